This is an optimization exercise on Yosys and OpenROAD, whose aim is small area and few clock cycles, not a production implementation.
Where RTL was checked, it was by simulation tests only, not by an equivalence proof against the original.
Runs are listed by start time; runs that overlapped did not see each other's results, and the first one shown may already differ from the original design.
The series may have gaps, and a smaller design here may also do less where the tests do not look.
Function not checked in runs 1 and 2: the RTL went through the layout flow alone.
Power is estimated from default activity; no workload was simulated.

==> design.v <==
module pipeline (
    input  logic        clock,
    input  logic        reset,
    input  logic [31:0] mem_rdata,
    output logic [1:0]  mem_command,
    output logic [31:0] mem_addr,
    output logic [31:0] mem_wdata,
    output logic        commit_valid,
    output logic        commit_wr_en,
    output logic [4:0]  commit_wr_idx,
    output logic [31:0] commit_wr_data,
    output logic [31:0] commit_npc,
    output logic [31:0] commit_inst
);
    logic [31:0] rf [1:31];  
    logic [31:0] ir;
    logic        e_valid;
    logic [31:0] m_inst;
    logic [31:0] m_result;   
    logic [31:0] m_wdata;    
    logic        m_valid;
    logic        m_wr;       
    logic        m_load;     
    logic        m_store;
    logic [31:2] m_npc;      
    logic [6:0] opcode;
    logic [2:0] funct3;
    logic [6:0] funct7;
    logic [4:0] rd, rs1, rs2;
    logic       is_reg, is_imm, is_load, is_store;
    logic       op_sub, op_and, op_or, op_xor;
    assign opcode = ir[6:0];
    assign rd     = ir[11:7];
    assign funct3 = ir[14:12];
    assign rs1    = ir[19:15];
    assign rs2    = ir[24:20];
    assign funct7 = ir[31:25];
    always_comb begin
        is_reg = 1'b0;
        op_sub = 1'b0;
        op_and = 1'b0;
        op_or  = 1'b0;
        op_xor = 1'b0;
        if (opcode == 7'b0110011) begin
            case ({funct7, funct3})
                {7'b0000000, 3'b000}: is_reg = 1'b1;
                {7'b0100000, 3'b000}: begin is_reg = 1'b1; op_sub = 1'b1; end
                {7'b0000000, 3'b111}: begin is_reg = 1'b1; op_and = 1'b1; end
                {7'b0000000, 3'b110}: begin is_reg = 1'b1; op_or  = 1'b1; end
                {7'b0000000, 3'b100}: begin is_reg = 1'b1; op_xor = 1'b1; end
                default: ;
            endcase
        end
    end
    assign is_imm   = (opcode == 7'b0010011) && (funct3 == 3'b000);
    assign is_load  = (opcode == 7'b0000011) && (funct3 == 3'b010);
    assign is_store = (opcode == 7'b0100011) && (funct3 == 3'b010);
    logic rd_nz;
    assign rd_nz = (rd != 5'd0);
    logic [4:0]  m_rd;
    logic [31:0] m_value;      
    logic        m_data;       
    logic [31:0] rs1_value, rs2_value;
    logic [31:0] imm;
    logic [31:0] operand_b;
    logic [31:0] sum;
    logic [31:0] alu_result;
    assign m_rd    = m_inst[11:7];
    assign m_value = m_load ? mem_rdata : m_result;
    assign m_data  = m_load || m_store;
    always_comb begin
        rs1_value = '0;
        rs2_value = '0;
        for (int i = 1; i < 32; i++) begin
            if (rs1 == 5'(i)) rs1_value = rf[i];
            if (rs2 == 5'(i)) rs2_value = rf[i];
        end
        if (m_wr && (m_rd == rs1)) rs1_value = m_value;
        if (m_wr && (m_rd == rs2)) rs2_value = m_value;
    end
    assign imm = is_store ? {{20{ir[31]}}, ir[31:25], ir[11:7]}
                          : {{20{ir[31]}}, ir[31:20]};
    assign operand_b = is_reg ? rs2_value : imm;
    assign sum = rs1_value + (op_sub ? ~operand_b : operand_b) + {31'd0, op_sub};
    always_comb begin
        if (op_and)      alu_result = rs1_value & rs2_value;
        else if (op_or)  alu_result = rs1_value | rs2_value;
        else if (op_xor) alu_result = rs1_value ^ rs2_value;
        else             alu_result = sum;
    end
    logic [31:2] npc_next;
    assign npc_next = m_npc + 30'd1;
    always_ff @(posedge clock) begin
        if (reset) begin
            e_valid <= 1'b0;
            m_valid <= 1'b0;
            m_wr    <= 1'b0;
            m_load  <= 1'b0;
            m_store <= 1'b0;
            m_npc   <= '0;
        end else begin
            e_valid <= !m_data;    
            m_valid <= e_valid;
            m_wr    <= e_valid && rd_nz && (is_reg || is_imm || is_load);
            m_load  <= e_valid && rd_nz && is_load;   
            m_store <= e_valid && is_store;
            if (e_valid) m_npc <= npc_next;
        end
    end
    always_ff @(posedge clock) begin
        ir       <= mem_rdata;
        m_inst   <= ir;
        m_result <= alu_result;
        m_wdata  <= rs2_value;
    end
    logic [31:0] rf_wdata;
    assign rf_wdata = reset ? 32'd0 : m_value;
    always_ff @(posedge clock) begin
        for (int i = 1; i < 32; i++) begin
            if (reset || (m_wr && (m_rd == 5'(i)))) rf[i] <= rf_wdata;
        end
    end
    assign mem_command = m_store ? 2'd2 : 2'd1;
    assign mem_addr    = m_data  ? m_result
                       : e_valid ? {npc_next, 2'b00} : {m_npc, 2'b00};
    assign mem_wdata   = m_wdata;
    assign commit_valid   = m_valid;
    assign commit_wr_en   = m_wr;
    assign commit_wr_idx  = m_rd;
    assign commit_wr_data = m_value;
    assign commit_npc     = {m_npc, 2'b00};
    assign commit_inst    = m_inst;
endmodule
==> run.sh <==
#!/bin/bash
# synth_recipe.tcl (not shown) runs the flow's synth.tcl, then flattens the netlist and writes it again
# the make line also repeats each setting of config.mk as NAME=value (left out here)
make -C /OpenROAD-flow-scripts/flow DESIGN_CONFIG=/design/flow/config.mk WORK_HOME=/design/flow/orfs CLKGATE_MAP_FILE= SYNTH_SCRIPT=/design/flow/synth_recipe.tcl finish
==> config.mk <==
export PLATFORM = sky130hd
export DESIGN_NAME = pipeline
export DESIGN_NICKNAME = pipeline
export VERILOG_FILES = /design/flow/design.v
export SDC_FILE = /design/flow/constraint.sdc
export NUM_CORES = 4
export LEC_CHECK = 0
export CAP_MARGIN = 20
export CORE_MARGIN = 2
export CORE_UTILIZATION = 40
export SLEW_MARGIN = 20
==> constraint.sdc <==
create_clock -name core_clock -period 5.5 [get_ports {clock}]
set_input_delay 1.1000 -clock core_clock [delete_from_list [all_inputs] [get_ports {clock}]]
set_output_delay 1.1000 -clock core_clock [all_outputs]
set_load 0.01 [all_outputs]
==> run_summary.xml, run 1 <==
<?xml version="1.0" encoding="UTF-8"?>
<metrics>
  <group name="status">
    <metric name="status" unit="">complete, but fails checks</metric>
    <metric name="failed_layout_checks" unit="">negative setup slack</metric>
  </group>
  <group name="routing">
    <metric name="antenna_violating_nets_left" unit="">0</metric>
    <metric name="remaining_drc_errors" unit="">0</metric>
    <metric name="drt-wirelength-per-cell" unit="um">40.2</metric>
    <metric name="detail_route.iter0.violations" unit="">9597</metric>
    <metric name="vias_per_cell" unit="">6.87</metric>
    <metric name="dr_total_vias" unit="">48000</metric>
    <metric name="drt_first_pass_iters" unit="">9</metric>
    <metric name="postRouteWirelength" unit="mm">281</metric>
  </group>
  <group name="critical_path">
    <metric name="timing.setup.critical_path_class" unit="">flip-flop to flip-flop</metric>
    <metric name="worstPathCellList" unit="">buf_6 -&gt; nand3_1 -&gt; buf_4 -&gt; nor2_4 -&gt; buf_4 -&gt; buf_4 -&gt; buf_4 -&gt; buf_4 -&gt; a22o_1 -&gt; a221oi_1 -&gt; nand4_1 -&gt; o21ai_0 -&gt; and3_1 -&gt; a21oi_1 -&gt; ha_1 -&gt; a2111oi_1 -&gt; nand2_1 -&gt; o22ai_4 -&gt; o221ai_4 -&gt; mux2i_1 -&gt; nor4_2</metric>
    <metric name="worst_setup_path_end_kind" unit="">flip-flop</metric>
    <metric name="timing.critical_path.fanout_max" unit="">21</metric>
    <metric name="type_of_element_launching_the_critical_path" unit="">flip-flop</metric>
    <metric name="worst_ep_required_time" unit="ns">6.17</metric>
    <metric name="cpMaxStageDelayCell" unit="">sky130_fd_sc_hd__dfxtp_2</metric>
    <metric name="cp_slowest_stage_delay" unit="ns">0.45</metric>
    <metric name="worst_path_most_repeated_cell" unit="">sky130_fd_sc_hd__buf_4</metric>
    <metric name="arrival_time_worst_endpoint" unit="ns">6.26</metric>
  </group>
  <group name="layout">
    <metric name="highest_count_cells_in_the_layout_ignoring_fill_and_taps" unit="">sky130_fd_sc_hd__edfxtp_1 (992), sky130_fd_sc_hd__buf_4 (690), sky130_fd_sc_hd__a22oi_1 (569)</metric>
    <metric name="fillerInstances" unit="">11400</metric>
    <metric name="sequential_cell_area" unit="um^2">33100</metric>
    <metric name="area.growth.synth_to_final" unit="%">28.7</metric>
    <metric name="finalNetCount" unit="">5258</metric>
    <metric name="finalNonFillerCells" unit="">6994</metric>
    <metric name="area_of_combinational_cells_with_multiple_inputs" unit="um^2">19400</metric>
    <metric name="ratio_of_cells_with_drive_above_1_in_the_final_layout" unit="">0.234</metric>
    <metric name="finish.utilization" unit="">0.519</metric>
    <metric name="layout.cells.most_common" unit="">sky130_fd_sc_hd__edfxtp_1</metric>
    <metric name="design_area" unit="um^2">68200</metric>
  </group>
  <group name="grt">
    <metric name="largest_net_degree_at_the_start_of_global_routing" unit="">64</metric>
    <metric name="grt_antenna_before_repair" unit="">13</metric>
    <metric name="grt_first_pass_wirelength" unit="mm">375</metric>
    <metric name="global_route.overflow_total" unit="">0</metric>
    <metric name="grt_util_all_layers" unit="">0.401</metric>
    <metric name="grt_pass1_vias" unit="">45100</metric>
  </group>
  <group name="clock_tree">
    <metric name="tritoncts_clock_tree" unit="">built</metric>
    <metric name="clock_tree.buffer_depth" unit="">3</metric>
    <metric name="clk-insertion-delay-late" unit="ns">0.79</metric>
    <metric name="cts_root_buf" unit="">sky130_fd_sc_hd__clkbuf_16</metric>
    <metric name="cts.clk_slew.worst_paths" unit="ns">0.06</metric>
    <metric name="holdBufCountCts" unit="">0</metric>
    <metric name="ctsHtreeMaxLevel" unit="">3</metric>
    <metric name="tritoncts.num_buffers" unit="">117</metric>
    <metric name="cts_sinks" unit="">1155</metric>
  </group>
  <group name="power">
    <metric name="power_density" unit="nW/um^2">399</metric>
    <metric name="sequential_group_share_of_total_power" unit="">0.471</metric>
    <metric name="total_switching_power" unit="W">0.00841</metric>
    <metric name="power.ir.vdd_worst" unit="mV">0.322</metric>
    <metric name="clockPowerShare" unit="">0.316</metric>
    <metric name="internal_power" unit="W">0.0188</metric>
    <metric name="combinational_power_share" unit="">0.213</metric>
    <metric name="power.share.switching" unit="">0.309</metric>
    <metric name="p_leak" unit="nW">25.4</metric>
  </group>
  <group name="sta">
    <metric name="fmaxAchievable" unit="MHz">179</metric>
    <metric name="worst_clock_skew" unit="ns">0.0338</metric>
    <metric name="final_min_period_over_clock_period" unit="">1.02</metric>
    <metric name="fin_ws" unit="ns">-0.0955</metric>
    <metric name="hold-worst-slack" unit="ns">0.358</metric>
    <metric name="timing.final.crit_period" unit="ns">5.60</metric>
    <metric name="timing_max_transition_violations_final" unit="">0</metric>
    <metric name="rsz0062_at_grt" unit="">yes</metric>
    <metric name="timing.max_slew.rel_slack" unit="">0.183</metric>
    <metric name="max_slew.worst_pin.slew" unit="ns">1.23</metric>
    <metric name="finalHoldViolations" unit="">0</metric>
    <metric name="setup_viol_count_final" unit="">9</metric>
  </group>
  <group name="yosys">
    <metric name="synth-async-reset-ratio" unit="">0</metric>
    <metric name="synthesis.instances" unit="">4322</metric>
    <metric name="synth.avg_cell_area" unit="um^2">12.3</metric>
    <metric name="synthesis.yosys.warnings" unit="">2</metric>
    <metric name="netlist_area_before_placement" unit="um^2">53000</metric>
    <metric name="yosys.cell_types.count" unit="">97</metric>
    <metric name="ys_dominant_reg_cell" unit="">sky130_fd_sc_hd__edfxtp_1</metric>
    <metric name="synth.yosys.seq_area_share" unit="">0.624</metric>
    <metric name="ys_ff_latch" unit="">1155</metric>
    <metric name="synth_edf_count" unit="">992</metric>
  </group>
  <group name="placement">
    <metric name="count_of_input_and_output_buffers" unit="">200</metric>
    <metric name="dpl_worst_slack" unit="ns">-0.575</metric>
    <metric name="finalWeightedCongestion" unit="">1.06</metric>
    <metric name="placed_cells_incl_taps" unit="">6723</metric>
    <metric name="post-dp-hpwl" unit="mm">192</metric>
    <metric name="area_post_placement" unit="um^2">63000</metric>
  </group>
  <group name="die">
    <metric name="initial_core_util" unit="">0.403</metric>
    <metric name="die_w" unit="um">368</metric>
    <metric name="core" unit="um^2">131000</metric>
    <metric name="rows" unit="">133</metric>
    <metric name="dieArea" unit="um^2">135000</metric>
    <metric name="fp.dieH" unit="um">368</metric>
    <metric name="io_pins" unit="">203</metric>
  </group>
  <group name="flow_run">
    <metric name="maxCapViolations" unit="">0</metric>
  </group>
  <group name="hold_path">
    <metric name="hold_class" unit="">flip-flop to flip-flop</metric>
  </group>
</metrics>
==> logic make-up after synthesis <==
| family | synth area share |
|---|---|
| AO/OA/AOI/OAI | 0.193 |
| XOR/XNOR | 0.0137 |
| adder cells (fa/ha/maj) | 0.0228 |
| buffers and inverters | 0.0340 |
| AND/OR/NAND/NOR | 0.0921 |
| other | 0.0000707 |
| flip-flops | 0.624 |
| multiplexers | 0.0206 |
==> layer usage <==
metal | global-route usage | up-vias | share of wire
met5 | 0.00748 | - | 0.00067
met4 | 0.283 | 10 | 0.088
met3 | 0.145 | 1285 | 0.15
met2 | 0.589 | 4690 | 0.42
met1 | 0.488 | 23300 | 0.34
li1 | - | 18800 | -
==> sequential cells by signal (all words and copies together), names as in the netlist <==
register,count
ir,32
m_load,1
rf,992
m_wr,1
m_store,1
m_result,32
m_npc,30
e_valid,1
m_valid,1
m_wdata,32
m_inst,32
==> metrics by stage <==
stage               total power (W)  setup TNS (ns)
finish                       0.0272          -0.297
global placement             0.0182           -9.16
detailed placement           0.0182           -7.15
floorplan                    0.0147               0
CTS                          0.0267       -0.000332
global route                 0.0278           -3.05
==> power by group through the flow <==
| stage | Sequential (W) | Combinational [W] | Clock, W |
|---|---|---|---|
| finish | 0.0128 | 0.00580 | 0.00860 |
| CTS | 0.0127 | 0.00542 | 0.00860 |
| detailed placement | 0.0129 | 0.00534 | 0 |
| global route | 0.0129 | 0.00600 | 0.00894 |
| global placement | 0.0129 | 0.00530 | 0 |
| floorplan | 0.0124 | 0.00227 | 0 |
==> synth_stat cells (all sizes together), types with 36 or more instances <==
| cell | count | area share |
|---|---|---|
| xnor2 | 51 | 0.0084 |
| a222oi | 40 | 0.0076 |
| nand2 | 295 | 0.021 |
| buf | 110 | 0.011 |
| mux2i | 90 | 0.017 |
| nor3 | 45 | 0.0042 |
| nand3 | 107 | 0.010 |
| a211oi | 41 | 0.0058 |
| nor2 | 291 | 0.021 |
| o22ai | 47 | 0.0058 |
| inv | 125 | 0.0089 |
| a31oi | 40 | 0.0047 |
| a22oi | 573 | 0.081 |
| clkbuf | 194 | 0.014 |
| a21oi | 210 | 0.020 |
| nand4 | 93 | 0.011 |
| edfxtp | 992 | 0.56 |
| and3 | 36 | 0.0043 |
| ha | 95 | 0.022 |
| o21ai | 167 | 0.016 |
| a22o | 59 | 0.0097 |
| dfxtp | 163 | 0.062 |
| a221oi | 79 | 0.013 |
==> worst max-delay path: cells and delay by family (launching register included) <==
family,cells,cell delay (ns)
buffers and inverters,6,1.52
AOI/OAI and AO/OA,7,1.52
and+or+nand+nor,6,1.50
DFF,1,0.45
adders and majority gates,1,0.34
muxes,1,0.16
==> timing repair <==
item,4_1_cts,5_1_grt
cloned,1,1
setup buffers,4,33
resized for setup,61,94
pin swaps,16,32
setup endpoints to repair,21,20
==> worst paths after layout <==
kind / start / end / slack, ns / depth (start not counted)
max: ir[17] / m_result[31] / -0.1 / 21
min: ir[3] / m_inst[3] / 0.36 / 0
max reg2reg: ir[17] / m_result[31] / -0.1 / 21
min reg2reg: ir[3] / m_inst[3] / 0.36 / 0
==> final cells by class <==
| cell class | count | share of cell area |
|---|---|---|
| well taps | 1755 | 0.0322 |
| multi-input cells | 2736 | 0.285 |
| diodes | 7 | 0.000257 |
| flip-flops and latches | 1155 | 0.485 |
| inverters | 128 | 0.00704 |
| clock inverters | 79 | 0.0138 |
| repair buffers | 990 | 0.131 |
| clock buffers | 144 | 0.0462 |
==> run 2, diff against run 1 <==
--- a/design.v
+++ b/design.v
@@ -17,7 +17,6 @@
     logic        e_valid;
     logic [31:0] m_inst;
     logic [31:0] m_result;   
-    logic [31:0] m_wdata;    
     logic        m_valid;
     logic        m_wr;       
     logic        m_load;     
@@ -60,7 +59,8 @@
     logic [4:0]  m_rd;
     logic [31:0] m_value;      
     logic        m_data;       
-    logic [31:0] rs1_value, rs2_value;
+    logic [4:0]  rs2_sel;
+    logic [31:0] rs1_value, rs2_read, rs2_value;
     logic [31:0] imm;
     logic [31:0] operand_b;
     logic [31:0] sum;
@@ -68,13 +68,15 @@
     assign m_rd    = m_inst[11:7];
     assign m_value = m_load ? mem_rdata : m_result;
     assign m_data  = m_load || m_store;
+    assign rs2_sel = m_store ? m_inst[24:20] : rs2;
     always_comb begin
         rs1_value = '0;
-        rs2_value = '0;
+        rs2_read  = '0;
         for (int i = 1; i < 32; i++) begin
-            if (rs1 == 5'(i)) rs1_value = rf[i];
-            if (rs2 == 5'(i)) rs2_value = rf[i];
+            if (rs1 == 5'(i))     rs1_value = rf[i];
+            if (rs2_sel == 5'(i)) rs2_read  = rf[i];
         end
+        rs2_value = rs2_read;
         if (m_wr && (m_rd == rs1)) rs1_value = m_value;
         if (m_wr && (m_rd == rs2)) rs2_value = m_value;
     end
@@ -89,7 +91,9 @@
         else             alu_result = sum;
     end
     logic [31:2] npc_next;
+    logic        e_go;       
     assign npc_next = m_npc + 30'd1;
+    assign e_go     = e_valid && !m_store;
     always_ff @(posedge clock) begin
         if (reset) begin
             e_valid <= 1'b0;
@@ -99,19 +103,18 @@
             m_store <= 1'b0;
             m_npc   <= '0;
         end else begin
-            e_valid <= !m_data;    
-            m_valid <= e_valid;
-            m_wr    <= e_valid && rd_nz && (is_reg || is_imm || is_load);
-            m_load  <= e_valid && rd_nz && is_load;   
-            m_store <= e_valid && is_store;
-            if (e_valid) m_npc <= npc_next;
+            e_valid <= !m_data || (e_valid && m_store);   
+            m_valid <= e_go;
+            m_wr    <= e_go && rd_nz && (is_reg || is_imm || is_load);
+            m_load  <= e_go && rd_nz && is_load;   
+            m_store <= e_go && is_store;
+            if (e_go) m_npc <= npc_next;
         end
     end
     always_ff @(posedge clock) begin
-        ir       <= mem_rdata;
+        if (!m_store) ir <= mem_rdata;   
         m_inst   <= ir;
         m_result <= alu_result;
-        m_wdata  <= rs2_value;
     end
     logic [31:0] rf_wdata;
     assign rf_wdata = reset ? 32'd0 : m_value;
@@ -123,7 +126,7 @@
     assign mem_command = m_store ? 2'd2 : 2'd1;
     assign mem_addr    = m_data  ? m_result
                        : e_valid ? {npc_next, 2'b00} : {m_npc, 2'b00};
-    assign mem_wdata   = m_wdata;
+    assign mem_wdata   = rs2_read;
     assign commit_valid   = m_valid;
     assign commit_wr_en   = m_wr;
     assign commit_wr_idx  = m_rd;
==> run 2 against run 1 <==
  * Sequential power about the same
  * Register-to-register slack worse by 0.42 ns
  * Clock skew up 0.024 ns
  * Cell count up 3.9%
  * Critical path depth up 1
  * Maximum frequency down 7.0%
  * Largest cell class unchanged
  * Critical path type unchanged
  * Critical endpoint unchanged
  * Still fails the layout checks on negative setup slack
  * Worst hold slack better by 0.018 ns
  * Sequential share of layout area down 1.9 points
  * Highest routed layer unchanged
  * Utilization up 0.95 points
  * Synthesized cell count up 2.0%
==> run_summary.xml, run 2 <==
<?xml version="1.0" encoding="UTF-8"?>
<metrics>
  <group name="die">
    <metric name="die_w" unit="um">370</metric>
    <metric name="initial_core_util" unit="">0.402</metric>
    <metric name="rows" unit="">134</metric>
    <metric name="fp.dieH" unit="um">370</metric>
    <metric name="dieArea" unit="um^2">137000</metric>
    <metric name="io_pins" unit="">203</metric>
    <metric name="core" unit="um^2">133000</metric>
  </group>
  <group name="yosys">
    <metric name="synth.top_cell.area_share" unit="">0.574</metric>
    <metric name="netlist_area_before_placement" unit="um^2">53600</metric>
    <metric name="ys_dominant_reg_cell" unit="">sky130_fd_sc_hd__edfxtp_1</metric>
    <metric name="synthesis.yosys.warnings" unit="">2</metric>
    <metric name="synthesis.instances" unit="">4410</metric>
    <metric name="synth.top_cells.by_area" unit="">sky130_fd_sc_hd__edfxtp_1 (57%), sky130_fd_sc_hd__a22oi_1 (5.8%), sky130_fd_sc_hd__dfxtp_1 (3.7%), sky130_fd_sc_hd__nand2_1 (2.3%), sky130_fd_sc_hd__ha_1 (2.2%)</metric>
    <metric name="ys_ff_latch" unit="">1123</metric>
    <metric name="synth.yosys.seq_area_share" unit="">0.611</metric>
    <metric name="yosys-top-cells-count" unit="">sky130_fd_sc_hd__edfxtp_1 (1024), sky130_fd_sc_hd__a22oi_1 (414), sky130_fd_sc_hd__nand2_1 (334)</metric>
    <metric name="synth.avg_cell_area" unit="um^2">12.1</metric>
    <metric name="area_leader_netlist" unit="">sky130_fd_sc_hd__edfxtp_1</metric>
    <metric name="yosysMostFrequentCell" unit="">sky130_fd_sc_hd__edfxtp_1</metric>
    <metric name="synth_edf_count" unit="">1024</metric>
    <metric name="yosys.cell_types.count" unit="">105</metric>
    <metric name="synth-async-reset-ratio" unit="">0</metric>
  </group>
  <group name="grt">
    <metric name="grt_antenna_before_repair" unit="">10</metric>
    <metric name="grt_util_all_layers" unit="">0.405</metric>
    <metric name="largest_net_degree_at_the_start_of_global_routing" unit="">64</metric>
    <metric name="global_route.overflow_total" unit="">0</metric>
    <metric name="grt_first_pass_wirelength" unit="mm">383</metric>
    <metric name="grt_pass1_vias" unit="">47000</metric>
  </group>
  <group name="clock_tree">
    <metric name="cts_sinks" unit="">1123</metric>
    <metric name="cts.clk_slew.worst_paths" unit="ns">0.07</metric>
    <metric name="clk-insertion-delay-late" unit="ns">0.82</metric>
    <metric name="ctsHtreeMaxLevel" unit="">3</metric>
    <metric name="clock_tree.buffer_depth" unit="">3</metric>
    <metric name="tritoncts.num_buffers" unit="">119</metric>
    <metric name="cts_root_buf" unit="">sky130_fd_sc_hd__clkbuf_16</metric>
    <metric name="tritoncts_clock_tree" unit="">built</metric>
  </group>
  <group name="critical_path">
    <metric name="regToRegEndpoint" unit="">m_result[31]</metric>
    <metric name="regToRegSetupSlack" unit="ns">-0.52</metric>
    <metric name="worst_ep_required_time" unit="ns">6.23</metric>
    <metric name="timing.setup.critical_path_class" unit="">flip-flop to flip-flop</metric>
    <metric name="worst_setup_path_end_kind" unit="">flip-flop</metric>
    <metric name="r2r_startpoint" unit="">ir[20]</metric>
    <metric name="rr_worst_depth" unit="">22</metric>
    <metric name="arrival_time_worst_endpoint" unit="ns">6.74</metric>
    <metric name="type_of_element_launching_the_critical_path" unit="">flip-flop</metric>
    <metric name="timing.critical_path.fanout_max" unit="">5</metric>
  </group>
  <group name="power">
    <metric name="power.share.switching" unit="">0.320</metric>
    <metric name="internal_power" unit="W">0.0184</metric>
    <metric name="sequential_group_share_of_total_power" unit="">0.467</metric>
    <metric name="combinational_power_share" unit="">0.224</metric>
    <metric name="total_switching_power" unit="W">0.00864</metric>
    <metric name="clockPowerShare" unit="">0.309</metric>
    <metric name="power.ir.vdd_worst" unit="mV">0.323</metric>
    <metric name="power_density" unit="nW/um^2">384</metric>
    <metric name="p_leak" unit="nW">26.5</metric>
  </group>
  <group name="placement">
    <metric name="dpl_worst_slack" unit="ns">-0.957</metric>
    <metric name="placed_cells_incl_taps" unit="">6952</metric>
    <metric name="count_of_input_and_output_buffers" unit="">200</metric>
    <metric name="finalWeightedCongestion" unit="">1.02</metric>
    <metric name="post-dp-hpwl" unit="mm">200</metric>
  </group>
  <group name="routing">
    <metric name="vias_per_cell" unit="">6.91</metric>
    <metric name="detail_route.iter0.violations" unit="">10800</metric>
    <metric name="remaining_drc_errors" unit="">0</metric>
    <metric name="drt_first_pass_iters" unit="">10</metric>
    <metric name="postRouteWirelength" unit="mm">285</metric>
    <metric name="drt-wirelength-per-cell" unit="um">39.2</metric>
    <metric name="dr_total_vias" unit="">50200</metric>
    <metric name="antenna_violating_nets_left" unit="">0</metric>
  </group>
  <group name="sta">
    <metric name="fin_ws" unit="ns">-0.517</metric>
    <metric name="final_setup_tns" unit="ns">-6.28</metric>
    <metric name="timing.final.crit_period" unit="ns">6.02</metric>
    <metric name="final_min_period_over_clock_period" unit="">1.09</metric>
    <metric name="max_slew.worst_pin.slew" unit="ns">1.23</metric>
    <metric name="timing.max_slew.rel_slack" unit="">0.179</metric>
    <metric name="rsz0062_at_grt" unit="">yes</metric>
    <metric name="worst_clock_skew" unit="ns">0.0577</metric>
    <metric name="timing_max_transition_violations_final" unit="">0</metric>
    <metric name="fmaxAchievable" unit="MHz">166</metric>
    <metric name="setup_viol_count_final" unit="">26</metric>
    <metric name="hold-worst-slack" unit="ns">0.376</metric>
    <metric name="finalHoldViolations" unit="">0</metric>
  </group>
  <group name="hold_path">
    <metric name="holdPathEnd" unit="">m_inst[6]</metric>
    <metric name="hold_class" unit="">flip-flop to flip-flop</metric>
    <metric name="timing.hold.worst.start" unit="">ir[6]</metric>
    <metric name="hold-path-cell-count" unit="">0</metric>
  </group>
  <group name="layout">
    <metric name="finish.utilization" unit="">0.528</metric>
    <metric name="ratio_of_cells_with_drive_above_1_in_the_final_layout" unit="">0.279</metric>
    <metric name="fillerInstances" unit="">11600</metric>
    <metric name="area_of_combinational_cells_with_multiple_inputs" unit="um^2">20700</metric>
    <metric name="highest_count_cells_in_the_layout_ignoring_fill_and_taps" unit="">sky130_fd_sc_hd__edfxtp_1 (1024), sky130_fd_sc_hd__buf_4 (871), sky130_fd_sc_hd__a22oi_1 (403)</metric>
    <metric name="number_of_flip_flops_in_the_largest_register" unit="">992</metric>
    <metric name="largest_register" unit="">rf</metric>
    <metric name="finalNetCount" unit="">5527</metric>
    <metric name="area.growth.synth_to_final" unit="%">31.4</metric>
    <metric name="finalNonFillerCells" unit="">7270</metric>
    <metric name="sequential_cell_area" unit="um^2">32800</metric>
    <metric name="layout.cells.most_common" unit="">sky130_fd_sc_hd__edfxtp_1</metric>
  </group>
  <group name="status">
    <metric name="status" unit="">complete, but fails checks</metric>
    <metric name="failed_layout_checks" unit="">negative setup slack</metric>
  </group>
  <group name="flow_run">
    <metric name="maxCapViolations" unit="">0</metric>
  </group>
</metrics>
[run 2: changes by cell type after synthesis, moves of 33 or more]
cell                       before  now
sky130_fd_sc_hd__a22oi_1      573  414
sky130_fd_sc_hd__dfxtp_1      163   99
sky130_fd_sc_hd__a222oi_1      40   89
sky130_fd_sc_hd__a221oi_1      77  119
sky130_fd_sc_hd__a22o_1        59   99
sky130_fd_sc_hd__nand2_1      294  334
sky130_fd_sc_hd__mux2i_1       90   57
sky130_fd_sc_hd__o21ai_0      162  195
sky130_fd_sc_hd__xor2_1        32   65
[run 2: logic make-up (layout without fill, tap and decap cells)]
group,count (synthesis),after routing,synth area share
compound gates,1476,1476,0.200
other cells,1,7,0.0000700
simple gates,1097,1097,0.0987
buf+inv,429,1515,0.0333
mux,88,88,0.0180
flops,1123,1123,0.611
fa+ha+maj,96,96,0.0226
xor+xnor,100,100,0.0164
[run 2: routing by layer]
metal | vias up | global-route usage | routed length (um)
met5 | - | 0 | 98
met4 | 14 | 0.248 | 22500
met3 | 1133 | 0.124 | 41300
met2 | 4671 | 0.586 | 119000
met1 | 24800 | 0.531 | 102000
li1 | 19600 | - | -
[run 2: worst max-delay path: stages (launching register included)]
cell and delay, ns:
sky130_fd_sc_hd__edfxtp_1 0.49, sky130_fd_sc_hd__buf_6 0.17, sky130_fd_sc_hd__or3b_4 0.26, sky130_fd_sc_hd__a22oi_2 0.10, sky130_fd_sc_hd__a222oi_1 0.29, sky130_fd_sc_hd__o211ai_1 0.18
sky130_fd_sc_hd__a211oi_2 0.35, sky130_fd_sc_hd__o211ai_1 0.22, sky130_fd_sc_hd__a222oi_1 0.56, sky130_fd_sc_hd__a31oi_1 0.18, sky130_fd_sc_hd__a221o_1 0.32, sky130_fd_sc_hd__mux2_4 0.30
sky130_fd_sc_hd__a211o_1 0.29, sky130_fd_sc_hd__ha_4 0.28, sky130_fd_sc_hd__buf_4 0.11, sky130_fd_sc_hd__a21oi_2 0.07, sky130_fd_sc_hd__or3_4 0.37, sky130_fd_sc_hd__o21a_4 0.21
sky130_fd_sc_hd__and4b_1 0.23, sky130_fd_sc_hd__a21oi_4 0.28, sky130_fd_sc_hd__a311oi_2 0.14, sky130_fd_sc_hd__mux2_4 0.32, sky130_fd_sc_hd__nor4b_2 0.23
[run 2: how the worst max path moves through the flow]
stage                         to  slack [ns]       start  depth (start not counted)
floorplan           m_result[31]      -0.002  m_inst[23]                         26
global placement    m_result[31]       -0.96     m_store                         27
detailed placement  m_result[21]       -0.96     m_store                         29
CTS                 m_result[31]       -0.37      ir[20]                         23
global route        m_result[31]       -0.66      ir[15]                         27
finish              m_result[31]       -0.52      ir[20]                         22
[run 2: repair_timing]
item	CTS	global route
setup buffers	67	27
hold buffers	0	0
pin swaps	77	105
gates resized for setup	205	149
setup endpoints to repair	58	55
[run 2: metrics by stage]
stage / instance area, um^2 / total power (W)
floorplan: 53600 / 0.0144
global placement: 64300 / 0.0181
detailed placement: 64300 / 0.0181
CTS: 69500 / 0.0265
global route: 70300 / 0.0276
finish: 70400 / 0.0270
[run 2: area by class of cell]
| cell class | instances | area share |
|---|---|---|
| multi-input cells | 2859 | 0.295 |
| inverters | 112 | 0.00598 |
| clock buffers | 140 | 0.0437 |
| well taps | 1768 | 0.0314 |
| diodes | 5 | 0.000178 |
| repair buffers | 1182 | 0.145 |
| clock inverters | 81 | 0.0131 |
| flip-flops and latches | 1123 | 0.466 |
[run 2: power groups by stage]
stage	Clock [W]	Combinational, W	Sequential, W
3_3_place_gp	0	0.00542	0.0127
2_1_floorplan	0	0.00228	0.0121
4_1_cts	0.00835	0.00567	0.0125
6_report	0.00835	0.00605	0.0126
5_1_grt	0.00866	0.00624	0.0127
3_5_place_dp	0	0.00544	0.0126
==> run 3, diff against run 2 <==
==> design.v (replaced) <==
module pipeline (
    input  logic        clock,
    input  logic        reset,
    input  logic [31:0] mem_rdata,
    output logic [1:0]  mem_command,
    output logic [31:0] mem_addr,
    output logic [31:0] mem_wdata,
    output logic        commit_valid,
    output logic        commit_wr_en,
    output logic [4:0]  commit_wr_idx,
    output logic [31:0] commit_wr_data,
    output logic [31:0] commit_npc,
    output logic [31:0] commit_inst
);
    logic [31:0] rf [1:31];  
    logic [31:0] ir;
    logic        e_valid;
    logic [31:0] m_inst;
    logic [31:0] m_result;   
    logic [31:0] m_wdata;    
    logic        m_valid;
    logic        m_wr;       
    logic        m_load;     
    logic        m_store;
    logic [31:2] m_npc;      
    logic [6:0] opcode;
    logic [2:0] funct3;
    logic [6:0] funct7;
    logic [4:0] rd, rs1, rs2;
    logic       is_reg, is_imm, is_load, is_store;
    assign opcode = ir[6:0];
    assign rd     = ir[11:7];
    assign funct3 = ir[14:12];
    assign rs1    = ir[19:15];
    assign rs2    = ir[24:20];
    assign funct7 = ir[31:25];
    always_comb begin
        is_reg = 1'b0;
        if (opcode == 7'b0110011) begin
            case ({funct7, funct3})
                {7'b0000000, 3'b000},
                {7'b0100000, 3'b000},
                {7'b0000000, 3'b111},
                {7'b0000000, 3'b110},
                {7'b0000000, 3'b100}: is_reg = 1'b1;
                default: ;
            endcase
        end
    end
    assign is_imm   = (opcode == 7'b0010011) && (funct3 == 3'b000);
    assign is_load  = (opcode == 7'b0000011) && (funct3 == 3'b010);
    assign is_store = (opcode == 7'b0100011) && (funct3 == 3'b010);
    logic b_is_reg;    
    logic s_imm;       
    logic op_sub;      
    logic op_logic;    
    assign b_is_reg = ir[5] && ir[4];
    assign s_imm    = ir[5];
    assign op_sub   = b_is_reg && ir[30];
    assign op_logic = ir[14];
    logic rd_nz;
    assign rd_nz = (rd != 5'd0);
    logic [4:0]  m_rd;
    logic [31:0] m_value;      
    logic        m_data;       
    logic [31:0] rs1_value, rs2_value;
    logic [31:0] imm;
    logic [31:0] operand_b;
    logic [31:0] sum;
    logic [31:0] alu_result;
    assign m_rd    = m_inst[11:7];
    assign m_value = m_load ? mem_rdata : m_result;
    assign m_data  = m_load || m_store;
    logic [3:0] rs1_hi, rs2_hi;
    logic [7:0] rs1_lo, rs2_lo;
    logic       fwd1, fwd2;     
    logic [31:0] rs1_read, rs2_read;
    always_comb begin
        rs1_read = '0;
        rs2_read = '0;
        for (int i = 1; i < 32; i++) begin
            rs1_read = rs1_read | ({32{rs1_hi[i / 8] && rs1_lo[i % 8]}} & rf[i]);
            rs2_read = rs2_read | ({32{rs2_hi[i / 8] && rs2_lo[i % 8]}} & rf[i]);
        end
    end
    assign rs1_value = fwd1 ? m_value : rs1_read;
    assign rs2_value = fwd2 ? m_value : rs2_read;
    assign imm = {{21{ir[31]}}, ir[30:25], s_imm ? ir[11:7] : ir[24:20]};
    assign operand_b = b_is_reg ? rs2_value : imm;
    assign sum = rs1_value + (op_sub ? ~operand_b : operand_b) + {31'd0, op_sub};
    always_comb begin
        case ({op_logic, funct3[1:0]})
            3'b111:  alu_result = rs1_value & rs2_value;
            3'b110:  alu_result = rs1_value | rs2_value;
            3'b100:  alu_result = rs1_value ^ rs2_value;
            default: alu_result = sum;
        endcase
    end
    logic [31:2] npc_next;
    assign npc_next = m_npc + 30'd1;
    always_ff @(posedge clock) begin
        if (reset) begin
            e_valid <= 1'b0;
            m_valid <= 1'b0;
            m_wr    <= 1'b0;
            m_load  <= 1'b0;
            m_store <= 1'b0;
            m_npc   <= '0;
        end else begin
            e_valid <= !m_data;    
            m_valid <= e_valid;
            m_wr    <= m_wr_next;
            m_load  <= e_valid && rd_nz && is_load;   
            m_store <= e_valid && is_store;
            if (e_valid) m_npc <= npc_next;
        end
    end
    logic m_wr_next;
    assign m_wr_next = e_valid && rd_nz && (is_reg || is_imm || is_load);
    function automatic logic [3:0] onehot4(input logic [1:0] v);
        onehot4 = 4'd1 << v;
    endfunction
    function automatic logic [7:0] onehot8(input logic [2:0] v);
        onehot8 = 8'd1 << v;
    endfunction
    always_ff @(posedge clock) begin
        rs1_hi   <= onehot4(mem_rdata[19:18]);
        rs1_lo   <= onehot8(mem_rdata[17:15]);
        rs2_hi   <= onehot4(mem_rdata[24:23]);
        rs2_lo   <= onehot8(mem_rdata[22:20]);
        fwd1     <= m_wr_next && (rd == mem_rdata[19:15]);
        fwd2     <= m_wr_next && (rd == mem_rdata[24:20]);
        ir       <= mem_rdata;
        m_inst   <= ir;
        m_result <= alu_result;
        m_wdata  <= rs2_value;
    end
    logic [31:0] rf_wdata;
    assign rf_wdata = reset ? 32'd0 : m_value;
    always_ff @(posedge clock) begin
        for (int i = 1; i < 32; i++) begin
            if (reset || (m_wr && (m_rd == 5'(i)))) rf[i] <= rf_wdata;
        end
    end
    assign mem_command = m_store ? 2'd2 : 2'd1;
    assign mem_addr    = m_data  ? m_result
                       : e_valid ? {npc_next, 2'b00} : {m_npc, 2'b00};
    assign mem_wdata   = m_wdata;
    assign commit_valid   = m_valid;
    assign commit_wr_en   = m_wr;
    assign commit_wr_idx  = m_rd;
    assign commit_wr_data = m_value;
    assign commit_npc     = {m_npc, 2'b00};
    assign commit_inst    = m_inst;
endmodule
==> run 3 against run 2 <==
  * Sequential cell count up 58
  * Routed wire length down 9.6%
  * Non-clock buffer count down 645
  * Largest power group unchanged
  * Cell count down 15%
  * Critical endpoint is now m_result[30]
  * Total power down 2.4%
  * Critical path type unchanged
  * Now clean on timing, DRC and antenna
  * Synthesized cell count down 9.6%
  * Sequential power about the same
  * Clock power up 2.9%
  * Via count down 10%
==> run_summary.xml, run 3 <==
<?xml version="1.0" encoding="UTF-8"?>
<metrics>
  <group name="critical_path">
    <metric name="crit_end" unit="">m_result[30]</metric>
    <metric name="regToRegEndpoint" unit="">m_result[30]</metric>
    <metric name="timing.critical_path.fanout_max" unit="">11</metric>
    <metric name="worst_setup_path_end_kind" unit="">flip-flop</metric>
    <metric name="critPathLaunch" unit="">rs2_lo[5]</metric>
    <metric name="worst_ep_required_time" unit="ns">6.10</metric>
    <metric name="type_of_element_launching_the_critical_path" unit="">flip-flop</metric>
    <metric name="regToRegSetupSlack" unit="ns">0.16</metric>
    <metric name="r2r_startpoint" unit="">rs2_lo[5]</metric>
    <metric name="timing.setup.critical_path_class" unit="">flip-flop to flip-flop</metric>
    <metric name="rr_worst_depth" unit="">21</metric>
    <metric name="arrival_time_worst_endpoint" unit="ns">5.94</metric>
  </group>
  <group name="layout">
    <metric name="area_of_combinational_cells_with_multiple_inputs" unit="um^2">17100</metric>
    <metric name="fillerInstances" unit="">11300</metric>
    <metric name="area.growth.synth_to_final" unit="%">19.9</metric>
    <metric name="largest_register" unit="">rf</metric>
    <metric name="sequential_cell_area" unit="um^2">33600</metric>
    <metric name="ratio_of_cells_with_drive_above_1_in_the_final_layout" unit="">0.146</metric>
    <metric name="highest_count_cells_in_the_layout_ignoring_fill_and_taps" unit="">sky130_fd_sc_hd__edfxtp_1 (992), sky130_fd_sc_hd__a22oi_1 (492), sky130_fd_sc_hd__buf_4 (304)</metric>
    <metric name="layout.cells.most_common" unit="">sky130_fd_sc_hd__edfxtp_1</metric>
    <metric name="finalNonFillerCells" unit="">6199</metric>
    <metric name="finalNetCount" unit="">4475</metric>
    <metric name="number_of_flip_flops_in_the_largest_register" unit="">992</metric>
  </group>
  <group name="hold_path">
    <metric name="hold-path-cell-count" unit="">0</metric>
    <metric name="hold_class" unit="">flip-flop to flip-flop</metric>
    <metric name="timing.hold.worst.start" unit="">ir[17]</metric>
  </group>
  <group name="clock_tree">
    <metric name="tritoncts_clock_tree" unit="">built</metric>
    <metric name="cts_post_setup_buffers_inserted" unit="">0</metric>
    <metric name="clock_tree.buffer_depth" unit="">3</metric>
    <metric name="cts_sinks" unit="">1181</metric>
    <metric name="clk-insertion-delay-late" unit="ns">0.78</metric>
    <metric name="cts.clk_slew.worst_paths" unit="ns">0.07</metric>
    <metric name="ctsHtreeMaxLevel" unit="">3</metric>
    <metric name="tritoncts.num_buffers" unit="">116</metric>
    <metric name="cts_root_buf" unit="">sky130_fd_sc_hd__clkbuf_16</metric>
  </group>
  <group name="routing">
    <metric name="dr_total_vias" unit="">45200</metric>
    <metric name="detail_route.iter0.violations" unit="">10300</metric>
    <metric name="remaining_drc_errors" unit="">0</metric>
    <metric name="drt_first_pass_iters" unit="">13</metric>
    <metric name="drt-wirelength-per-cell" unit="um">41.5</metric>
    <metric name="antenna_violating_nets_left" unit="">0</metric>
    <metric name="vias_per_cell" unit="">7.29</metric>
    <metric name="postRouteWirelength" unit="mm">257</metric>
  </group>
  <group name="grt">
    <metric name="grt_first_pass_wirelength" unit="mm">344</metric>
    <metric name="grt_antenna_before_repair" unit="">11</metric>
    <metric name="grt_util_all_layers" unit="">0.376</metric>
    <metric name="grt_pass1_vias" unit="">42000</metric>
    <metric name="largest_net_degree_at_the_start_of_global_routing" unit="">54</metric>
    <metric name="global_route.overflow_total" unit="">0</metric>
  </group>
  <group name="sta">
    <metric name="fin_ws" unit="ns">0.164</metric>
    <metric name="worst_clock_skew" unit="ns">0.0367</metric>
    <metric name="timing.final.crit_period" unit="ns">5.34</metric>
    <metric name="finalHoldViolations" unit="">0</metric>
    <metric name="timing_max_transition_violations_final" unit="">0</metric>
    <metric name="final_min_period_over_clock_period" unit="">0.970</metric>
    <metric name="max_slew.worst_pin.slew" unit="ns">1.22</metric>
    <metric name="final_setup_tns" unit="ns">0</metric>
    <metric name="setup_viol_count_final" unit="">0</metric>
    <metric name="timing.max_slew.rel_slack" unit="">0.184</metric>
    <metric name="fmaxAchievable" unit="MHz">187</metric>
  </group>
  <group name="yosys">
    <metric name="yosys.cell_types.count" unit="">72</metric>
    <metric name="synth_edf_count" unit="">992</metric>
    <metric name="netlist_area_before_placement" unit="um^2">52000</metric>
    <metric name="synthesis.yosys.warnings" unit="">2</metric>
    <metric name="compound_gate_fraction_of_synth_area" unit="">0.202</metric>
    <metric name="synth-async-reset-ratio" unit="">0</metric>
    <metric name="yosysMostFrequentCell" unit="">sky130_fd_sc_hd__edfxtp_1</metric>
    <metric name="yosys-top-cells-count" unit="">sky130_fd_sc_hd__edfxtp_1 (992), sky130_fd_sc_hd__a22oi_1 (492), sky130_fd_sc_hd__a22o_1 (277)</metric>
    <metric name="ys_ff_latch" unit="">1181</metric>
    <metric name="synth-simple-area-share" unit="">0.0759</metric>
    <metric name="ys_dominant_reg_cell" unit="">sky130_fd_sc_hd__edfxtp_1</metric>
    <metric name="synthesis.instances" unit="">3988</metric>
    <metric name="synth_adder_area_share" unit="">0.0233</metric>
    <metric name="synth.avg_cell_area" unit="um^2">13.0</metric>
    <metric name="area_leader_netlist" unit="">sky130_fd_sc_hd__edfxtp_1</metric>
    <metric name="synth.top_cell.area_share" unit="">0.573</metric>
    <metric name="synth.top_cells.by_area" unit="">sky130_fd_sc_hd__edfxtp_1 (57%), sky130_fd_sc_hd__dfxtp_1 (7.3%), sky130_fd_sc_hd__a22oi_1 (7.1%), sky130_fd_sc_hd__a22o_1 (4.7%), sky130_fd_sc_hd__a221oi_1 (4.2%)</metric>
    <metric name="synth.yosys.seq_area_share" unit="">0.646</metric>
    <metric name="muxShareOfSynthArea" unit="">0.00676</metric>
    <metric name="synth_xor_xnor_area_share" unit="">0.0155</metric>
    <metric name="largest_family_of_logic_cells_by_synthesized_area" unit="">compound AO/OA/AOI/OAI gates</metric>
  </group>
  <group name="power">
    <metric name="power_density" unit="nW/um^2">423</metric>
    <metric name="p_leak" unit="nW">22.4</metric>
    <metric name="power.ir.vdd_worst" unit="mV">0.281</metric>
  </group>
  <group name="die">
    <metric name="core" unit="um^2">129000</metric>
    <metric name="dieArea" unit="um^2">133000</metric>
    <metric name="io_pins" unit="">203</metric>
    <metric name="fp.dieH" unit="um">364</metric>
    <metric name="die_w" unit="um">364</metric>
    <metric name="rows" unit="">132</metric>
    <metric name="initial_core_util" unit="">0.402</metric>
  </group>
  <group name="placement">
    <metric name="dpl_worst_slack" unit="ns">0.159</metric>
    <metric name="post-dp-hpwl" unit="mm">157</metric>
    <metric name="placed_cells_incl_taps" unit="">5968</metric>
    <metric name="finalWeightedCongestion" unit="">1.02</metric>
    <metric name="count_of_input_and_output_buffers" unit="">200</metric>
  </group>
  <group name="status">
    <metric name="status" unit="">no timing/DRC/antenna violations</metric>
  </group>
  <group name="flow_run">
    <metric name="maxCapViolations" unit="">0</metric>
  </group>
</metrics>
==> run 3: cell types whose count changed in the layout (fill, tap and decap cells not counted), moves of 35 or more <==
cell and change:
sky130_fd_sc_hd__a22o_1 +179, sky130_fd_sc_hd__nand3_1 +44, sky130_fd_sc_hd__a22oi_1 +89, sky130_fd_sc_hd__a31oi_1 -39
sky130_fd_sc_hd__dfxtp_1 +99, sky130_fd_sc_hd__buf_6 -57, sky130_fd_sc_hd__a221oi_1 +146, sky130_fd_sc_hd__a222oi_1 -89
sky130_fd_sc_hd__and2_2 +58, sky130_fd_sc_hd__nand2_1 -210, sky130_fd_sc_hd__o21ai_0 -86, sky130_fd_sc_hd__buf_4 -567
sky130_fd_sc_hd__nor2_4 -35
==> run 3: worst min path at each step <==
stage	endpoint
final	m_inst[17]
after global routing	m_inst[17]
after CTS	m_inst[17]
after detailed placement	m_inst[17]
after global placement	m_inst[17]
after floorplan	m_inst[15]
==> run 3: final cells by class <==
cell class                      instances  area share
Sequential cell                      1181       0.539
Clock inverter                         84      0.0153
Clock buffer                          135      0.0497
Timing Repair Buffer                  537      0.0795
Inverter                              108     0.00650
Tap cell                             1742      0.0350
Multi-Input combinational cell       2401       0.275
Antenna cell                           11    0.000442
==> run 3: logic make-up after synthesis <==
| kind of cell | after synthesis |
|---|---|
| multiplexers | 35 |
| buffers and inverters | 407 |
| flip-flops | 1181 |
| adder cells (fa/ha/maj) | 96 |
| other | 1 |
| AO/OA/AOI/OAI | 1390 |
| AND/OR/NAND/NOR | 786 |
| XOR/XNOR | 92 |
==> run 3: per-stage QoR <==
| step | instance area (um^2) | total power, W | hold WS (ns) | utilization |
|---|---|---|---|---|
| 2_1_floorplan | 52000 | 0.0147 | 0.310 | - |
| 3_3_place_gp | 58200 | 0.0176 | 0.315 | 0.451 |
| 3_5_place_dp | 58200 | 0.0176 | 0.313 | 0.451 |
| 4_1_cts | 62300 | 0.0260 | 0.328 | 0.482 |
| 5_1_grt | 62300 | 0.0269 | 0.336 | 0.482 |
| 6_report | 62300 | 0.0263 | 0.328 | 0.483 |
==> run 3: timing repair <==
item	4_1_cts	5_1_grt
resized for setup	0	2
hold buffers	0	0
setup endpoints to repair	0	11
==> run 3: metal layers <==
metal	wire, um	part of all wire	track usage
met5	195	0.00076	0.00835
met4	22800	0.089	0.250
met3	44000	0.17	0.161
met2	106000	0.41	0.548
met1	84800	0.33	0.452
==> run 3: worst max-delay path: stages, from the launching register on <==
cell	delay (ns)
sky130_fd_sc_hd__dfxtp_1	0.47
sky130_fd_sc_hd__and2_2	0.49
sky130_fd_sc_hd__a22o_1	0.26
sky130_fd_sc_hd__a221oi_1	0.23
sky130_fd_sc_hd__nand4_1	0.15
sky130_fd_sc_hd__nor3_2	0.28
sky130_fd_sc_hd__buf_4	0.19
sky130_fd_sc_hd__a21oi_1	0.05
sky130_fd_sc_hd__xnor2_1	0.19
sky130_fd_sc_hd__a211oi_1	0.09
sky130_fd_sc_hd__a21o_1	0.22
sky130_fd_sc_hd__fa_1	0.44
sky130_fd_sc_hd__a21oi_1	0.24
sky130_fd_sc_hd__nor3_1	0.10
sky130_fd_sc_hd__o31a_1	0.39
sky130_fd_sc_hd__o211ai_1	0.20
sky130_fd_sc_hd__nand3_1	0.18
sky130_fd_sc_hd__a311oi_1	0.40
sky130_fd_sc_hd__o211ai_1	0.15
sky130_fd_sc_hd__a21oi_1	0.20
sky130_fd_sc_hd__xor2_1	0.16
sky130_fd_sc_hd__a22oi_1	0.08
==> run 3: power by group <==
group | internal, W | total, W | switching, W
sequential | 0.0118 | 0.0128 | 0.00107
combinational | 0.00167 | 0.00492 | 0.00325
clock | 0.00486 | 0.00859 | 0.00373
total | 0.0183 | 0.0263 | 0.00804
Testbench counts for the RTL of run 3, summed over its fixed seeds: cycles 33,162.
==> run 4, diff against run 3 <==
==> flow/run.sh (new file) <==
#!/bin/bash
# The standard layout, with the smallest buffer on the ports.
set -euo pipefail
export BUFFER_PORTS_ARGS="-buffer_cell sky130_fd_sc_hd__buf_1"
bash standard.sh > flow.log 2>&1
==> standard.sh (new file) <==
#!/bin/bash
# synth_recipe.tcl (not shown) runs the flow's synth.tcl, then flattens the netlist and writes it again
# the make line also repeats each setting of config.mk as NAME=value (left out here)
make -C /OpenROAD-flow-scripts/flow DESIGN_CONFIG=/design/flow/config.mk WORK_HOME=/design/flow/orfs CLKGATE_MAP_FILE= SYNTH_SCRIPT=/design/flow/synth_recipe.tcl "${@:-finish}"
removed: run.sh
==> run 4 against run 3 <==
  * Setup slack better by 0.058 ns
  * Die area unchanged
  * First-iteration DRC count down 2.3%
  * Total power up 0.78%
  * Clock-buffer cell count up 27
  * Maximum frequency up 1.1%
  * Critical path depth up 1
  * Clock power up 3.1%
  * Clock skew down 0.0023 ns
  * Via count about the same
  * Synthesized area unchanged
  * Design area down 1.5%
  * Critical path type unchanged
  * Critical endpoint unchanged
  * Largest power group unchanged
==> run_summary.xml, run 4 <==
<?xml version="1.0" encoding="UTF-8"?>
<metrics>
  <group name="routing">
    <metric name="drt_first_pass_iters" unit="">8</metric>
    <metric name="dr_total_vias" unit="">45200</metric>
    <metric name="detail_route.iter0.violations" unit="">10100</metric>
    <metric name="antenna_violating_nets_left" unit="">0</metric>
    <metric name="remaining_drc_errors" unit="">0</metric>
    <metric name="drt-wirelength-per-cell" unit="um">42.5</metric>
    <metric name="vias_per_cell" unit="">7.25</metric>
    <metric name="postRouteWirelength" unit="mm">265</metric>
  </group>
  <group name="sta">
    <metric name="timing.max_slew.rel_slack" unit="">0.138</metric>
    <metric name="timing.final.crit_period" unit="ns">5.28</metric>
    <metric name="finalHoldViolations" unit="">0</metric>
    <metric name="max_slew.worst_pin.slew" unit="ns">1.29</metric>
    <metric name="fmaxAchievable" unit="MHz">189</metric>
    <metric name="worst_clock_skew" unit="ns">0.0344</metric>
    <metric name="rsz0062_at_grt" unit="">no</metric>
    <metric name="setup_viol_count_final" unit="">0</metric>
    <metric name="final_setup_tns" unit="ns">0</metric>
    <metric name="final_min_period_over_clock_period" unit="">0.960</metric>
    <metric name="timing_max_transition_violations_final" unit="">0</metric>
  </group>
  <group name="die">
    <metric name="io_pins" unit="">203</metric>
    <metric name="core" unit="um^2">129000</metric>
    <metric name="initial_core_util" unit="">0.402</metric>
    <metric name="dieArea" unit="um^2">133000</metric>
    <metric name="fp.dieH" unit="um">364</metric>
    <metric name="rows" unit="">132</metric>
    <metric name="die_w" unit="um">364</metric>
  </group>
  <group name="layout">
    <metric name="highest_count_cells_in_the_layout_ignoring_fill_and_taps" unit="">sky130_fd_sc_hd__edfxtp_1 (992), sky130_fd_sc_hd__a22oi_1 (492), sky130_fd_sc_hd__buf_4 (348)</metric>
    <metric name="design_area" unit="um^2">61400</metric>
    <metric name="largest_register" unit="">rf</metric>
    <metric name="layout.cells.most_common" unit="">sky130_fd_sc_hd__edfxtp_1</metric>
    <metric name="area.growth.synth_to_final" unit="%">18.1</metric>
    <metric name="finalNonFillerCells" unit="">6236</metric>
    <metric name="number_of_flip_flops_in_the_largest_register" unit="">992</metric>
    <metric name="finalNetCount" unit="">4521</metric>
    <metric name="ratio_of_cells_with_drive_above_1_in_the_final_layout" unit="">0.151</metric>
  </group>
  <group name="critical_path">
    <metric name="rr_worst_depth" unit="">22</metric>
    <metric name="regToRegSetupSlack" unit="ns">0.22</metric>
    <metric name="timing.setup.critical_path_class" unit="">flip-flop to flip-flop</metric>
    <metric name="arrival_time_worst_endpoint" unit="ns">5.90</metric>
    <metric name="r2r_startpoint" unit="">rs2_lo[0]</metric>
    <metric name="worstPathCellList" unit="">and2_2 -&gt; a22o_1 -&gt; a221oi_1 -&gt; nand4_1 -&gt; nor3_2 -&gt; buf_4 -&gt; a21oi_1 -&gt; xnor2_1 -&gt; a211oi_1 -&gt; a21o_1 -&gt; fa_1 -&gt; a21oi_1 -&gt; nor3_1 -&gt; o31a_1 -&gt; o211ai_1 -&gt; nand3_1 -&gt; a311oi_1 -&gt; buf_4 -&gt; o211ai_1 -&gt; a21oi_1 -&gt; xor2_1 -&gt; a22oi_1</metric>
    <metric name="cpMaxStageDelayCell" unit="">sky130_fd_sc_hd__fa_1</metric>
    <metric name="timing.critical_path.fanout_max" unit="">9</metric>
    <metric name="regToRegEndpoint" unit="">m_result[30]</metric>
    <metric name="worst_ep_required_time" unit="ns">6.12</metric>
    <metric name="worst_path_most_repeated_cell" unit="">sky130_fd_sc_hd__a21oi_1</metric>
    <metric name="crit_end" unit="">m_result[30]</metric>
    <metric name="cp_slowest_stage_delay" unit="ns">0.44</metric>
    <metric name="critPathLaunch" unit="">rs2_lo[0]</metric>
    <metric name="worst_setup_path_end_kind" unit="">flip-flop</metric>
    <metric name="type_of_element_launching_the_critical_path" unit="">flip-flop</metric>
  </group>
  <group name="yosys">
    <metric name="ys_ff_latch" unit="">1181</metric>
    <metric name="synth.top_cells.by_area" unit="">sky130_fd_sc_hd__edfxtp_1 (57%), sky130_fd_sc_hd__dfxtp_1 (7.3%), sky130_fd_sc_hd__a22oi_1 (7.1%), sky130_fd_sc_hd__a22o_1 (4.7%), sky130_fd_sc_hd__a221oi_1 (4.2%)</metric>
    <metric name="yosysMostFrequentCell" unit="">sky130_fd_sc_hd__edfxtp_1</metric>
    <metric name="synth.yosys.seq_area_share" unit="">0.646</metric>
    <metric name="area_leader_netlist" unit="">sky130_fd_sc_hd__edfxtp_1</metric>
    <metric name="synth.avg_cell_area" unit="um^2">13.0</metric>
    <metric name="netlist_area_before_placement" unit="um^2">52000</metric>
    <metric name="yosys-top-cells-count" unit="">sky130_fd_sc_hd__edfxtp_1 (992), sky130_fd_sc_hd__a22oi_1 (492), sky130_fd_sc_hd__a22o_1 (277)</metric>
    <metric name="synth-async-reset-ratio" unit="">0</metric>
    <metric name="yosys.cell_types.count" unit="">72</metric>
    <metric name="synthesis.yosys.warnings" unit="">2</metric>
    <metric name="synth.top_cell.area_share" unit="">0.573</metric>
    <metric name="synth_edf_count" unit="">992</metric>
    <metric name="ys_dominant_reg_cell" unit="">sky130_fd_sc_hd__edfxtp_1</metric>
    <metric name="synthesis.instances" unit="">3988</metric>
  </group>
  <group name="clock_tree">
    <metric name="ctsHtreeMaxLevel" unit="">4</metric>
    <metric name="cts_root_buf" unit="">sky130_fd_sc_hd__clkbuf_16</metric>
    <metric name="cts.clk_slew.worst_paths" unit="ns">0.06</metric>
    <metric name="tritoncts.num_buffers" unit="">130</metric>
    <metric name="cts.repair.resized" unit="">0</metric>
    <metric name="clk-insertion-delay-late" unit="ns">0.80</metric>
    <metric name="cts_post_setup_buffers_inserted" unit="">0</metric>
    <metric name="tritoncts_clock_tree" unit="">built</metric>
    <metric name="clock_tree.buffer_depth" unit="">3</metric>
    <metric name="holdBufCountCts" unit="">0</metric>
    <metric name="cts_sinks" unit="">1181</metric>
  </group>
  <group name="placement">
    <metric name="post-dp-hpwl" unit="mm">169</metric>
    <metric name="count_of_input_and_output_buffers" unit="">200</metric>
    <metric name="placed_cells_incl_taps" unit="">6000</metric>
    <metric name="area_post_placement" unit="um^2">57100</metric>
    <metric name="finalWeightedCongestion" unit="">1.01</metric>
  </group>
  <group name="power">
    <metric name="power.ir.vdd_worst" unit="mV">0.359</metric>
    <metric name="p_total" unit="W">0.0266</metric>
    <metric name="power_density" unit="nW/um^2">433</metric>
    <metric name="p_leak" unit="nW">22.2</metric>
  </group>
  <group name="status">
    <metric name="status" unit="">no timing/DRC/antenna violations</metric>
  </group>
  <group name="grt">
    <metric name="grt_util_all_layers" unit="">0.390</metric>
    <metric name="global_route.overflow_total" unit="">0</metric>
    <metric name="grt_antenna_before_repair" unit="">13</metric>
    <metric name="largest_net_degree_at_the_start_of_global_routing" unit="">64</metric>
    <metric name="grt_first_pass_wirelength" unit="mm">355</metric>
    <metric name="grt_pass1_vias" unit="">42300</metric>
  </group>
  <group name="flow_run">
    <metric name="maxCapViolations" unit="">0</metric>
  </group>
  <group name="hold_path">
    <metric name="hold_class" unit="">flip-flop to flip-flop</metric>
  </group>
</metrics>
-- run 4: metrics by stage --
step / setup WS (ns) / hold WS [ns] / utilization
after floorplan: 0.947 / 0.310 / -
after global placement: -0.0433 / 0.312 / 0.442
after detailed placement: 0.0685 / 0.312 / 0.442
after CTS: 0.0627 / 0.325 / 0.475
after global routing: 0.00117 / 0.329 / 0.475
final: 0.222 / 0.326 / 0.475
-- run 4: worst min path at each step --
stage | end | cells past startpoint | startpoint | slack [ns]
2_1_floorplan | m_inst[15] | 0 | ir[15] | 0.31
6_report | m_inst[17] | 0 | ir[17] | 0.33
4_1_cts | m_inst[16] | 0 | ir[16] | 0.32
3_3_place_gp | m_inst[17] | 0 | ir[17] | 0.31
3_5_place_dp | m_inst[16] | 0 | ir[16] | 0.31
5_1_grt | m_inst[16] | 0 | ir[16] | 0.33
-- run 4: cells by family after synthesis --
logic type | after synthesis | synth area share
simple gates | 786 | 0.0759
buf+inv | 407 | 0.0302
mux | 35 | 0.00676
other cells | 1 | 0.0000722
fa+ha+maj | 96 | 0.0233
flops | 1181 | 0.646
compound gates | 1390 | 0.202
xor+xnor | 92 | 0.0155
-- run 4: final cells by class --
type	instances	area [um^2]
clock buffer	162	3550
antenna	5	12.5
inverter	108	405
timing repair buffer	569	3790
fill	11400	67800
sequential	1181	33600
clock inverter	68	673
tap	1742	2180
multi-input combinational	2401	17200
-- run 4: power breakdown --
group | internal, W | switching (W) | leakage [nW] | total, W
Sequential | 0.0118 | 0.00114 | 11.7 | 0.0129
Combinational | 0.00145 | 0.00331 | 8.42 | 0.00476
Clock | 0.00514 | 0.00372 | 2.07 | 0.00886
Total | 0.0184 | 0.00817 | 22.2 | 0.0266
-- run 4: worst max-delay path, delay by kind of cell (launching register included) --
family | cells | cell delay (ns)
fa+ha+maj | 1 | 0.44
buf+inv | 2 | 0.34
xor+xnor | 2 | 0.34
simple gates | 5 | 1.18
compound gates | 12 | 2.40
flops | 1 | 0.40
-- run 4: metal layers --
| metal | share of wire | routed length, um | up-vias | track usage |
|---|---|---|---|---|
| li1 | - | - | 16900 | - |
| met1 | 0.34 | 89900 | 21800 | 0.474 |
| met2 | 0.41 | 108000 | 4989 | 0.559 |
| met3 | 0.16 | 42900 | 1495 | 0.159 |
| met4 | 0.090 | 23800 | 20 | 0.278 |
| met5 | 0.0014 | 379 | - | 0.0134 |
==> run 5, diff against run 4 <==
--- a/design.v
+++ b/design.v
@@ -83,16 +83,18 @@
             rs2_read = rs2_read | ({32{rs2_hi[i / 8] && rs2_lo[i % 8]}} & rf[i]);
         end
     end
-    assign rs1_value = fwd1 ? m_value : rs1_read;
-    assign rs2_value = fwd2 ? m_value : rs2_read;
+    assign rs1_value = rs1_read | ({32{fwd1}} & m_value);
+    assign rs2_value = rs2_read | ({32{fwd2}} & m_value);
     assign imm = {{21{ir[31]}}, ir[30:25], s_imm ? ir[11:7] : ir[24:20]};
     assign operand_b = b_is_reg ? rs2_value : imm;
-    assign sum = rs1_value + (op_sub ? ~operand_b : operand_b) + {31'd0, op_sub};
+    logic [31:0] adder_b;
+    assign adder_b = operand_b ^ {32{op_sub}};
+    assign sum = rs1_value + adder_b + {31'd0, op_sub};
     always_comb begin
         case ({op_logic, funct3[1:0]})
-            3'b111:  alu_result = rs1_value & rs2_value;
-            3'b110:  alu_result = rs1_value | rs2_value;
-            3'b100:  alu_result = rs1_value ^ rs2_value;
+            3'b111:  alu_result = rs1_value & adder_b;
+            3'b110:  alu_result = rs1_value | adder_b;
+            3'b100:  alu_result = rs1_value ^ adder_b;
             default: alu_result = sum;
         endcase
     end
@@ -117,6 +119,9 @@
     end
     logic m_wr_next;
     assign m_wr_next = e_valid && rd_nz && (is_reg || is_imm || is_load);
+    logic fwd1_next, fwd2_next;
+    assign fwd1_next = m_wr_next && (rd == mem_rdata[19:15]);
+    assign fwd2_next = m_wr_next && (rd == mem_rdata[24:20]);
     function automatic logic [3:0] onehot4(input logic [1:0] v);
         onehot4 = 4'd1 << v;
     endfunction
@@ -124,12 +129,12 @@
         onehot8 = 8'd1 << v;
     endfunction
     always_ff @(posedge clock) begin
-        rs1_hi   <= onehot4(mem_rdata[19:18]);
+        rs1_hi   <= fwd1_next ? 4'd0 : onehot4(mem_rdata[19:18]);
         rs1_lo   <= onehot8(mem_rdata[17:15]);
-        rs2_hi   <= onehot4(mem_rdata[24:23]);
+        rs2_hi   <= fwd2_next ? 4'd0 : onehot4(mem_rdata[24:23]);
         rs2_lo   <= onehot8(mem_rdata[22:20]);
-        fwd1     <= m_wr_next && (rd == mem_rdata[19:15]);
-        fwd2     <= m_wr_next && (rd == mem_rdata[24:20]);
+        fwd1     <= fwd1_next;
+        fwd2     <= fwd2_next;
         ir       <= mem_rdata;
         m_inst   <= ir;
         m_result <= alu_result;
==> flow/run.sh (replaced) <==
#!/bin/bash
# The standard layout, with the smallest buffer on the ports and a clock
# tree of fewer, larger sink clusters without dummy loads.
set -euo pipefail
export BUFFER_PORTS_ARGS="-buffer_cell sky130_fd_sc_hd__buf_1"
export CTS_ARGS="-sink_clustering_enable -repair_clock_nets -dont_use_dummy_load -sink_clustering_size 20 -sink_clustering_max_diameter 80"
bash standard.sh > flow.log 2>&1
--- a/config.mk
+++ b/config.mk
@@ -5,7 +5,8 @@
 export SDC_FILE = /design/flow/constraint.sdc
 export NUM_CORES = 4
 export LEC_CHECK = 0
-export CAP_MARGIN = 20
+export CAP_MARGIN = 10
 export CORE_MARGIN = 2
 export CORE_UTILIZATION = 40
-export SLEW_MARGIN = 20
+export SETUP_SLACK_MARGIN = 0.2
+export SLEW_MARGIN = 10
==> run 5 against run 4 <==
  * Synthesized area decreased by 1.9%
  * Still clean
  * Design area decreased by 6.6%
  * Sequential power about the same
  * Critical endpoint is now m_result[31]
  * Critical path type unchanged
  * Global-route usage decreased by 1.3 points
  * First-iteration DRC count increased by 14%
  * Worst hold slack improved by 0.0059 ns
  * Utilization decreased by 2.0 points
  * Routed wire length decreased by 3.9%
  * Synthesized cell count decreased by 3.0%
  * Clock skew increased by 0.034 ns
  * Highest routed layer unchanged
  * Via count decreased by 3.1%
  * Total power decreased by 16%
==> run_summary.xml, run 5 <==
<?xml version="1.0" encoding="UTF-8"?>
<metrics>
  <group name="routing">
    <metric name="drt_first_pass_iters" unit="">14</metric>
    <metric name="vias_per_cell" unit="">7.56</metric>
    <metric name="remaining_drc_errors" unit="">0</metric>
    <metric name="postRouteWirelength" unit="mm">255</metric>
    <metric name="dr_total_vias" unit="">43800</metric>
    <metric name="drt-wirelength-per-cell" unit="um">44.0</metric>
    <metric name="detail_route.iter0.violations" unit="">11500</metric>
    <metric name="antenna_violating_nets_left" unit="">0</metric>
  </group>
  <group name="grt">
    <metric name="largest_net_degree_at_the_start_of_global_routing" unit="">64</metric>
    <metric name="grt_util_all_layers" unit="">0.377</metric>
    <metric name="grt_pass1_vias" unit="">40300</metric>
    <metric name="grt_first_pass_wirelength" unit="mm">339</metric>
    <metric name="grt_antenna_before_repair" unit="">24</metric>
    <metric name="global_route.overflow_total" unit="">0</metric>
  </group>
  <group name="critical_path">
    <metric name="cp_slowest_stage_delay" unit="ns">1.22</metric>
    <metric name="crit_end" unit="">m_result[31]</metric>
    <metric name="r2r_startpoint" unit="">rs2_lo[3]</metric>
    <metric name="timing.setup.critical_path_class" unit="">flip-flop to flip-flop</metric>
    <metric name="worst_setup_path_end_kind" unit="">flip-flop</metric>
    <metric name="arrival_time_worst_endpoint" unit="ns">5.87</metric>
    <metric name="worst_ep_required_time" unit="ns">6.08</metric>
    <metric name="type_of_element_launching_the_critical_path" unit="">flip-flop</metric>
    <metric name="worstPathCellList" unit="">and2_4 -&gt; buf_4 -&gt; a222oi_1 -&gt; nand2_1 -&gt; buf_4 -&gt; xor2_1 -&gt; a21o_1 -&gt; ha_2 -&gt; a21o_1 -&gt; a21o_1 -&gt; a21oi_1 -&gt; o21ai_0 -&gt; and2_1 -&gt; o31ai_4 -&gt; buf_4 -&gt; nand2_1 -&gt; a211oi_2 -&gt; mux2i_1 -&gt; nand3_1</metric>
    <metric name="cp.depth" unit="">19</metric>
    <metric name="regToRegEndpoint" unit="">m_result[31]</metric>
    <metric name="critical-path-top-delay-family" unit="">compound AO/OA/AOI/OAI gates</metric>
    <metric name="cp_num_buf_inv" unit="">3</metric>
    <metric name="cpMaxStageDelayCell" unit="">sky130_fd_sc_hd__a222oi_1</metric>
    <metric name="critPathLaunch" unit="">rs2_lo[3]</metric>
    <metric name="regToRegSetupSlack" unit="ns">0.21</metric>
    <metric name="timing.critical_path.fanout_max" unit="">12</metric>
    <metric name="rr_worst_depth" unit="">19</metric>
  </group>
  <group name="yosys">
    <metric name="synth_adder_area_share" unit="">0.0163</metric>
    <metric name="synthesis.yosys.warnings" unit="">2</metric>
    <metric name="synth.yosys.seq_area_share" unit="">0.659</metric>
    <metric name="area_leader_netlist" unit="">sky130_fd_sc_hd__edfxtp_1</metric>
    <metric name="yosysMostFrequentCell" unit="">sky130_fd_sc_hd__edfxtp_1</metric>
    <metric name="muxShareOfSynthArea" unit="">0.00876</metric>
    <metric name="synth.avg_cell_area" unit="um^2">13.2</metric>
    <metric name="compound_gate_fraction_of_synth_area" unit="">0.189</metric>
    <metric name="synthesis.instances" unit="">3870</metric>
    <metric name="ys_ff_latch" unit="">1181</metric>
    <metric name="ys_dominant_reg_cell" unit="">sky130_fd_sc_hd__edfxtp_1</metric>
    <metric name="synth-async-reset-ratio" unit="">0</metric>
    <metric name="largest_family_of_logic_cells_by_synthesized_area" unit="">compound AO/OA/AOI/OAI gates</metric>
    <metric name="yosys.cell_types.count" unit="">73</metric>
    <metric name="synth.top_cell.area_share" unit="">0.584</metric>
    <metric name="netlist_area_before_placement" unit="um^2">51000</metric>
    <metric name="synth_edf_count" unit="">992</metric>
    <metric name="synth.top_cells.by_area" unit="">sky130_fd_sc_hd__edfxtp_1 (58%), sky130_fd_sc_hd__a22oi_1 (10%), sky130_fd_sc_hd__dfxtp_1 (7.4%), sky130_fd_sc_hd__nand4_1 (2.0%), sky130_fd_sc_hd__a22o_1 (1.9%)</metric>
    <metric name="synth-simple-area-share" unit="">0.0830</metric>
    <metric name="synth_xor_xnor_area_share" unit="">0.0158</metric>
    <metric name="yosys-top-cells-count" unit="">sky130_fd_sc_hd__edfxtp_1 (992), sky130_fd_sc_hd__a22oi_1 (697), sky130_fd_sc_hd__clkbuf_1 (231), sky130_fd_sc_hd__nand2_1 (231), sky130_fd_sc_hd__dfxtp_1 (189)</metric>
  </group>
  <group name="placement">
    <metric name="count_of_input_and_output_buffers" unit="">200</metric>
    <metric name="dpl_worst_slack" unit="ns">-0.213</metric>
    <metric name="finalWeightedCongestion" unit="">1.01</metric>
    <metric name="post-dp-hpwl" unit="mm">154</metric>
  </group>
  <group name="clock_tree">
    <metric name="clk-insertion-delay-late" unit="ns">0.70</metric>
    <metric name="tritoncts_clock_tree" unit="">built</metric>
    <metric name="cts.clk_slew.worst_paths" unit="ns">0.09</metric>
    <metric name="holdBufCountCts" unit="">0</metric>
    <metric name="ctsHtreeMaxLevel" unit="">3</metric>
    <metric name="cts_root_buf" unit="">sky130_fd_sc_hd__clkbuf_16</metric>
    <metric name="tritoncts.num_buffers" unit="">70</metric>
    <metric name="cts_sinks" unit="">1181</metric>
    <metric name="clock_tree.buffer_depth" unit="">3</metric>
  </group>
  <group name="sta">
    <metric name="hold-worst-slack" unit="ns">0.332</metric>
    <metric name="max_slew.worst_pin.slew" unit="ns">1.42</metric>
    <metric name="fin_ws" unit="ns">0.206</metric>
    <metric name="timing.max_slew.rel_slack" unit="">0.0502</metric>
    <metric name="final_min_period_over_clock_period" unit="">0.962</metric>
    <metric name="finalHoldViolations" unit="">0</metric>
    <metric name="timing_max_transition_violations_final" unit="">0</metric>
    <metric name="worst_clock_skew" unit="ns">0.0687</metric>
    <metric name="fmaxAchievable" unit="MHz">189</metric>
    <metric name="timing.final.crit_period" unit="ns">5.29</metric>
    <metric name="rsz0062_at_grt" unit="">yes</metric>
    <metric name="setup_viol_count_final" unit="">0</metric>
  </group>
  <group name="layout">
    <metric name="fillerInstances" unit="">11200</metric>
    <metric name="ratio_of_cells_with_drive_above_1_in_the_final_layout" unit="">0.123</metric>
    <metric name="largest_register" unit="">rf</metric>
    <metric name="number_of_flip_flops_in_the_largest_register" unit="">992</metric>
    <metric name="highest_count_cells_in_the_layout_ignoring_fill_and_taps" unit="">sky130_fd_sc_hd__edfxtp_1 (992), sky130_fd_sc_hd__a22oi_1 (696), sky130_fd_sc_hd__buf_4 (240)</metric>
    <metric name="finalNetCount" unit="">4222</metric>
    <metric name="area.growth.synth_to_final" unit="%">12.5</metric>
    <metric name="layout.cells.most_common" unit="">sky130_fd_sc_hd__edfxtp_1</metric>
  </group>
  <group name="flow_run">
    <metric name="maxCapViolations" unit="">0</metric>
  </group>
  <group name="power">
    <metric name="power_density" unit="nW/um^2">389</metric>
    <metric name="p_leak" unit="nW">20.1</metric>
    <metric name="power.ir.vdd_worst" unit="mV">0.251</metric>
  </group>
  <group name="die">
    <metric name="dieArea" unit="um^2">130000</metric>
    <metric name="core" unit="um^2">126000</metric>
    <metric name="initial_core_util" unit="">0.404</metric>
    <metric name="io_pins" unit="">203</metric>
    <metric name="rows" unit="">130</metric>
    <metric name="die_w" unit="um">361</metric>
    <metric name="fp.dieH" unit="um">361</metric>
  </group>
  <group name="hold_path">
    <metric name="hold_class" unit="">flip-flop to flip-flop</metric>
  </group>
  <group name="status">
    <metric name="status" unit="">no timing/DRC/antenna violations</metric>
  </group>
</metrics>
run 5: cell count changes after synthesis, sizes merged, moves of 37 or more:
cell	previous run	this run
a221oi	250	95
nand2	110	231
a21oi	173	77
nand3	160	96
and2	69	106
a22oi	492	698
nand4	118	163
nor2	208	148
a222oi	0	67
a22o	277	112
run 5: timing repair:
action,CTS,global route
pin swaps,1,7
setup buffers,0,3
resized for setup,2,24
endpoints found under the setup margin,2,8
endpoints found under the hold margin,0,0
run 5: cell families (layout without fill, tap and decap cells):
| group | after synthesis | after routing |
|---|---|---|
| AOI/OAI and AO/OA | 1272 | 1272 |
| DFF | 1181 | 1181 |
| and+or+nand+nor | 845 | 845 |
| buffers and inverters | 373 | 622 |
| xor gates and xnor gates | 92 | 92 |
| adders and majority gates | 66 | 66 |
| muxes | 40 | 40 |
| other | 1 | 20 |
run 5: worst min path at each step:
stage,startpoint,slack [ns],cells after the start,end
after floorplan,ir[15],0.31,0,m_inst[15]
after global placement,ir[17],0.31,0,m_inst[17]
after detailed placement,ir[18],0.31,0,m_inst[18]
after CTS,ir[19],0.33,0,m_inst[19]
after global routing,ir[19],0.34,0,m_inst[19]
final,ir[18],0.33,0,m_inst[18]
run 5: layout make-up:
| type | count | area (um^2) | area share |
|---|---|---|---|
| Tap cell | 1650 | 2060 | 0.0360 |
| Antenna cell | 18 | 45.0 | 0.000786 |
| Inverter | 78 | 294 | 0.00513 |
| Sequential cell | 1181 | 33600 | 0.586 |
| Clock buffer | 70 | 1750 | 0.0306 |
| Timing Repair Buffer | 474 | 3230 | 0.0563 |
| Multi-Input combinational cell | 2317 | 16400 | 0.286 |
run 5: report_power, final:
group / internal, W / switching [W] / leakage, nW
combinational: 0.00113 / 0.00312 / 7.61
clock: 0.00227 / 0.00294 / 0.863
sequential: 0.0118 / 0.00106 / 11.7
run 5: per-stage QoR:
| step | std cells | total power [W] | util | instance area, um^2 | TNS [ns] |
|---|---|---|---|---|---|
| 6_report | 5788 | 0.0223 | 0.455 | 57300 | 0 |
| 5_1_grt | 5770 | 0.0227 | 0.454 | 57300 | 0 |
| 4_1_cts | 5767 | 0.0218 | 0.454 | 57200 | 0 |
| 3_5_place_dp | 5697 | 0.0168 | 0.440 | 55400 | -0.273 |
| 3_3_place_gp | 5697 | 0.0168 | 0.440 | 55400 | -0.578 |
| 2_1_floorplan | 3871 | 0.0144 | - | 51000 | 0 |
run 5: metal layers:
layer	vias to the layer above	share of wire	global-route usage
met5	-	0.0018	0.0159
met4	30	0.089	0.252
met3	1518	0.18	0.183
met2	5030	0.40	0.533
met1	21100	0.33	0.451
li1	16100	-	-
Testbench counts for the RTL of run 5, summed over its fixed seeds: cycles 33,162.
==> run 6, diff against run 5 <==
==> flow/run.sh (replaced) <==
#!/bin/bash
# The standard layout, with the smallest buffer on the ports and a clock
# tree of fewer, larger sink clusters without dummy loads.
set -euo pipefail
export BUFFER_PORTS_ARGS="-buffer_cell sky130_fd_sc_hd__buf_1"
export CTS_ARGS="-sink_clustering_enable -repair_clock_nets -dont_use_dummy_load -sink_clustering_size 23 -sink_clustering_max_diameter 90"
bash standard.sh > flow.log 2>&1
==> run 6 against run 5 <==
  * Still clean
  * Clock skew up 0.0081 ns
  * Clock power decreased by about 10%
  * Routed wire length fell by 0.19%
  * Sequential share of layout area rose by 0.33 points
  * Maximum frequency grew 0.81%
  * Register-to-register slack improved by 0.04 ns
  * Clock-buffer cell count decreased by 12
  * Critical path type unchanged
  * Critical endpoint unchanged
==> run_summary.xml, run 6 <==
<?xml version="1.0" encoding="UTF-8"?>
<metrics>
  <group name="die">
    <metric name="io_pins" unit="">203</metric>
    <metric name="initial_core_util" unit="">0.404</metric>
    <metric name="fp.dieH" unit="um">361</metric>
    <metric name="rows" unit="">130</metric>
    <metric name="core" unit="um^2">126000</metric>
    <metric name="dieArea" unit="um^2">130000</metric>
    <metric name="die_w" unit="um">361</metric>
  </group>
  <group name="critical_path">
    <metric name="worst_ep_required_time" unit="ns">6.08</metric>
    <metric name="worst_setup_path_end_kind" unit="">flip-flop</metric>
    <metric name="timing.setup.critical_path_class" unit="">flip-flop to flip-flop</metric>
    <metric name="timing.critical_path.fanout_max" unit="">17</metric>
    <metric name="type_of_element_launching_the_critical_path" unit="">flip-flop</metric>
    <metric name="arrival_time_worst_endpoint" unit="ns">5.83</metric>
  </group>
  <group name="sta">
    <metric name="timing.final.crit_period" unit="ns">5.25</metric>
    <metric name="setup_viol_count_final" unit="">0</metric>
    <metric name="fmaxAchievable" unit="MHz">190</metric>
    <metric name="finalHoldViolations" unit="">0</metric>
    <metric name="final_setup_tns" unit="ns">0</metric>
    <metric name="timing_max_transition_violations_final" unit="">0</metric>
    <metric name="max_slew.worst_pin.slew" unit="ns">1.41</metric>
    <metric name="worst_clock_skew" unit="ns">0.0769</metric>
    <metric name="timing.max_slew.rel_slack" unit="">0.0587</metric>
    <metric name="final_min_period_over_clock_period" unit="">0.955</metric>
    <metric name="rsz0062_at_grt" unit="">yes</metric>
    <metric name="hold-worst-slack" unit="ns">0.331</metric>
  </group>
  <group name="flow_run">
    <metric name="maxCapViolations" unit="">0</metric>
  </group>
  <group name="grt">
    <metric name="grt_antenna_before_repair" unit="">19</metric>
    <metric name="grt_pass1_vias" unit="">40200</metric>
    <metric name="grt_first_pass_wirelength" unit="mm">338</metric>
    <metric name="grt_util_all_layers" unit="">0.374</metric>
    <metric name="global_route.overflow_total" unit="">0</metric>
    <metric name="largest_net_degree_at_the_start_of_global_routing" unit="">64</metric>
  </group>
  <group name="layout">
    <metric name="largest_register" unit="">rf</metric>
    <metric name="highest_count_cells_in_the_layout_ignoring_fill_and_taps" unit="">sky130_fd_sc_hd__edfxtp_1 (992), sky130_fd_sc_hd__a22oi_1 (696), sky130_fd_sc_hd__buf_4 (240)</metric>
    <metric name="finalNonFillerCells" unit="">5768</metric>
    <metric name="number_of_flip_flops_in_the_largest_register" unit="">992</metric>
    <metric name="fillerInstances" unit="">11300</metric>
    <metric name="area.growth.synth_to_final" unit="%">11.8</metric>
    <metric name="layout.cells.most_common" unit="">sky130_fd_sc_hd__edfxtp_1</metric>
    <metric name="ratio_of_cells_with_drive_above_1_in_the_final_layout" unit="">0.120</metric>
    <metric name="finalNetCount" unit="">4210</metric>
  </group>
  <group name="yosys">
    <metric name="synthesis.yosys.warnings" unit="">2</metric>
    <metric name="synth_xor_xnor_area_share" unit="">0.0158</metric>
    <metric name="ys_ff_latch" unit="">1181</metric>
    <metric name="muxShareOfSynthArea" unit="">0.00876</metric>
    <metric name="netlist_area_before_placement" unit="um^2">51000</metric>
    <metric name="ys_dominant_reg_cell" unit="">sky130_fd_sc_hd__edfxtp_1</metric>
    <metric name="yosysMostFrequentCell" unit="">sky130_fd_sc_hd__edfxtp_1</metric>
    <metric name="synth-async-reset-ratio" unit="">0</metric>
    <metric name="synth_edf_count" unit="">992</metric>
    <metric name="synth.top_cell.area_share" unit="">0.584</metric>
    <metric name="yosys-top-cells-count" unit="">sky130_fd_sc_hd__edfxtp_1 (992), sky130_fd_sc_hd__a22oi_1 (697), sky130_fd_sc_hd__clkbuf_1 (231), sky130_fd_sc_hd__nand2_1 (231), sky130_fd_sc_hd__dfxtp_1 (189)</metric>
    <metric name="synth.top_cells.by_area" unit="">sky130_fd_sc_hd__edfxtp_1 (58%), sky130_fd_sc_hd__a22oi_1 (10%), sky130_fd_sc_hd__dfxtp_1 (7.4%), sky130_fd_sc_hd__nand4_1 (2.0%), sky130_fd_sc_hd__a22o_1 (1.9%)</metric>
    <metric name="largest_family_of_logic_cells_by_synthesized_area" unit="">compound AO/OA/AOI/OAI gates</metric>
    <metric name="area_leader_netlist" unit="">sky130_fd_sc_hd__edfxtp_1</metric>
    <metric name="yosys.cell_types.count" unit="">73</metric>
    <metric name="synth.avg_cell_area" unit="um^2">13.2</metric>
    <metric name="synth.yosys.seq_area_share" unit="">0.659</metric>
    <metric name="synth-simple-area-share" unit="">0.0830</metric>
    <metric name="synth_adder_area_share" unit="">0.0163</metric>
    <metric name="compound_gate_fraction_of_synth_area" unit="">0.189</metric>
    <metric name="synthesis.instances" unit="">3870</metric>
  </group>
  <group name="routing">
    <metric name="remaining_drc_errors" unit="">0</metric>
    <metric name="total_length_of_routed_met3_wires" unit="mm">46.2</metric>
    <metric name="met2WireLength" unit="mm">103</metric>
    <metric name="detail_route.iter0.violations" unit="">11500</metric>
    <metric name="vias_per_cell" unit="">7.53</metric>
    <metric name="drt_first_pass_iters" unit="">12</metric>
    <metric name="postRouteWirelength" unit="mm">254</metric>
    <metric name="drt-wirelength-per-cell" unit="um">44.1</metric>
    <metric name="antenna_violating_nets_left" unit="">0</metric>
    <metric name="routed_met1_length" unit="mm">82.6</metric>
    <metric name="dr_total_vias" unit="">43400</metric>
    <metric name="topRoutingLayerUsed" unit="">met5</metric>
  </group>
  <group name="power">
    <metric name="p_leak" unit="nW">20.0</metric>
    <metric name="power_density" unit="nW/um^2">382</metric>
    <metric name="power.ir.vdd_worst" unit="mV">0.276</metric>
  </group>
  <group name="clock_tree">
    <metric name="tritoncts_clock_tree" unit="">built</metric>
    <metric name="cts.clk_slew.worst_paths" unit="ns">0.09</metric>
    <metric name="clock_tree.buffer_depth" unit="">3</metric>
    <metric name="ctsHtreeMaxLevel" unit="">2</metric>
    <metric name="cts_root_buf" unit="">sky130_fd_sc_hd__clkbuf_16</metric>
    <metric name="cts_sinks" unit="">1181</metric>
    <metric name="tritoncts.num_buffers" unit="">58</metric>
    <metric name="clk-insertion-delay-late" unit="ns">0.74</metric>
  </group>
  <group name="placement">
    <metric name="post-dp-hpwl" unit="mm">154</metric>
    <metric name="count_of_input_and_output_buffers" unit="">200</metric>
    <metric name="finalWeightedCongestion" unit="">1.01</metric>
    <metric name="placed_cells_incl_taps" unit="">5697</metric>
  </group>
  <group name="hold_path">
    <metric name="hold_class" unit="">flip-flop to flip-flop</metric>
  </group>
  <group name="status">
    <metric name="status" unit="">no timing/DRC/antenna violations</metric>
  </group>
</metrics>
==> run 6: cell counts after synthesis <==
Identical to the previous run, type by type.
==> run 6: metal layers <==
metal,up-vias,track usage
met2,5016,0.538
li1,16000,-
met1,20900,0.445
met4,30,0.238
met5,-,0.0203
met3,1530,0.182
==> run 6: per-stage QoR <==
step	power, W	setup slack (ns)	instance area [um^2]	utilization
5_1_grt	0.0221	0.0602	57000	0.452
2_1_floorplan	0.0144	0.812	51000	-
3_3_place_gp	0.0168	-0.322	55400	0.440
4_1_cts	0.0213	0.254	56900	0.451
6_report	0.0218	0.249	57000	0.452
3_5_place_dp	0.0168	-0.213	55400	0.440
==> run 6: final timing paths <==
check	from	to	slack [ns]	depth (start not counted)
max	rs2_lo[6]	m_result[31]	0.25	21
min	ir[17]	m_inst[17]	0.33	0
max reg2reg	rs2_lo[6]	m_result[31]	0.25	21
min reg2reg	ir[17]	m_inst[17]	0.33	0
==> run 6: repair_timing <==
item	in CTS	in global routing
gates cloned	0	0
setup buffers	0	3
resized for setup	2	26
pin swaps	1	8
setup endpoints to repair	2	8
hold buffers	0	0
==> run 6: power by group <==
part | leakage (nW) | switching [W] | internal [W]
Clock | 0.715 | 0.00282 | 0.00187
Combinational | 7.61 | 0.00311 | 0.00113
Sequential | 11.7 | 0.00106 | 0.0118
Total | 20.0 | 0.00699 | 0.0148
==> run 6: cells by family after synthesis <==
family | count (synthesis)
buffers and inverters | 373
DFF | 1181
and+or+nand+nor | 845
adders and majority gates | 66
AOI/OAI and AO/OA | 1272
xor gates and xnor gates | 92
muxes | 40
other | 1
==> run 6: cell type report <==
| type | count | area [um^2] | share of cell area |
|---|---|---|---|
| Tap cell | 1650 | 2060 | 0.0362 |
| Clock buffer | 58 | 1450 | 0.0255 |
| Multi-Input combinational cell | 2317 | 16400 | 0.287 |
| Antenna cell | 10 | 25.0 | 0.000439 |
| Inverter | 78 | 294 | 0.00516 |
| Timing Repair Buffer | 474 | 3230 | 0.0566 |
| Sequential cell | 1181 | 33600 | 0.589 |
==> run 6: worst max-delay path, stage by stage, from the launching register on <==
cell                       delay, ns
sky130_fd_sc_hd__dfxtp_1        0.45
sky130_fd_sc_hd__and2_2         0.31
sky130_fd_sc_hd__buf_4          0.30
sky130_fd_sc_hd__a22oi_1        0.75
sky130_fd_sc_hd__nand3_1        0.21
sky130_fd_sc_hd__nor4_2         0.26
sky130_fd_sc_hd__nand2_1        0.09
sky130_fd_sc_hd__buf_4          0.20
sky130_fd_sc_hd__xor2_1         0.13
sky130_fd_sc_hd__a21o_1         0.19
sky130_fd_sc_hd__ha_2           0.19
sky130_fd_sc_hd__a21o_1         0.17
sky130_fd_sc_hd__a21o_1         0.17
sky130_fd_sc_hd__a21oi_1        0.20
sky130_fd_sc_hd__o21ai_0        0.14
sky130_fd_sc_hd__and2_1         0.22
sky130_fd_sc_hd__o31ai_4        0.35
sky130_fd_sc_hd__buf_4          0.18
sky130_fd_sc_hd__nand2_1        0.09
sky130_fd_sc_hd__a211oi_2       0.24
sky130_fd_sc_hd__mux2i_1        0.20
sky130_fd_sc_hd__nand3_1        0.08
==> run 7, diff against run 6 <==
--- a/config.mk
+++ b/config.mk
@@ -5,8 +5,8 @@
 export SDC_FILE = /design/flow/constraint.sdc
 export NUM_CORES = 4
 export LEC_CHECK = 0
-export CAP_MARGIN = 10
+export CAP_MARGIN = 5
 export CORE_MARGIN = 2
 export CORE_UTILIZATION = 40
 export SETUP_SLACK_MARGIN = 0.2
-export SLEW_MARGIN = 10
+export SLEW_MARGIN = 5
==> run 7 against run 6 <==
  * Total power unchanged
  * Sequential cell count unchanged
  * Via count unchanged
  * Still clean
  * Sequential power about the same
  * Critical endpoint unchanged
  * Clock-buffer cell count unchanged
  * Critical path type unchanged
  * Die area unchanged
  * Combinational power about the same
  * Clock power about the same
  * Largest power group unchanged
==> run_summary.xml, run 7 <==
<?xml version="1.0" encoding="UTF-8"?>
<metrics>
  <group name="hold_path">
    <metric name="hold_class" unit="">flip-flop to flip-flop</metric>
  </group>
  <group name="critical_path">
    <metric name="timing.setup.critical_path_class" unit="">flip-flop to flip-flop</metric>
    <metric name="timing.critical_path.fanout_max" unit="">17</metric>
    <metric name="worst_setup_path_end_kind" unit="">flip-flop</metric>
    <metric name="regToRegEndpoint" unit="">m_result[31]</metric>
    <metric name="arrival_time_worst_endpoint" unit="ns">5.83</metric>
    <metric name="worst_ep_required_time" unit="ns">6.08</metric>
    <metric name="critPathLaunch" unit="">rs2_lo[6]</metric>
    <metric name="regToRegSetupSlack" unit="ns">0.25</metric>
    <metric name="r2r_startpoint" unit="">rs2_lo[6]</metric>
    <metric name="crit_end" unit="">m_result[31]</metric>
    <metric name="type_of_element_launching_the_critical_path" unit="">flip-flop</metric>
    <metric name="rr_worst_depth" unit="">21</metric>
  </group>
  <group name="yosys">
    <metric name="area_leader_netlist" unit="">sky130_fd_sc_hd__edfxtp_1</metric>
    <metric name="synthesis.instances" unit="">3870</metric>
    <metric name="synth_xor_xnor_area_share" unit="">0.0158</metric>
    <metric name="synth.yosys.seq_area_share" unit="">0.659</metric>
    <metric name="synth.avg_cell_area" unit="um^2">13.2</metric>
    <metric name="ys_dominant_reg_cell" unit="">sky130_fd_sc_hd__edfxtp_1</metric>
    <metric name="compound_gate_fraction_of_synth_area" unit="">0.189</metric>
    <metric name="yosysMostFrequentCell" unit="">sky130_fd_sc_hd__edfxtp_1</metric>
    <metric name="synth-async-reset-ratio" unit="">0</metric>
    <metric name="yosys.cell_types.count" unit="">73</metric>
    <metric name="synth_edf_count" unit="">992</metric>
    <metric name="netlist_area_before_placement" unit="um^2">51000</metric>
    <metric name="muxShareOfSynthArea" unit="">0.00876</metric>
    <metric name="synthesis.yosys.warnings" unit="">2</metric>
    <metric name="synth.top_cell.area_share" unit="">0.584</metric>
    <metric name="synth_adder_area_share" unit="">0.0163</metric>
    <metric name="synth.top_cells.by_area" unit="">sky130_fd_sc_hd__edfxtp_1 (58%), sky130_fd_sc_hd__a22oi_1 (10%), sky130_fd_sc_hd__dfxtp_1 (7.4%), sky130_fd_sc_hd__nand4_1 (2.0%), sky130_fd_sc_hd__a22o_1 (1.9%)</metric>
    <metric name="synth-simple-area-share" unit="">0.0830</metric>
    <metric name="ys_ff_latch" unit="">1181</metric>
    <metric name="yosys-top-cells-count" unit="">sky130_fd_sc_hd__edfxtp_1 (992), sky130_fd_sc_hd__a22oi_1 (697), sky130_fd_sc_hd__clkbuf_1 (231), sky130_fd_sc_hd__nand2_1 (231), sky130_fd_sc_hd__dfxtp_1 (189)</metric>
    <metric name="largest_family_of_logic_cells_by_synthesized_area" unit="">compound AO/OA/AOI/OAI gates</metric>
  </group>
  <group name="clock_tree">
    <metric name="tritoncts.num_buffers" unit="">58</metric>
    <metric name="cts_root_buf" unit="">sky130_fd_sc_hd__clkbuf_16</metric>
    <metric name="tritoncts_clock_tree" unit="">built</metric>
    <metric name="ctsHtreeMaxLevel" unit="">2</metric>
    <metric name="holdBufCountCts" unit="">0</metric>
    <metric name="cts_sinks" unit="">1181</metric>
    <metric name="cts.clk_slew.worst_paths" unit="ns">0.09</metric>
    <metric name="clk-insertion-delay-late" unit="ns">0.74</metric>
    <metric name="clock_tree.buffer_depth" unit="">3</metric>
  </group>
  <group name="sta">
    <metric name="fin_ws" unit="ns">0.249</metric>
    <metric name="final_min_period_over_clock_period" unit="">0.955</metric>
    <metric name="timing.final.crit_period" unit="ns">5.25</metric>
    <metric name="finalHoldViolations" unit="">0</metric>
    <metric name="worst_clock_skew" unit="ns">0.0769</metric>
    <metric name="timing_max_transition_violations_final" unit="">0</metric>
    <metric name="fmaxAchievable" unit="MHz">190</metric>
    <metric name="rsz0062_at_grt" unit="">yes</metric>
    <metric name="timing.max_slew.rel_slack" unit="">0.0587</metric>
    <metric name="hold-worst-slack" unit="ns">0.331</metric>
    <metric name="max_slew.worst_pin.slew" unit="ns">1.41</metric>
    <metric name="setup_viol_count_final" unit="">0</metric>
  </group>
  <group name="layout">
    <metric name="layout.cells.most_common" unit="">sky130_fd_sc_hd__edfxtp_1</metric>
    <metric name="highest_count_cells_in_the_layout_ignoring_fill_and_taps" unit="">sky130_fd_sc_hd__edfxtp_1 (992), sky130_fd_sc_hd__a22oi_1 (696), sky130_fd_sc_hd__buf_4 (240)</metric>
    <metric name="number_of_flip_flops_in_the_largest_register" unit="">992</metric>
    <metric name="area.growth.synth_to_final" unit="%">11.8</metric>
    <metric name="ratio_of_cells_with_drive_above_1_in_the_final_layout" unit="">0.120</metric>
    <metric name="design_area" unit="um^2">57000</metric>
    <metric name="largest_register" unit="">rf</metric>
    <metric name="finalNetCount" unit="">4210</metric>
  </group>
  <group name="grt">
    <metric name="grt_util_all_layers" unit="">0.374</metric>
    <metric name="grt_pass1_vias" unit="">40200</metric>
    <metric name="grt_first_pass_wirelength" unit="mm">338</metric>
    <metric name="largest_net_degree_at_the_start_of_global_routing" unit="">64</metric>
    <metric name="grt_antenna_before_repair" unit="">19</metric>
    <metric name="global_route.overflow_total" unit="">0</metric>
  </group>
  <group name="die">
    <metric name="fp.dieH" unit="um">361</metric>
    <metric name="io_pins" unit="">203</metric>
    <metric name="die_w" unit="um">361</metric>
    <metric name="initial_core_util" unit="">0.404</metric>
    <metric name="core" unit="um^2">126000</metric>
    <metric name="rows" unit="">130</metric>
    <metric name="dieArea" unit="um^2">130000</metric>
  </group>
  <group name="power">
    <metric name="power.share.switching" unit="">0.321</metric>
    <metric name="internal_power" unit="W">0.0148</metric>
    <metric name="p_leak" unit="nW">20.0</metric>
    <metric name="combinational_power_share" unit="">0.195</metric>
    <metric name="clockPowerShare" unit="">0.216</metric>
    <metric name="power_density" unit="nW/um^2">382</metric>
    <metric name="power.ir.vdd_worst" unit="mV">0.276</metric>
    <metric name="total_switching_power" unit="W">0.00699</metric>
    <metric name="sequential_group_share_of_total_power" unit="">0.589</metric>
  </group>
  <group name="status">
    <metric name="status" unit="">no timing/DRC/antenna violations</metric>
  </group>
  <group name="routing">
    <metric name="detail_route.iter0.violations" unit="">11500</metric>
    <metric name="postRouteWirelength" unit="mm">254</metric>
    <metric name="drt_first_pass_iters" unit="">12</metric>
    <metric name="vias_per_cell" unit="">7.53</metric>
    <metric name="antenna_violating_nets_left" unit="">0</metric>
    <metric name="drt-wirelength-per-cell" unit="um">44.1</metric>
    <metric name="dr_total_vias" unit="">43400</metric>
    <metric name="remaining_drc_errors" unit="">0</metric>
  </group>
  <group name="placement">
    <metric name="dpl_worst_slack" unit="ns">-0.213</metric>
    <metric name="count_of_input_and_output_buffers" unit="">200</metric>
    <metric name="area_post_placement" unit="um^2">55400</metric>
    <metric name="finalWeightedCongestion" unit="">1.01</metric>
    <metric name="post-dp-hpwl" unit="mm">154</metric>
  </group>
  <group name="flow_run">
    <metric name="maxCapViolations" unit="">0</metric>
  </group>
</metrics>
==> run 7: cell counts after synthesis <==
Identical to the previous run, type by type.
==> run 7: logic make-up (layout without fill, tap and decap cells) <==
kind of cell,Yosys count,count (layout)
xor gates and xnor gates,92,92
adders and majority gates,66,66
AOI/OAI and AO/OA,1272,1272
and+or+nand+nor,845,845
buffers and inverters,373,610
muxes,40,40
other,1,12
DFF,1181,1181
==> run 7: worst min path at each step <==
stage / startpoint / endpoint / slack (ns) / cells past startpoint
after global routing: ir[19] / m_inst[19] / 0.34 / 0
after global placement: ir[17] / m_inst[17] / 0.31 / 0
after CTS: ir[18] / m_inst[18] / 0.33 / 0
after floorplan: ir[15] / m_inst[15] / 0.31 / 0
final: ir[17] / m_inst[17] / 0.33 / 0
after detailed placement: ir[18] / m_inst[18] / 0.31 / 0
==> run 7: critical path: stages (launching register included) <==
cell and delay (ns):
sky130_fd_sc_hd__dfxtp_1 0.45, sky130_fd_sc_hd__and2_2 0.31, sky130_fd_sc_hd__buf_4 0.30, sky130_fd_sc_hd__a22oi_1 0.75, sky130_fd_sc_hd__nand3_1 0.21, sky130_fd_sc_hd__nor4_2 0.26
sky130_fd_sc_hd__nand2_1 0.09, sky130_fd_sc_hd__buf_4 0.20, sky130_fd_sc_hd__xor2_1 0.13, sky130_fd_sc_hd__a21o_1 0.19, sky130_fd_sc_hd__ha_2 0.19, sky130_fd_sc_hd__a21o_1 0.17
sky130_fd_sc_hd__a21o_1 0.17, sky130_fd_sc_hd__a21oi_1 0.20, sky130_fd_sc_hd__o21ai_0 0.14, sky130_fd_sc_hd__and2_1 0.22, sky130_fd_sc_hd__o31ai_4 0.35, sky130_fd_sc_hd__buf_4 0.18
sky130_fd_sc_hd__nand2_1 0.09, sky130_fd_sc_hd__a211oi_2 0.24, sky130_fd_sc_hd__mux2i_1 0.20, sky130_fd_sc_hd__nand3_1 0.08
==> run 7: area by class of cell <==
class | count | area (um^2)
tap | 1650 | 2060
antenna | 10 | 25.0
sequential | 1181 | 33600
inverter | 78 | 294
fill | 11300 | 69000
multi-input combinational | 2317 | 16400
timing repair buffer | 474 | 3230
clock buffer | 58 | 1450
==> run 7: through the flow <==
stage	utilization	power [W]	cells	TNS [ns]
5_1_grt	0.452	0.0221	5758	0
3_5_place_dp	0.440	0.0168	5697	-0.273
4_1_cts	0.451	0.0213	5755	0
2_1_floorplan	-	0.0144	3871	0
6_report	0.452	0.0218	5768	0
3_3_place_gp	0.440	0.0168	5697	-0.578
==> run 7: routing by layer <==
layer | vias up | GRT usage | part of all wire
met5 | - | 0.0203 | 0.0026
met1 | 20900 | 0.445 | 0.33
li1 | 16000 | - | -
met2 | 5016 | 0.538 | 0.40
met3 | 1530 | 0.182 | 0.18
met4 | 30 | 0.238 | 0.087
==> run 7: power by group through the flow <==
stage               Sequential (W)  Combinational [W]  Clock [W]
floorplan                   0.0125            0.00192          0
global placement            0.0129            0.00391          0
detailed placement          0.0129            0.00393          0
CTS                         0.0127            0.00394    0.00465
global route                0.0129            0.00432    0.00493
finish                      0.0128            0.00424    0.00469
==> run 7: what timing repair did <==
item / CTS / global route
setup buffers: 0 / 3
endpoints found under the setup margin: 2 / 8
pin swaps: 1 / 8
resized for setup: 2 / 26

## static timing again, ports no longer ideal
No port has a modelled driver above. Below, the same layouts with a new extraction and two added sets of constraints. Step 1 sets driving cells, clkbuf_16 on the clock port and buf_2 on the other inputs (assumed; they add their load-dependent delay and slew). Step 2 adds t to the input delays and takes it off the output delays; t is the mean of the earliest and latest rising clock arrival at the registers after step 1. Input paths then give back, and output paths get back, about the clock's delay inside the block. Three values: ideal, step 1, step 2; two values: the first two.
| run | t, ns | setup slack, ns | pins driven straight from the clock port |
|---|---|---|---|
| run 1 | 0.837 | -0.095 / -0.095 / -0.095 | 1 |
| run 2 | 0.873 | -0.517 / -0.517 / -0.517 | 1 |
| run 3 | 0.831 | 0.164 / 0.164 / 0.104 | 1 |
| run 4 | 0.863 | 0.222 / 0.222 / 0.222 | 1 |
| run 5 | 0.743 | 0.206 / 0.206 / 0.027 | 1 |
| run 6 | 0.784 | 0.249 / 0.249 / -0.081 | 1 |
| run 7 | 0.784 | 0.249 / 0.249 / -0.081 | 1 |
Met with ideal ports but missed after step 2: setup timing in run 6 and run 7.
